Source: an optimization exercise on an open RTL-to-GDS flow (aim: small area). Production flows keep margins and buffers that such runs may drop. Only simulation tests tie the RTL to the original design; equivalence was not proved. The runs stand in the order in which they began. Some may have run side by side, so a run need not build on the results above it, and the first need not be the original design. Some runs may be left out. An edit can pass the tests and still lose a function that they never use.

### config.mk
export PLATFORM = sky130hd
export DESIGN_NAME = fu_complete_arbiter
export DESIGN_NICKNAME = fu_complete_arbiter
export VERILOG_FILES = /design/flow/design.v
export SDC_FILE = /design/flow/constraint.sdc
export NUM_CORES = 4
export LEC_CHECK = 0
export CAP_MARGIN = 20
export CORE_MARGIN = 2
export CORE_UTILIZATION = 40
export SLEW_MARGIN = 20
### constraint.sdc
create_clock -name core_clock -period 5.0 [get_ports {clk}]
set_input_delay 1.0000 -clock core_clock [delete_from_list [all_inputs] [get_ports {clk}]]
set_output_delay 1.0000 -clock core_clock [all_outputs]
set_load 0.01 [all_outputs]
### design.v
package rv32i_types;
  localparam int NUM_FU_DEFAULT = 4;
  typedef struct packed {
    logic        valid;
    logic [4:0]  rd;
    logic [31:0] data;
    logic [31:0] pc;
    logic [31:0] pc_wdata;
    logic [31:0] inst;
    logic [63:0] order;
    logic [4:0]  rs1_addr;
    logic [4:0]  rs2_addr;
    logic [31:0] rs1_rdata;
    logic [31:0] rs2_rdata;
    logic [31:0] mem_addr;
    logic [3:0]  mem_rmask;
    logic [3:0]  mem_wmask;
    logic [31:0] mem_rdata;
    logic [31:0] mem_wdata;
  } cdb_t;
  localparam int CDB_W = 376;   
endpackage
module cdb_fifo
#(
  parameter int DEPTH = 2,
  localparam int PTR_W = (DEPTH > 1) ? $clog2(DEPTH) : 1,
  localparam int CNT_W = $clog2(DEPTH + 1)
) (
  input  logic             clk,
  input  logic             rst,
  input  logic             flush,
  input  logic             push,
  input  logic [rv32i_types::CDB_W-1:0] push_data,
  input  logic             pop,
  output logic [rv32i_types::CDB_W-1:0] head,
  output logic             empty,
  output logic             full,
  output logic [CNT_W-1:0] count
);
  logic [rv32i_types::CDB_W-1:0] mem [DEPTH];
  logic [PTR_W-1:0] wr_ptr;
  logic [PTR_W-1:0] rd_ptr;
  logic             do_push;
  logic             do_pop;
  function automatic logic [PTR_W-1:0] ptr_next(input logic [PTR_W-1:0] p);
    ptr_next = (p == PTR_W'(DEPTH - 1)) ? '0 : p + 1'b1;
  endfunction
  assign empty   = (count == '0);
  assign full    = (count == CNT_W'(DEPTH));
  assign do_pop  = pop & ~empty & ~flush;
  assign do_push = push & ~flush & (~full | do_pop);
  assign head    = mem[rd_ptr];
  always_ff @(posedge clk) begin
    if (do_push) begin
      mem[wr_ptr] <= push_data;
    end
  end
  always_ff @(posedge clk) begin
    if (rst || flush) begin
      wr_ptr <= '0;
      rd_ptr <= '0;
      count  <= '0;
    end else begin
      if (do_push) begin
        wr_ptr <= ptr_next(wr_ptr);
      end
      if (do_pop) begin
        rd_ptr <= ptr_next(rd_ptr);
      end
      case ({do_push, do_pop})
        2'b10:   count <= count + 1'b1;
        2'b01:   count <= count - 1'b1;
        default: count <= count;
      endcase
    end
  end
endmodule
module fu_complete_arbiter
#(
  parameter int NUM_FU = rv32i_types::NUM_FU_DEFAULT,
  parameter int DEPTH  = 2,
  localparam int SRC_W = $clog2(NUM_FU),
  localparam int CNT_W = $clog2(DEPTH + 1)
) (
  input  logic              clk,
  input  logic              rst,
  input  logic              flush,
  input  logic [NUM_FU-1:0] fu_complete_valid,
  input  logic [NUM_FU*rv32i_types::CDB_W-1:0] fu_complete_data,
  output logic [NUM_FU-1:0] fu_slot_free,
  output logic              cdb_valid,
  output logic [rv32i_types::CDB_W-1:0] cdb_data,
  output logic [SRC_W-1:0]  cdb_src,
  output logic              overflow_err
);
  logic [NUM_FU-1:0][rv32i_types::CDB_W-1:0] head;
  logic [NUM_FU-1:0][CNT_W-1:0] count;
  logic [NUM_FU-1:0] empty;
  logic [NUM_FU-1:0] full;
  logic [NUM_FU-1:0] push;
  logic [NUM_FU-1:0] pop;
  logic [NUM_FU-1:0] ovf;
  logic [SRC_W-1:0]  rr_ptr;
  logic [SRC_W-1:0]  grant_idx;
  logic [SRC_W-1:0]  rr_next;
  logic              grant_valid;
  int                scan_idx;
  for (genvar i = 0; i < NUM_FU; i++) begin : g_fu
    assign push[i] = fu_complete_valid[i] & ~flush;
    assign pop[i]  = grant_valid & (grant_idx == SRC_W'(i)) & ~flush;
    assign ovf[i]  = push[i] & full[i] & ~pop[i];
    assign fu_slot_free[i] =
      (int'(count[i]) + int'(fu_complete_valid[i])) <= (DEPTH - 2);
    logic [rv32i_types::CDB_W-1:0] fifo_head;
    assign head[i] = fifo_head;
    cdb_fifo #(.DEPTH(DEPTH)) u_fifo (
      .clk       (clk),
      .rst       (rst),
      .flush     (flush),
      .push      (push[i]),
      .push_data (fu_complete_data[i*rv32i_types::CDB_W +: rv32i_types::CDB_W]),
      .pop       (pop[i]),
      .head      (fifo_head),
      .empty     (empty[i]),
      .full      (full[i]),
      .count     (count[i])
    );
  end
  always_comb begin
    grant_valid = 1'b0;
    grant_idx   = '0;
    scan_idx    = 0;
    for (int k = 0; k < NUM_FU; k++) begin
      scan_idx = int'(rr_ptr) + k;
      if (scan_idx >= NUM_FU) begin
        scan_idx = scan_idx - NUM_FU;
      end
      if (!grant_valid && !empty[scan_idx]) begin
        grant_valid = 1'b1;
        grant_idx   = SRC_W'(scan_idx);
      end
    end
  end
  assign rr_next = (grant_idx == SRC_W'(NUM_FU - 1)) ? '0 : grant_idx + 1'b1;
  always_ff @(posedge clk) begin
    if (rst || flush) begin
      cdb_valid <= 1'b0;
      cdb_data  <= '0;
      cdb_src   <= '0;
      rr_ptr    <= '0;
    end else if (grant_valid) begin
      cdb_valid <= 1'b1;
      cdb_data  <= head[grant_idx];
      cdb_src   <= grant_idx;
      rr_ptr    <= rr_next;
    end else begin
      cdb_valid <= 1'b0;
      cdb_data  <= '0;
    end
  end
  always_ff @(posedge clk) begin
    if (rst) begin
      overflow_err <= 1'b0;
    end else if (|ovf) begin
      overflow_err <= 1'b1;
    end
  end
endmodule
### run.sh
#!/bin/bash
# synth_recipe.tcl (not shown) runs the flow's synth.tcl, then flattens the netlist and writes it again
# the make line also repeats each setting of config.mk as NAME=value (left out here)
make -C /OpenROAD-flow-scripts/flow DESIGN_CONFIG=/design/flow/config.mk WORK_HOME=/design/flow/orfs CLKGATE_MAP_FILE= SYNTH_SCRIPT=/design/flow/synth_recipe.tcl finish
==> impl_metrics.ini, run 1 <==
[run_status]
status = no timing/DRC/antenna violations

[synthesis]
synthAdderAreaFrac = 0.00157
yosys-top-cells-area = edfxtp_1, mux2_2, dfxtp_1
netlist.area_leader.share = 0.706
synth_xor_area_frac = 0.000891
synth_area_mm2 = 0.128
synth-simple-area-share = 0.0257
yosysWarnings = 2
synth_compound_area_frac = 0.0608
synth_ff_type = edfxtp_1
synth.distinct_cells = 55
yosysTopAreaCell = edfxtp_1
synth_comb_area_leader = multiplexers
synthCells = 7423
muxShareOfSynthArea = 0.125
ys_seq_elements = 3410
synth-edff-count = 3008
ys_seq_area_frac = 0.769
synthArstFlopShare = 0
synth_nets = 8950
avgSynthCellArea_um2 = 17.2

[global_routing]
grt_max_degree = 194
gr-usage-all-layers = 0.279
antenna_found_initial = 336
grt_pass1_wl_um = 625000
overflow = 0
grt_pass1_vias = 77200

[route]
viasPerCell = 5.47
wl_per_cell_um = 33.3
drc = 0
vias = 77000
dr.pass1.iters = 8
antenna_left = 0
routed_wl_um = 468000
dr.first_iter.drc_count = 8759

[timing]
max_freq_ghz = 0.218
hold_viol_final = 0
final.setup_skew_ps = 85.6
period_needed_ps = 4590
max-slew-margin-rel = 0.121
rsz0062_at_grt = no
drv_slew = 0
finalCritPeriodShare = 0.919
setup_viol = 0
tightest_slew_ps = 1320

[floorplanning]
initial_core_util = 0.402
coreArea_mm2 = 0.318
dieWidth_um = 569
ios = 1895
rows = 207
die-area_mm2 = 0.324
dieHeight_um = 569

[run]
max_cap_violations = 0

[cts]
htreeDepth = 5
cts_buffers = 361
cts_hold_buf = 0
cts_tree = done
clk_pin_slew_ps = 60
cts_buffer_depth = 4
cts_root_buffer = clkbuf_16
cts_setup_buffers = 0
cts_sinks = 3410
post_cts_resized = 0
clk-insertion-delay-late_ps = 960

[critical_path]
r2r_slack_ps = 820
slowest_delay_ps = 700
endpoint_kind = output pin
crit_fanout = 3
cp_cell_sequence = clkdlybuf4s50_1, ha_1, ha_1, nor3_1, buf_4, clkdlybuf4s50_1
critPathRequiredTime_ps = 4000
cp.arrival_ps = 3590
crit_type = primary input to output pin
cp-start-kind = primary input
r2r_cells = 12
cpMaxStageDelayCell = nor3_1

[layout]
multi_input_area_mm2 = 0.0275
nFillCells = 26000
drive_gt1_frac = 0.156
layout_commonest_cell = edfxtp_1
area_growth_syn_to_layout_pct = 29.2
nets = 10900
seqCellArea_mm2 = 0.0984
fin_area_mm2 = 0.165
mostFrequentLayoutCells = edfxtp_1, clkdlybuf4s50_1, nand2_1

[worst_hold_path]
hold_path_depth = 2
hold_path_class = flop to flop

[placed_design]
hpwl_um = 341000
placed_area_mm2 = 0.153
io_buffer_count = 1894
gp_congestion = 0.928
[worst paths after layout]
path,start,end
worst max-delay path,fu_complete_valid[2],fu_slot_free[2]
worst min-delay path,g_fu[2].u_fifo.wr_ptr,g_fu[2].u_fifo.wr_ptr
worst max register to register,rr_ptr[1],g_fu[2].u_fifo.mem[0][358]
worst min register to register,g_fu[2].u_fifo.wr_ptr,g_fu[2].u_fifo.wr_ptr
[synth_stat cells (2+ instances only)]
cell type	instances
o211ai_1	753
nand2b_1	5
or2_2	3
or3_1	5
nor3b_1	5
nor2_1	31
buf_1	11
mux2_2	752
buf_4	3
o2111ai_1	2
clkbuf_1	258
o21ai_0	8
dfxtp_1	402
nand3_1	4
mux2i_1	752
nand2_1	756
xnor2_1	9
inv_1	9
xor2_1	4
edfxtp_1	3008
nor2b_1	4
nor3_1	10
buf_2	195
ha_1	16
a21oi_1	388
[sequential cells by signal (all words and copies together), names as in the netlist, named ones only]
signal,flops
g_fu.u_fifo.rd_ptr,4
g_fu.u_fifo.wr_ptr,4
rr_ptr,2
overflow_err,1
g_fu.u_fifo.mem,3008
cdb_valid,1
g_fu.u_fifo.count,8
cdb_data,376
cdb_src,2
[per-layer routing]
metal	global-route usage	vias to the layer above	wire (µm)
met1	0.330	39000	171000
met5	0	-	680
met2	0.464	3889	232000
met3	0.0700	978	39500
li1	-	33100	-
met4	0.159	104	25200
[through the flow]
| stage | hold WS, ps | setup WS, ps | cells | utilization | setup TNS [ps] |
|---|---|---|---|---|---|
| 3_3_place_gp | 461 | 391 | 13200 | 0.480 | 0 |
| 6_report | 508 | 407 | 14100 | 0.520 | 0 |
| 4_1_cts | 484 | 384 | 13900 | 0.518 | 0 |
| 2_1_floorplan | 463 | -3480 | 7423 | - | -9258410 |
| 5_1_grt | 531 | 423 | 14000 | 0.519 | 0 |
| 3_5_place_dp | 466 | 404 | 13200 | 0.480 | 0 |
[critical path, delay by kind of cell]
family                   cells  cell delay (ps)
buffers and inverters        3             1310
AND/OR/NAND/NOR              1              700
adder cells (fa/ha/maj)      2              570
[final cells by class]
class,count,area share
multi-input cells,3533,0.167
clock inverters,149,0.0121
clock buffers,521,0.0611
inverters,11,0.000432
diodes,176,0.00267
flip-flops and latches,3410,0.595
repair buffers,2099,0.130
well taps,4180,0.0316
[kinds of logic after synthesis]
logic type	count (synthesis)
XOR/XNOR	13
AO/OA/AOI/OAI	1164
AND/OR/NAND/NOR	833
adder cells (fa/ha/maj)	16
flip-flops	3410
buffers and inverters	480
multiplexers	1507
Power of run 1 is not shown: the default activity estimate is doubtful for this run.
==> inputs of run 2 (changes only) <==
==> design.v (replaced) <==
package rv32i_types;
  localparam int NUM_FU_DEFAULT = 4;
  typedef struct packed {
    logic        valid;
    logic [4:0]  rd;
    logic [31:0] data;
    logic [31:0] pc;
    logic [31:0] pc_wdata;
    logic [31:0] inst;
    logic [63:0] order;
    logic [4:0]  rs1_addr;
    logic [4:0]  rs2_addr;
    logic [31:0] rs1_rdata;
    logic [31:0] rs2_rdata;
    logic [31:0] mem_addr;
    logic [3:0]  mem_rmask;
    logic [3:0]  mem_wmask;
    logic [31:0] mem_rdata;
    logic [31:0] mem_wdata;
  } cdb_t;
  localparam int CDB_W = 376;   
endpackage
module cdb_fifo (
  input  logic             clk,
  input  logic             rst,
  input  logic             flush,
  input  logic             push,
  input  logic [rv32i_types::CDB_W-1:0] push_data,
  input  logic             pop,
  output logic [rv32i_types::CDB_W-1:0] slot0,
  output logic [rv32i_types::CDB_W-1:0] slot1,
  output logic             rd_ptr,
  output logic             empty,
  output logic             full,
  output logic             do_pop
);
  logic [rv32i_types::CDB_W-1:0] mem0, mem1;
  logic wr_ptr;
  logic do_push;
  assign do_pop  = pop & ~empty;
  assign do_push = push & (~full | do_pop);
  assign slot0   = mem0;
  assign slot1   = mem1;
  always_ff @(posedge clk) begin
    if (do_push & ~wr_ptr) mem0 <= push_data;
  end
  always_ff @(posedge clk) begin
    if (do_push & wr_ptr) mem1 <= push_data;
  end
  always_ff @(posedge clk) begin
    if (rst || flush) begin
      rd_ptr <= 1'b0;
      empty  <= 1'b1;
      full   <= 1'b0;
    end else begin
      if (do_pop) rd_ptr <= ~rd_ptr;
      case ({do_push, do_pop})
        2'b10: begin empty <= 1'b0; full <= ~empty; end
        2'b01: begin full <= 1'b0; empty <= ~full; end
        default: ;
      endcase
    end
  end
  assign wr_ptr = rd_ptr ^ (~empty & ~full);
endmodule
module fu_complete_arbiter
#(
  parameter int NUM_FU = rv32i_types::NUM_FU_DEFAULT,
  localparam int SRC_W = $clog2(NUM_FU)
) (
  input  logic              clk,
  input  logic              rst,
  input  logic              flush,
  input  logic [NUM_FU-1:0] fu_complete_valid,
  input  logic [NUM_FU*rv32i_types::CDB_W-1:0] fu_complete_data,
  output logic [NUM_FU-1:0] fu_slot_free,
  output logic              cdb_valid,
  output logic [rv32i_types::CDB_W-1:0] cdb_data,
  output logic [SRC_W-1:0]  cdb_src,
  output logic              overflow_err
);
  localparam int W = rv32i_types::CDB_W;
  logic [NUM_FU-1:0][W-1:0] slot0;
  logic [NUM_FU-1:0][W-1:0] slot1;
  logic [NUM_FU-1:0] rd_ptr;
  logic [NUM_FU-1:0] empty;
  logic [NUM_FU-1:0] full;
  logic [NUM_FU-1:0] push;
  logic [NUM_FU-1:0] gnt;
  logic [NUM_FU-1:0] pop;
  logic [NUM_FU-1:0] ovf;
  logic [SRC_W-1:0]  rr_ptr;
  logic [SRC_W-1:0]  grant_idx;
  logic              grant_valid;
  logic [W-1:0]      sel_data;
  int                scan_idx;
  for (genvar i = 0; i < NUM_FU; i++) begin : g_fu
    assign push[i] = fu_complete_valid[i] & ~flush;
    assign gnt[i]  = grant_valid & (grant_idx == SRC_W'(i)) & ~flush;
    assign ovf[i]  = push[i] & full[i] & ~pop[i];
    assign fu_slot_free[i] = empty[i] & ~fu_complete_valid[i];
    logic [W-1:0] s0, s1;
    assign slot0[i] = s0;
    assign slot1[i] = s1;
    cdb_fifo u_fifo (
      .clk       (clk),
      .rst       (rst),
      .flush     (flush),
      .push      (push[i]),
      .push_data (fu_complete_data[i*W +: W]),
      .pop       (gnt[i]),
      .slot0     (s0),
      .slot1     (s1),
      .rd_ptr    (rd_ptr[i]),
      .empty     (empty[i]),
      .full      (full[i]),
      .do_pop    (pop[i])
    );
  end
  always_comb begin
    grant_valid = 1'b0;
    grant_idx   = '0;
    scan_idx    = 0;
    for (int k = 0; k < NUM_FU; k++) begin
      scan_idx = int'(rr_ptr) + k;
      if (scan_idx >= NUM_FU) begin
        scan_idx = scan_idx - NUM_FU;
      end
      if (!grant_valid && !empty[scan_idx]) begin
        grant_valid = 1'b1;
        grant_idx   = SRC_W'(scan_idx);
      end
    end
  end
  always_comb begin
    sel_data = '0;
    for (int i = 0; i < NUM_FU; i++) begin
      sel_data = sel_data
               | (slot0[i] & {W{gnt[i] & ~rd_ptr[i]}})
               | (slot1[i] & {W{gnt[i] &  rd_ptr[i]}});
    end
  end
  always_ff @(posedge clk) begin
    cdb_data <= sel_data;
  end
  always_ff @(posedge clk) begin
    if (rst || flush) begin
      cdb_valid <= 1'b0;
      rr_ptr    <= '0;
    end else begin
      cdb_valid <= grant_valid;
      if (grant_valid) begin
        rr_ptr <= grant_idx + 1'b1;
      end
    end
  end
  always_ff @(posedge clk) begin
    cdb_src <= grant_idx;
  end
  always_ff @(posedge clk) begin
    if (rst) begin
      overflow_err <= 1'b0;
    end else if (|ovf) begin
      overflow_err <= 1'b1;
    end
  end
endmodule
==> run 2 against run 1 <==
Effect of this change: sequential share of layout area rose by 1.4 points; wire length shrank 0.14%; maximum frequency rose by 0.53%; clock skew decreased by 52 ps; critical endpoint is now g_fu[2].u_fifo.mem1[231]; cell area down 2.5%; synthesized cell count decreased by 12%; core utilization grew 0.58 points; setup slack improved by 24 ps.
==> impl_metrics.ini, run 2 <==
[placed_design]
hpwl_um = 343000
io_buffer_count = 1894
gp_congestion = 0.921
place_inst = 12400

[critical_path]
crit_type = flop to flop
r2r_cells = 16
cp.arrival_ps = 5080
r2r_start = rr_ptr[0]
cp-start-kind = flop
endpoint_kind = flop
r2r-end = g_fu[2].u_fifo.mem1[231]
r2r_slack_ps = 430
crit_fanout = 42
critPathRequiredTime_ps = 5510

[global_routing]
gr-usage-all-layers = 0.289
use_met2 = 0.460
grt_use_met3 = 0.0803
busiest_layer = met2
overflow = 0
grt_pass1_wl_um = 619000
antenna_found_initial = 377
grt_util_met1 = 0.357
grt_max_degree = 121
grt_pass1_vias = 72200

[synthesis]
synthArstFlopShare = 0
yosysMostFrequentCell = edfxtp_1
muxShareOfSynthArea = 0.0960
yosysWarnings = 2
synth_ff_type = edfxtp_1
synthAdderAreaFrac = 0.00111
synthCells = 6528
yosys-top-cells-area = edfxtp_1, dfxtp_1, mux2i_1
synth_comb_area_leader = multiplexers
synth_compound_area_frac = 0.0683
synth_area_mm2 = 0.123
ys_seq_elements = 3402
ys_seq_area_frac = 0.795
avgSynthCellArea_um2 = 18.9
synth_xor_area_frac = 0.000355
synth-edff-count = 3008
yosysTopAreaCell = edfxtp_1
synth_top_cells_by_count = edfxtp_1, mux2i_1, nor2_1
synth.distinct_cells = 49
synth_nets = 8050
netlist.area_leader.share = 0.732
synth-simple-area-share = 0.0258

[route]
antenna_left = 0
drc = 0
dr.first_iter.drc_count = 9031
vias = 73100
viasPerCell = 5.54
dr.pass1.iters = 6
wl_per_cell_um = 35.4
routed_wl_um = 468000

[timing]
tightest_slew_ps = 1140
rsz0062_at_grt = no
tns_ps = 0
final.setup_skew_ps = 33.9
max-slew-margin-rel = 0.242
period_needed_ps = 4570
max_freq_ghz = 0.219
setup_viol = 0
drv_slew = 0
finalCritPeriodShare = 0.914
hold_viol_final = 0

[floorplanning]
rows = 203
initial_core_util = 0.403
die-area_mm2 = 0.313
ios = 1895
dieWidth_um = 560
dieHeight_um = 560
coreArea_mm2 = 0.307

[worst_hold_path]
hold_end = cdb_data[359]
hold_path_class = flop to flop
hold_path_depth = 2
hp-start = g_fu[2].u_fifo.mem0[359]

[cts]
post_cts_resized = 0
cts_hold_buf = 0
cts_sinks = 3402
cts_tree = done
cts_buffers = 351
cts_setup_buffers = 0
cts_root_buffer = clkbuf_16
clk-insertion-delay-late_ps = 910
htreeDepth = 5
clk_pin_slew_ps = 70
cts_buffer_depth = 4

[run_status]
status = no timing/DRC/antenna violations

[layout]
mostFrequentLayoutCells = edfxtp_1, clkdlybuf4s50_1, mux2i_1
drive_gt1_frac = 0.162
reg.largest.list = g_fu.u_fifo.mem0 x1504, g_fu.u_fifo.mem1 x1504, cdb_data x376
fin_cells = 13200
nets = 10200
area_growth_syn_to_layout_pct = 30.4
layout_commonest_cell = edfxtp_1

[run]
max_cap_violations = 0
==> run 2: cell types whose count changed in the layout (fill, tap and decap cells not counted), moves of 56 or more <==
cell / before / now
nor2_1: 25 / 401
mux2_2: 752 / 380
nand2_1: 756 / 387
a21oi_1: 387 / 11
a221oi_2: 0 / 320
o211ai_1: 753 / 378
a221oi_1: 0 / 56
==> run 2: worst max-delay path: stages (launching register included) <==
cell and delay, ps:
dfxtp_2 520, inv_4 80, ha_4 330, inv_2 50
or3_4 380, a22oi_1 290, nor2_1 100, or2_2 320
inv_1 90, ha_1 150, nand2_1 120, or2_2 350
nand2_1 80, nand3_1 200, nor2b_4 210, buf_12 190
buf_4 610
==> run 2: metrics by stage <==
stage	setup slack, ps	area, µm²	hold WS, ps	utilization
2_1_floorplan	-4310	124000	435	-
6_report	431	161000	439	0.525
3_3_place_gp	352	149000	439	0.485
4_1_cts	396	161000	432	0.524
3_5_place_dp	460	149000	446	0.485
5_1_grt	178	161000	467	0.525
==> run 2: cell families (layout without fill, tap and decap cells) <==
kind of cell,count (synthesis),in the layout
DFF,3402,3402
muxes,1136,1136
and+or+nand+nor,824,824
AOI/OAI and AO/OA,799,799
buffers and inverters,351,2759
adders and majority gates,11,11
xor gates and xnor gates,5,5
other,0,160
==> run 2: worst max path at each step <==
stage | slack, ps | end | depth (start not counted) | startpoint
2_1_floorplan | -4310 | g_fu[3].u_fifo.mem1[0] | 10 | rr_ptr[0]
3_3_place_gp | 350 | g_fu[2].u_fifo.mem1[259] | 16 | rr_ptr[0]
3_5_place_dp | 460 | g_fu[2].u_fifo.mem1[234] | 16 | rr_ptr[0]
4_1_cts | 400 | g_fu[2].u_fifo.mem1[260] | 16 | rr_ptr[0]
5_1_grt | 180 | g_fu[2].u_fifo.mem1[247] | 16 | rr_ptr[0]
6_report | 430 | g_fu[2].u_fifo.mem1[231] | 16 | rr_ptr[0]
==> run 2: cell type report <==
| type | count | area [µm²] |
|---|---|---|
| diodes | 160 | 400 |
| clock buffers | 502 | 9980 |
| clock inverters | 153 | 1880 |
| fillers | 24700 | 146000 |
| inverters | 10 | 40.0 |
| multi-input cells | 2775 | 23800 |
| flip-flops and latches | 3402 | 98200 |
| well taps | 4100 | 5130 |
| repair buffers | 2094 | 21600 |
==> run 2: per-layer routing <==
metal / vias up / part of all wire
met1: 37200 / 0.37
met2: 4259 / 0.47
met4: 136 / 0.056
li1: 30400 / -
met3: 1113 / 0.098
met5: - / 0.0019
Power of run 2 is not shown: the default activity estimate is doubtful for this run.
==> inputs of run 3 (changes only) <==
--- a/design.v
+++ b/design.v
@@ -30,12 +30,15 @@
   output logic [rv32i_types::CDB_W-1:0] slot0,
   output logic [rv32i_types::CDB_W-1:0] slot1,
-  output logic             rd_ptr,
   output logic             empty,
   output logic             full,
-  output logic             do_pop
+  output logic             do_pop,
+  output logic             rd_ptr_next,
+  output logic             empty_next
 );
   logic [rv32i_types::CDB_W-1:0] mem0, mem1;
+  logic rd_ptr;
   logic wr_ptr;
   logic do_push;
+  logic full_next;
   assign do_pop  = pop & ~empty;
   assign do_push = push & (~full | do_pop);
@@ -48,17 +51,25 @@
     if (do_push & wr_ptr) mem1 <= push_data;
   end
-  always_ff @(posedge clk) begin
+  always_comb begin
+    rd_ptr_next = rd_ptr;
+    empty_next  = empty;
+    full_next   = full;
     if (rst || flush) begin
-      rd_ptr <= 1'b0;
-      empty  <= 1'b1;
-      full   <= 1'b0;
+      rd_ptr_next = 1'b0;
+      empty_next  = 1'b1;
+      full_next   = 1'b0;
     end else begin
-      if (do_pop) rd_ptr <= ~rd_ptr;
+      if (do_pop) rd_ptr_next = ~rd_ptr;
       case ({do_push, do_pop})
-        2'b10: begin empty <= 1'b0; full <= ~empty; end
-        2'b01: begin full <= 1'b0; empty <= ~full; end
+        2'b10: begin empty_next = 1'b0; full_next = ~empty; end
+        2'b01: begin full_next = 1'b0; empty_next = ~full; end
         default: ;
       endcase
     end
+  end
+  always_ff @(posedge clk) begin
+    rd_ptr <= rd_ptr_next;
+    empty  <= empty_next;
+    full   <= full_next;
   end
   assign wr_ptr = rd_ptr ^ (~empty & ~full);
@@ -83,6 +94,7 @@
   logic [NUM_FU-1:0][W-1:0] slot0;
   logic [NUM_FU-1:0][W-1:0] slot1;
-  logic [NUM_FU-1:0] rd_ptr;
+  logic [NUM_FU-1:0] rd_ptr_next;
   logic [NUM_FU-1:0] empty;
+  logic [NUM_FU-1:0] empty_next;
   logic [NUM_FU-1:0] full;
   logic [NUM_FU-1:0] push;
@@ -91,8 +103,11 @@
   logic [NUM_FU-1:0] ovf;
   logic [SRC_W-1:0]  rr_ptr;
+  logic [SRC_W-1:0]  rr_ptr_next;
   logic [SRC_W-1:0]  grant_idx;
   logic              grant_valid;
+  logic [SRC_W-1:0]  grant_idx_next;
+  logic              grant_valid_next;
+  logic [NUM_FU-1:0] sel0, sel1;
   logic [W-1:0]      sel_data;
-  int                scan_idx;
   for (genvar i = 0; i < NUM_FU; i++) begin : g_fu
     assign push[i] = fu_complete_valid[i] & ~flush;
@@ -104,31 +119,40 @@
     assign slot1[i] = s1;
     cdb_fifo u_fifo (
-      .clk       (clk),
-      .rst       (rst),
-      .flush     (flush),
-      .push      (push[i]),
-      .push_data (fu_complete_data[i*W +: W]),
-      .pop       (gnt[i]),
-      .slot0     (s0),
-      .slot1     (s1),
-      .rd_ptr    (rd_ptr[i]),
-      .empty     (empty[i]),
-      .full      (full[i]),
-      .do_pop    (pop[i])
+      .clk         (clk),
+      .rst         (rst),
+      .flush       (flush),
+      .push        (push[i]),
+      .push_data   (fu_complete_data[i*W +: W]),
+      .pop         (gnt[i]),
+      .slot0       (s0),
+      .slot1       (s1),
+      .empty       (empty[i]),
+      .full        (full[i]),
+      .do_pop      (pop[i]),
+      .rd_ptr_next (rd_ptr_next[i]),
+      .empty_next  (empty_next[i])
     );
   end
-  always_comb begin
-    grant_valid = 1'b0;
-    grant_idx   = '0;
-    scan_idx    = 0;
-    for (int k = 0; k < NUM_FU; k++) begin
-      scan_idx = int'(rr_ptr) + k;
-      if (scan_idx >= NUM_FU) begin
-        scan_idx = scan_idx - NUM_FU;
-      end
-      if (!grant_valid && !empty[scan_idx]) begin
-        grant_valid = 1'b1;
-        grant_idx   = SRC_W'(scan_idx);
-      end
+  function automatic logic [SRC_W:0] rr_pick(input logic [SRC_W-1:0] ptr,
+                                             input logic [NUM_FU-1:0] emp);
+    int idx;
+    rr_pick = '0;
+    for (int k = NUM_FU - 1; k >= 0; k--) begin
+      idx = int'(ptr) + k;
+      if (idx >= NUM_FU) idx = idx - NUM_FU;
+      if (!emp[idx]) rr_pick = {1'b1, SRC_W'(idx)};
+    end
+  endfunction
+  assign {grant_valid, grant_idx} = rr_pick(rr_ptr, empty);
+  assign rr_ptr_next = (rst || flush) ? '0 :
+                       grant_valid    ? grant_idx + 1'b1 : rr_ptr;
+  assign {grant_valid_next, grant_idx_next} = rr_pick(rr_ptr_next, empty_next);
+  always_ff @(posedge clk) begin
+    rr_ptr <= rr_ptr_next;
+  end
+  always_ff @(posedge clk) begin
+    for (int i = 0; i < NUM_FU; i++) begin
+      sel0[i] <= grant_valid_next & (grant_idx_next == SRC_W'(i)) & ~rd_ptr_next[i];
+      sel1[i] <= grant_valid_next & (grant_idx_next == SRC_W'(i)) &  rd_ptr_next[i];
     end
   end
@@ -136,25 +160,17 @@
     sel_data = '0;
     for (int i = 0; i < NUM_FU; i++) begin
-      sel_data = sel_data
-               | (slot0[i] & {W{gnt[i] & ~rd_ptr[i]}})
-               | (slot1[i] & {W{gnt[i] &  rd_ptr[i]}});
+      sel_data = sel_data | (slot0[i] & {W{sel0[i]}}) | (slot1[i] & {W{sel1[i]}});
     end
   end
   always_ff @(posedge clk) begin
     cdb_data <= sel_data;
+    cdb_src  <= grant_idx;
   end
   always_ff @(posedge clk) begin
     if (rst || flush) begin
       cdb_valid <= 1'b0;
-      rr_ptr    <= '0;
     end else begin
       cdb_valid <= grant_valid;
-      if (grant_valid) begin
-        rr_ptr <= grant_idx + 1'b1;
-      end
     end
-  end
-  always_ff @(posedge clk) begin
-    cdb_src <= grant_idx;
   end
   always_ff @(posedge clk) begin
==> flow/run.sh (new file) <==
#!/bin/bash
# Own layout flow: the standard synthesis unchanged, then the standard ORFS steps with
# minimum-size port buffers and a clock tree built from fewer, larger sink clusters.
set -euo pipefail
bash standard.sh synth > synth.log 2>&1
bash standard.sh \
  "BUFFER_PORTS_ARGS=-buffer_cell sky130_fd_sc_hd__buf_1" \
  "CTS_ARGS=-sink_clustering_enable -repair_clock_nets -dont_use_dummy_load -buf_list {sky130_fd_sc_hd__clkbuf_8 sky130_fd_sc_hd__clkbuf_16} -sink_clustering_size 30 -sink_clustering_max_diameter 80" \
  finish > layout.log 2>&1
==> standard.sh (new file) <==
#!/bin/bash
# synth_recipe.tcl (not shown) runs the flow's synth.tcl, then flattens the netlist and writes it again
# the make line also repeats each setting of config.mk as NAME=value (left out here)
make -C /OpenROAD-flow-scripts/flow DESIGN_CONFIG=/design/flow/config.mk WORK_HOME=/design/flow/orfs CLKGATE_MAP_FILE= SYNTH_SCRIPT=/design/flow/synth_recipe.tcl "${@:-finish}"
--- a/config.mk
+++ b/config.mk
@@ -8,4 +8,5 @@
 export CAP_MARGIN = 20
 export CORE_MARGIN = 2
-export CORE_UTILIZATION = 40
+export CORE_UTILIZATION = 55
+export PLACE_DENSITY = 0.65
 export SLEW_MARGIN = 20
removed: run.sh
==> run 3 against run 2 <==
Effect of this change: the run now fails in 3_2_place_iop; synthesized cell count decreased by 11%; synthesized area decreased by 7.1%.
==> impl_metrics.ini, run 3 <==
[floorplanning]
rows = 167
dieWidth_um = 461
dieHeight_um = 461
initial_core_util = 0.553

[synthesis]
synthArstFlopShare = 0
synth_top_cells_by_count = edfxtp_1, a22oi_1, dfxtp_1
synth_nets = 7361
synth-edff-count = 3008
avgSynthCellArea_um2 = 19.7
synth.distinct_cells = 57
netlist.area_leader.share = 0.787
ys_seq_area_frac = 0.858
yosysMostFrequentCell = edfxtp_1
ys_seq_elements = 3410
yosysWarnings = 2
synthCells = 5834
synth_area_mm2 = 0.115
synth_ff_type = edfxtp_1
yosys-top-cells-area = edfxtp_1, a22oi_1, dfxtp_1
yosysTopAreaCell = edfxtp_1

[run_status]
status = stopped before the end
failed_stage = 3_2_place_iop
firstError = [ERROR PPL-0024] Number of IO pins (1895) exceeds maximum number of available positions (1668). Increase the die perimeter from 1842.76um to 2577.20um.
## run 3: cell types whose count changed after synthesis, sizes merged, moves of 364 or more
cell and delta:
o211ai -375, mux2 -375, nor2 -373, a221oi -375, nand2 -364, mux2i -748, nand4 +378, a22oi +1498
## run 3: cells by family after synthesis
logic type	count (synthesis)	synth area share
flops	3410	0.858
mux	13	0.00119
fa+ha+maj	16	0.00175
xor+xnor	8	0.000611
compound gates	1539	0.101
simple gates	488	0.0256
buf+inv	360	0.0121
==> inputs of run 4 (changes only) <==
==> flow/run.sh (replaced) <==
#!/bin/bash
# Own layout flow: the standard synthesis unchanged, then a netlist pass that maps the
# CDB register's 8-way AND-OR select onto a222oi cells (flow/remap.py), then the standard
# ORFS steps with minimum-size port buffers and a clock tree of larger sink clusters.
set -euo pipefail
bash standard.sh synth > synth.log 2>&1
R=orfs/results/sky130hd/fu_complete_arbiter/base
python3 flow/remap.py $R/1_2_yosys.v $R/1_2_yosys_remap.v > remap.log 2>&1
mv $R/1_2_yosys_remap.v $R/1_2_yosys.v
rm -f $R/1_synth.odb $R/1_synth.sdc
bash standard.sh \
  "BUFFER_PORTS_ARGS=-buffer_cell sky130_fd_sc_hd__buf_1" \
  "CTS_ARGS=-sink_clustering_enable -repair_clock_nets -dont_use_dummy_load -buf_list {sky130_fd_sc_hd__clkbuf_8 sky130_fd_sc_hd__clkbuf_16} -sink_clustering_size 30 -sink_clustering_max_diameter 80" \
  finish > layout.log 2>&1
==> flow/remap.py (new file) <==
#!/usr/bin/env python3
"""Remap 8-input AND-OR trees in a flat Yosys netlist: every nand4 whose four inputs are
a22oi_1 outputs used only by it (eight AND pairs, ORed) becomes
nand3(a222oi_1, a222oi_1, a22oi_1), which is smaller. Usage: remap.py IN.v OUT.v"""
import re
import sys
from collections import defaultdict

src = open(sys.argv[1]).read()
cell_re = re.compile(r'^  (sky130_fd_sc_hd__\w+) (\S+) \((.*?)\n  \);\n', re.S | re.M)
pin_re = re.compile(r'\.(\w+)\((.*?)\)(?:,|\s*$)', re.S)

cells = {}
order = []
for m in cell_re.finditer(src):
    typ, name, body = m.group(1), m.group(2), m.group(3)
    pins = {p: n.strip() for p, n in pin_re.findall(body)}
    cells[name] = [typ, pins, m.span()]
    order.append(name)

outpins = {'Y', 'X', 'Q', 'Q_N', 'COUT', 'SUM', 'HI', 'LO'}
driver = {}
uses = defaultdict(int)
for name in order:
    typ, pins, _ = cells[name]
    for p, n in pins.items():
        if p in outpins:
            driver[n] = name
        else:
            uses[n] += 1
# nets read by ports or assigns count as extra uses
for n in re.findall(r'^\s*assign\s+\S+\s*=\s*(.+?);', src, re.M):
    uses[n.strip()] += 1

def text(typ, name, pins):
    body = ',\n'.join(f'    .{p}({n}{" " if n.startswith(chr(92)) else ""})'
                       for p, n in pins.items())
    return f'  {typ} {name} (\n{body}\n  );\n'

repl = {}
done = 0
for name in order:
    typ, pins, _ = cells[name]
    if typ != 'sky130_fd_sc_hd__nand4_1':
        continue
    ins = [pins[p] for p in 'ABCD']
    src_cells = [driver.get(n) for n in ins]
    if any(c is None or cells[c][0] != 'sky130_fd_sc_hd__a22oi_1' for c in src_cells):
        continue
    if any(uses[n] != 1 for n in ins) or len(set(src_cells)) != 4:
        continue
    pairs = []
    for c in src_cells:
        p = cells[c][1]
        pairs += [(p['A1'], p['A2']), (p['B1'], p['B2'])]
    c0, c1, c2, c3 = src_cells
    y0, y1, y2 = ins[0], ins[1], ins[2]
    repl[c0] = text('sky130_fd_sc_hd__a222oi_1', c0,
                    {'A1': pairs[0][0], 'A2': pairs[0][1], 'B1': pairs[1][0], 'B2': pairs[1][1],
                     'C1': pairs[2][0], 'C2': pairs[2][1], 'Y': y0})
    repl[c1] = text('sky130_fd_sc_hd__a222oi_1', c1,
                    {'A1': pairs[3][0], 'A2': pairs[3][1], 'B1': pairs[4][0], 'B2': pairs[4][1],
                     'C1': pairs[5][0], 'C2': pairs[5][1], 'Y': y1})
    repl[c2] = text('sky130_fd_sc_hd__a22oi_1', c2,
                    {'A1': pairs[6][0], 'A2': pairs[6][1], 'B1': pairs[7][0], 'B2': pairs[7][1],
                     'Y': y2})
    repl[c3] = ''
    repl[name] = text('sky130_fd_sc_hd__nand3_1', name,
                      {'A': y0, 'B': y1, 'C': y2, 'Y': pins['Y']})
    done += 1

out = []
pos = 0
for name in order:
    if name in repl:
        s, e = cells[name][2]
        out.append(src[pos:s])
        out.append(repl[name])
        pos = e
out.append(src[pos:])
res = ''.join(out)
# the net that fed the removed a22oi is now undriven and unused: drop its wire declaration
open(sys.argv[2], 'w').write(res)
print(f'remapped {done} AND-OR trees')
--- a/config.mk
+++ b/config.mk
@@ -8,5 +8,4 @@
 export CAP_MARGIN = 20
 export CORE_MARGIN = 2
-export CORE_UTILIZATION = 55
-export PLACE_DENSITY = 0.65
+export CORE_UTILIZATION = 40
 export SLEW_MARGIN = 20
==> run 4 against run 3 <==
Effect of this change: the run now finishes clean; synthesized area fell by 1.2%; synthesized cell count fell by 6.4%.
==> impl_metrics.ini, run 4 <==
[timing]
setup_viol = 0
tightest_slew_ps = 1410
finalCritPeriodShare = 0.919
hold_viol_final = 0
setup_ws_ps = 405
max_freq_ghz = 0.218
period_needed_ps = 4590
max-slew-margin-rel = 0.0573
drv_slew = 0
tns_ps = 0
final.setup_skew_ps = 140
rsz0062_at_grt = no

[synthesis]
synth_area_mm2 = 0.113
yosysWarnings = 2
synth_nets = 6985
avgSynthCellArea_um2 = 20.8
synthCells = 5458

[route]
drc = 0
viasPerCell = 6.32
antenna_left = 0
routed_wl_um = 467000
wl_per_cell_um = 41.1
dr.first_iter.drc_count = 15300
vias = 71900
dr.pass1.iters = 14

[cts]
cts_buffers = 153
cts_sinks = 3410
cts_buffer_depth = 4
cts_root_buffer = clkbuf_16
htreeDepth = 4
cts_hold_buf = 0
clk_pin_slew_ps = 110
cts_tree = done
clk-insertion-delay-late_ps = 910

[floorplanning]
dieWidth_um = 536
rows = 195
die-area_mm2 = 0.288
initial_core_util = 0.402
coreArea_mm2 = 0.282
dieHeight_um = 536
ios = 1895

[layout]
layout_commonest_cell = edfxtp_1
area_growth_syn_to_layout_pct = 15.4
multi_input_area_mm2 = 0.0137
seqCellArea_mm2 = 0.0984
drive_gt1_frac = 0.0540
fin_area_mm2 = 0.131
nets = 8883
nFillCells = 24400
reg.largest.list = g_fu.u_fifo.mem0 x1504, g_fu.u_fifo.mem1 x1504, cdb_data x376
mostFrequentLayoutCells = edfxtp_1, buf_1, a222oi_1

[worst_hold_path]
hold_path_class = primary input to flop
hold_path_depth = 1

[global_routing]
grt_pass1_vias = 67300
grt_pass1_wl_um = 606000
antenna_found_initial = 421
overflow = 0
grt_max_degree = 129
gr-usage-all-layers = 0.311

[placed_design]
placed_area_mm2 = 0.126
hpwl_um = 334000
gp_congestion = 0.985
preCtsSetupSlack_ps = 224
io_buffer_count = 1894

[critical_path]
crit_fanout = 13
cpMaxStageDelayCell = dfxtp_4
cp_cell_sequence = inv_6, ha_4, mux2_4, nand3_4, and2_4, nand2_1, a21oi_1, a21o_1, ha_1, nand2_1, nand2_1, nand3b_1, ha_1, or3b_2, and3_1, mux2i_1, buf_4, nand2b_1, a21o_1, a31oi_1, nor3_1
crit_path_frequent_cell = nand2_1
slowest_delay_ps = 480
cp.arrival_ps = 5230
cp-start-kind = flop
critPathRequiredTime_ps = 5640
r2r_cells = 21
crit_type = flop to flop
endpoint_kind = flop

[run_status]
status = no timing/DRC/antenna violations

[run]
max_cap_violations = 0
run 4: path summary, 6_finish.rpt:
check,start,to,slack (ps)
worst max-delay path,rr_ptr[0],sel0[0],410
worst min-delay path,fu_complete_data[318],g_fu[0].u_fifo.mem0[318],290
worst max register to register,rr_ptr[0],sel0[0],410
worst min register to register,g_fu[2].u_fifo.mem0[234],cdb_data[234],410
run 4: area by class of cell:
type                    instances  share of cell area
clock buffers                 153              0.0293
repair buffers               2088              0.0717
diodes                        282             0.00540
flip-flops and latches       3410               0.753
multi-input cells            1688               0.104
inverters                      15            0.000469
well taps                    3743              0.0358
run 4: timing repair:
item,CTS,global route
endpoints found under the setup margin,0,5
setup buffers,0,0
gates resized for setup,0,1
run 4: metal layers:
layer | GRT usage | part of all wire | vias up
met5 | 0 | 0.0022 | -
li1 | - | - | 27600
met3 | 0.104 | 0.14 | 1222
met1 | 0.381 | 0.33 | 36200
met2 | 0.463 | 0.45 | 6805
met4 | 0.224 | 0.076 | 160
run 4: worst max-delay path, delay by kind of cell, from the launching register on:
kind	cells	cell delay [ps]
and+or+nand+nor	10	1460
AOI/OAI and AO/OA	4	900
adders and majority gates	3	850
muxes	2	540
DFF	1	480
buffers and inverters	2	210
run 4: stage by stage:
| step | hold WS, ps | util | cells |
|---|---|---|---|
| 3_5_place_dp | 456 | 0.447 | 10900 |
| 6_report | 287 | 0.463 | 11400 |
| 5_1_grt | 257 | 0.463 | 11300 |
| 2_1_floorplan | 445 | - | 5458 |
| 3_3_place_gp | 457 | 0.447 | 10900 |
| 4_1_cts | 217 | 0.461 | 11100 |
Power of run 4 is not shown: the default activity estimate is doubtful for this run.
==> inputs of run 5 (changes only) <==
==> flow/run.sh (replaced) <==
#!/bin/bash
# Own layout flow: the standard synthesis unchanged, then the standard ORFS steps with
# minimum-size port buffers and a clock tree built from fewer, larger sink clusters.
set -euo pipefail
bash standard.sh synth > synth.log 2>&1
bash standard.sh \
  "BUFFER_PORTS_ARGS=-buffer_cell sky130_fd_sc_hd__buf_1" \
  "CTS_ARGS=-sink_clustering_enable -repair_clock_nets -dont_use_dummy_load -buf_list {sky130_fd_sc_hd__clkbuf_8 sky130_fd_sc_hd__clkbuf_16} -sink_clustering_size 30 -sink_clustering_max_diameter 80" \
  finish > layout.log 2>&1
removed: flow/remap.py
==> run 5 against run 4 <==
Effect of this change: still clean; die area rose by 1.2%; setup slack got worse by 4.8 ps; synthesized area rose by 1.2%; via count rose by 1.9%; core utilization barely moved; count of clock-buffer cells in the layout rose by 1; non-clock buffer count rose by 1; flip-flop and latch count did not move; register-to-register slack barely moved.
==> impl_metrics.ini, run 5 <==
[run_status]
status = no timing/DRC/antenna violations

[timing]
rsz0062_at_grt = no
max-slew-margin-rel = 0.239
setup_viol = 0
max_freq_ghz = 0.217
final.setup_skew_ps = 129
finalCritPeriodShare = 0.920
tns_ps = 0
tightest_slew_ps = 1140
period_needed_ps = 4600
drv_slew = 0
hold_viol_final = 0

[synthesis]
synthCells = 5834
synthArstFlopShare = 0
yosysMostFrequentCell = edfxtp_1
synth_ff_type = edfxtp_1
yosys-top-cells-area = edfxtp_1, a22oi_1, dfxtp_1
ys_seq_elements = 3410
yosysWarnings = 2
netlist.area_leader.share = 0.787
avgSynthCellArea_um2 = 19.7
synth_top_cells_by_count = edfxtp_1, a22oi_1, dfxtp_1
synth.distinct_cells = 57
synth-edff-count = 3008
synth_area_mm2 = 0.115
yosysTopAreaCell = edfxtp_1
ys_seq_area_frac = 0.858
synth_nets = 7361

[global_routing]
grt_pass1_wl_um = 628000
grt_pass1_vias = 68600
antenna_found_initial = 417
gr-usage-all-layers = 0.318
grt_max_degree = 124
overflow = 0

[cts]
cts_root_buffer = clkbuf_16
cts_sinks = 3410
cts_setup_buffers = 0
clk_pin_slew_ps = 110
clk-insertion-delay-late_ps = 880
cts_tree = done
htreeDepth = 4
cts_buffer_depth = 4
cts_buffers = 154

[critical_path]
slowest_delay_ps = 480
cp_num_buf_inv = 2
cpMaxStageDelayCell = or3b_2
critPathRequiredTime_ps = 5670
r2r-end = sel1[1]
cp-start-kind = flop
endpoint_kind = flop
cp.arrival_ps = 5270
crit_fanout = 7
crit_path_frequent_cell = nand2_1
r2r_start = rr_ptr[1]
crit_type = flop to flop
r2r_cells = 22
r2r_slack_ps = 400
path_delay_family = simple AND/OR/NAND/NOR gates
cp_cell_sequence = inv_2, ha_4, mux2_4, nand3_4, and2_4, nand2_1, a21oi_1, a21o_1, ha_1, nand2_1, nand2_1, nand3b_1, ha_1, or3b_2, and3_1, inv_1, nand2_1, nand2_1, nor4_1, nand4b_1, o2111a_1, nor4_1

[floorplanning]
rows = 196
coreArea_mm2 = 0.285
ios = 1895
die-area_mm2 = 0.291
initial_core_util = 0.402
dieHeight_um = 540
dieWidth_um = 540

[route]
viasPerCell = 6.24
wl_met2_um = 214000
dr.pass1.iters = 6
vias = 73300
dr.first_iter.drc_count = 12500
antenna_left = 0
routed_wl_um = 481000
wl_per_cell_um = 40.9
wl_met3_um = 58800
wl_met1_um = 173000
drc = 0
highest_layer = met5

[placed_design]
hpwl_um = 345000
gp_congestion = 1.02
io_buffer_count = 1894

[layout]
area_growth_syn_to_layout_pct = 15.2
nFillCells = 24800
layout_commonest_cell = edfxtp_1
mostFrequentLayoutCells = edfxtp_1, buf_1, a22oi_1
drive_gt1_frac = 0.0519
reg.largest.list = g_fu.u_fifo.mem0 x1504, g_fu.u_fifo.mem1 x1504, cdb_data x376
nets = 9261

[worst_hold_path]
hold_path_depth = 1
hold_path_class = primary input to flop
hp-start = fu_complete_data[1341]
hold_end = g_fu[3].u_fifo.mem1[213]

[run]
max_cap_violations = 0
[run 5: metrics by stage]
step	hold WS [ps]	cells	util	worst slack, ps	area, µm²
floorplan	440	5834	-	-3300	115000
global placement	448	11300	0.448	212	128000
detailed placement	454	11300	0.448	295	128000
CTS	221	11500	0.461	306	131000
global route	270	11700	0.463	11.8	132000
finish	317	11700	0.463	400	132000
[run 5: worst reg2reg max path, delay by kind of cell, from the launching register on]
kind,cells,cell delay (ps)
muxes,1,320
and+or+nand+nor,13,2080
DFF,1,400
adders and majority gates,3,860
buffers and inverters,2,300
AOI/OAI and AO/OA,3,580
[run 5: worst max-delay path by stage]
stage,startpoint,end,slack [ps],cells after the start
2_1_floorplan,rr_ptr[0],g_fu[0].u_fifo.mem1[0],-3300,15
3_3_place_gp,rr_ptr[1],sel1[0],210,21
3_5_place_dp,rr_ptr[1],sel0[2],290,21
4_1_cts,rr_ptr[1],sel1[0],310,21
5_1_grt,rr_ptr[1],sel1[0],10,22
6_report,rr_ptr[1],sel1[1],400,22
[run 5: final cells by class]
class                           count  area, µm²  area share
Antenna cell                      254        636     0.00481
Clock buffer                      154       3850      0.0292
Inverter                           15       61.3    0.000464
Multi-Input combinational cell   2064      15100       0.114
Sequential cell                  3410      98400       0.745
Tap cell                         3762       4710      0.0356
Timing Repair Buffer             2089       9400      0.0711
[run 5: routing by layer]
layer / vias to the layer above / global-route usage
met5: - / 0
met4: 154 / 0.228
met3: 1196 / 0.0857
met2: 6120 / 0.462
met1: 37500 / 0.413
li1: 28300 / -
[run 5: timing repair]
action / 4_1_cts / 5_1_grt
hold buffers: 0 / 0
endpoints found under the hold margin: 0 / 0
gates resized for setup: 0 / 2
setup endpoints to repair: 0 / 2
[run 5: cells by family (layout without fill, tap and decap cells)]
logic type                 count (synthesis)  count (layout)  share of synthesized area
other                                      0             254                          0
xor gates and xnor gates                   8               8                   0.000611
and+or+nand+nor                          488             488                     0.0256
adders and majority gates                 16              16                    0.00175
DFF                                     3410            3410                      0.858
buffers and inverters                    360            2258                     0.0121
muxes                                     13              13                    0.00119
AOI/OAI and AO/OA                       1539            1539                      0.101
Power of run 5 is not shown: the default activity estimate is doubtful for this run.
==> inputs of run 6 (changes only) <==
==> flow/run.sh (replaced) <==
#!/bin/bash
# Own layout flow: the standard synthesis unchanged, then a netlist pass that maps the
# CDB register's 8-way AND-OR select onto a222oi cells (flow/remap.py), then the standard
# ORFS steps with minimum-size port buffers and a clock tree of larger sink clusters.
set -euo pipefail
bash standard.sh synth > synth.log 2>&1
R=orfs/results/sky130hd/fu_complete_arbiter/base
python3 flow/remap.py $R/1_2_yosys.v $R/1_2_yosys_remap.v > remap.log 2>&1
mv $R/1_2_yosys_remap.v $R/1_2_yosys.v
rm -f $R/1_synth.odb $R/1_synth.sdc
bash standard.sh \
  "BUFFER_PORTS_ARGS=-buffer_cell sky130_fd_sc_hd__buf_1" \
  "PLACE_PINS_ARGS=-min_distance 1 -min_distance_in_tracks" \
  "CTS_ARGS=-sink_clustering_enable -repair_clock_nets -dont_use_dummy_load -buf_list {sky130_fd_sc_hd__clkbuf_8 sky130_fd_sc_hd__clkbuf_16} -sink_clustering_size 30 -sink_clustering_max_diameter 80" \
  finish > layout.log 2>&1
==> flow/remap.py: back to that of run 4 <==
--- a/config.mk
+++ b/config.mk
@@ -8,4 +8,5 @@
 export CAP_MARGIN = 20
 export CORE_MARGIN = 2
-export CORE_UTILIZATION = 40
+export CORE_UTILIZATION = 55
+export PLACE_DENSITY = 0.65
 export SLEW_MARGIN = 20
==> run 6 against run 5 <==
Effect of this change: the run now fails in 5_1_grt; synthesized area down 1.2%; synthesized cell count down 6.4%.
==> impl_metrics.ini, run 6 <==
[global_routing]
grt_pass1_vias = 71500
grt_max_degree = 144
gr-usage-all-layers = 0.388
overflow = 6
grt_pass1_wl_um = 556000

[synthesis]
synth_nets = 6985
synth_area_mm2 = 0.113
synthCells = 5458
avgSynthCellArea_um2 = 20.8
yosysWarnings = 2

[placed_design]
gp_congestion = 1.01
hpwl_um = 265000
io_buffer_count = 1894

[cts]
htreeDepth = 4
cts_buffer_depth = 3
cts_buffers = 139
post_cts_resized = 0
cts_root_buffer = clkbuf_16
cts_hold_buf = 0
cts_setup_buffers = 0

[floorplanning]
dieWidth_um = 458
dieHeight_um = 458
initial_core_util = 0.553
ios = 1895
rows = 166

[run_status]
firstError = [ERROR GRT-0116] Global routing finished with congestion. Check the congestion regions in the DRC Viewer.
status = stopped before the end
failed_stage = 5_1_grt
[run 6: per-stage QoR]
step	cell area, µm²	hold WS, ps	setup WS, ps	utilization	cells
2_1_floorplan	113000	445	-3300	-	5458
3_3_place_gp	125000	456	242	0.610	9865
3_5_place_dp	125000	456	245	0.610	9865
4_1_cts	128000	290	271	0.627	10000
[run 6: how the worst min path moves through the flow]
stage,start,endpoint,cells past startpoint
after floorplan,g_fu[2].u_fifo.mem1[0],cdb_data[0],2
after global placement,g_fu[0].u_fifo.mem1[142],cdb_data[142],2
after detailed placement,g_fu[0].u_fifo.mem1[230],cdb_data[230],2
after CTS,fu_complete_data[442],g_fu[1].u_fifo.mem0[66],1
[run 6: layer usage]
metal	GRT usage	overflow
met1	0.449	0
met2	0.550	4
met3	0.200	0
met4	0.284	2
met5	0.0193	0
==> inputs of run 7 (changes only) <==
--- a/design.v
+++ b/design.v
@@ -28,4 +28,6 @@
   input  logic [rv32i_types::CDB_W-1:0] push_data,
   input  logic             pop,
+  input  logic             wen0,
+  input  logic             wen1,
   output logic [rv32i_types::CDB_W-1:0] slot0,
   output logic [rv32i_types::CDB_W-1:0] slot1,
@@ -34,11 +36,10 @@
   output logic             do_pop,
   output logic             rd_ptr_next,
-  output logic             empty_next
+  output logic             empty_next,
+  output logic             full_next
 );
   logic [rv32i_types::CDB_W-1:0] mem0, mem1;
   logic rd_ptr;
-  logic wr_ptr;
   logic do_push;
-  logic full_next;
   assign do_pop  = pop & ~empty;
   assign do_push = push & (~full | do_pop);
@@ -46,8 +47,8 @@
   assign slot1   = mem1;
   always_ff @(posedge clk) begin
-    if (do_push & ~wr_ptr) mem0 <= push_data;
+    if (wen0) mem0 <= push_data;
   end
   always_ff @(posedge clk) begin
-    if (do_push & wr_ptr) mem1 <= push_data;
+    if (wen1) mem1 <= push_data;
   end
   always_comb begin
@@ -73,5 +74,4 @@
     full   <= full_next;
   end
-  assign wr_ptr = rd_ptr ^ (~empty & ~full);
 endmodule
 module fu_complete_arbiter
@@ -98,4 +98,5 @@
   logic [NUM_FU-1:0] empty_next;
   logic [NUM_FU-1:0] full;
+  logic [NUM_FU-1:0] full_next;
   logic [NUM_FU-1:0] push;
   logic [NUM_FU-1:0] gnt;
@@ -109,4 +110,6 @@
   logic              grant_valid_next;
   logic [NUM_FU-1:0] sel0, sel1;
+  logic [NUM_FU-1:0] sel0_next, sel1_next;
+  logic [NUM_FU-1:0] wen0, wen1;
   logic [W-1:0]      sel_data;
   for (genvar i = 0; i < NUM_FU; i++) begin : g_fu
@@ -125,4 +128,6 @@
       .push_data   (fu_complete_data[i*W +: W]),
       .pop         (gnt[i]),
+      .wen0        (wen0[i]),
+      .wen1        (wen1[i]),
       .slot0       (s0),
       .slot1       (s1),
@@ -131,5 +136,6 @@
       .do_pop      (pop[i]),
       .rd_ptr_next (rd_ptr_next[i]),
-      .empty_next  (empty_next[i])
+      .empty_next  (empty_next[i]),
+      .full_next   (full_next[i])
     );
   end
@@ -151,8 +157,14 @@
     rr_ptr <= rr_ptr_next;
   end
+  for (genvar i = 0; i < NUM_FU; i++) begin : g_sel
+    assign sel0_next[i] = grant_valid_next & (grant_idx_next == SRC_W'(i)) & ~rd_ptr_next[i];
+    assign sel1_next[i] = grant_valid_next & (grant_idx_next == SRC_W'(i)) &  rd_ptr_next[i];
+  end
   always_ff @(posedge clk) begin
+    sel0 <= sel0_next;
+    sel1 <= sel1_next;
     for (int i = 0; i < NUM_FU; i++) begin
-      sel0[i] <= grant_valid_next & (grant_idx_next == SRC_W'(i)) & ~rd_ptr_next[i];
-      sel1[i] <= grant_valid_next & (grant_idx_next == SRC_W'(i)) &  rd_ptr_next[i];
+      wen0[i] <= empty_next[i] | (~full_next[i] &  rd_ptr_next[i]) | sel0_next[i];
+      wen1[i] <= empty_next[i] | (~full_next[i] & ~rd_ptr_next[i]) | sel1_next[i];
     end
   end
--- a/flow/run.sh
+++ b/flow/run.sh
@@ -11,5 +11,4 @@
 bash standard.sh \
   "BUFFER_PORTS_ARGS=-buffer_cell sky130_fd_sc_hd__buf_1" \
-  "PLACE_PINS_ARGS=-min_distance 1 -min_distance_in_tracks" \
   "CTS_ARGS=-sink_clustering_enable -repair_clock_nets -dont_use_dummy_load -buf_list {sky130_fd_sc_hd__clkbuf_8 sky130_fd_sc_hd__clkbuf_16} -sink_clustering_size 30 -sink_clustering_max_diameter 80" \
   finish > layout.log 2>&1
--- a/config.mk
+++ b/config.mk
@@ -8,5 +8,4 @@
 export CAP_MARGIN = 20
 export CORE_MARGIN = 2
-export CORE_UTILIZATION = 55
-export PLACE_DENSITY = 0.65
+export CORE_UTILIZATION = 40
 export SLEW_MARGIN = 20
==> run 7 against run 6 <==
Effect of this change: now clean on timing, DRC and antenna; synthesized cell count rose by 0.11%; synthesized area is 0.16% higher.
==> impl_metrics.ini, run 7 <==
[route]
antenna_left = 0
wl_met2_um = 206000
wl_per_cell_um = 40.1
dr.pass1.iters = 11
wl_met1_um = 156000
drc = 0
routed_wl_um = 456000
dr.first_iter.drc_count = 14100
vias = 71200
wl_met3_um = 62200
viasPerCell = 6.26
highest_layer = met5

[cts]
clk-insertion-delay-late_ps = 900
cts_buffers = 154
cts_hold_buf = 0
cts_sinks = 3418
cts_buffer_depth = 4
cts_tree = done
cts_root_buffer = clkbuf_16
clk_pin_slew_ps = 110
htreeDepth = 4

[timing]
setup_viol = 0
period_needed_ps = 4720
max-slew-margin-rel = 0.165
tns_ps = 0
fin_hold_ws_ps = 289
final.setup_skew_ps = 112
tightest_slew_ps = 1250
drv_slew = 0
rsz0062_at_grt = no
finalCritPeriodShare = 0.943
max_freq_ghz = 0.212
hold_viol_final = 0

[floorplanning]
dieWidth_um = 537
dieHeight_um = 537
rows = 195
initial_core_util = 0.402
die-area_mm2 = 0.288
ios = 1895
coreArea_mm2 = 0.282

[placed_design]
io_buffer_count = 1894
hpwl_um = 315000
placed_area_mm2 = 0.126
gp_congestion = 0.949

[global_routing]
grt_max_degree = 143
grt_pass1_vias = 66500
overflow = 0
antenna_found_initial = 451
grt_pass1_wl_um = 591000
gr-usage-all-layers = 0.302

[run]
max_cap_violations = 0

[synthesis]
avgSynthCellArea_um2 = 20.8
synth_area_mm2 = 0.113
synth_nets = 6993
yosysWarnings = 2
synthCells = 5464

[critical_path]
cp-start-kind = flop
cp.arrival_ps = 5400
endpoint_kind = flop
crit_fanout = 7
crit_path_frequent_cell = nor3b_2
path_delay_family = simple AND/OR/NAND/NOR gates
cp_cell_sequence = inv_1, ha_2, or3_1, a311oi_2, nor2_1, buf_4, nor4_4, nor2b_1, or3b_1, ha_1, nor3b_2, a211oi_2, mux4_2, a221o_1, nor3b_2, o21ai_2, o211ai_1
cp_num_buf_inv = 2
critPathRequiredTime_ps = 5690
cpMaxStageDelayCell = mux4_2
crit_type = flop to flop
r2r_slack_ps = 280
slowest_delay_ps = 500

[layout]
layout_commonest_cell = edfxtp_1
final_core_util = 0.462
fin_area_mm2 = 0.130
drive_gt1_frac = 0.0495
nets = 8864
mostFrequentLayoutCells = edfxtp_1, buf_1, a222oi_1
area_growth_syn_to_layout_pct = 14.9
reg.largest.list = g_fu.u_fifo.mem0 x1504, g_fu.u_fifo.mem1 x1504, cdb_data x376

[worst_hold_path]
hold_path_class = primary input to flop

[run_status]
status = no timing/DRC/antenna violations
## run 7: worst register-to-register path, delay by kind of cell (launching register included)
kind,cells,cell delay (ps)
adders and majority gates,2,720
and+or+nand+nor,7,1680
DFF,1,370
AOI/OAI and AO/OA,5,1110
buffers and inverters,2,240
muxes,1,510
## run 7: cell type report
type                    count  area (µm²)
fillers                 24400      152000
diodes                    290         726
clock buffers             154        3850
well taps                3743        4680
multi-input cells        1674       13600
inverters                  29         109
repair buffers           2058        8880
flip-flops and latches   3418       98600
## run 7: worst paths after layout
kind,depth (start not counted),to,from
setup / recovery,17,wen1[1],rr_ptr[0]
hold / removal,1,g_fu[1].u_fifo.mem0[362],fu_complete_data[738]
setup reg to reg,17,wen1[1],rr_ptr[0]
hold reg to reg,2,cdb_data[282],g_fu[2].u_fifo.mem0[282]
## run 7: what timing repair did
item,CTS,global route
endpoints found under the setup margin,16,16
pin swaps,0,3
setup buffers,0,1
resized for setup,1,10
## run 7: layer usage
metal / up-vias / track usage
met5: - / 0
met4: 162 / 0.195
met3: 1207 / 0.102
met2: 6194 / 0.453
met1: 36100 / 0.374
li1: 27500 / -
## run 7: through the flow
step                cells  worst slack (ps)
floorplan            5464              -232
global placement    10900              -143
detailed placement  10900              -150
CTS                 11100              11.1
global route        11200              1.07
finish              11400               285
Power of run 7 is not shown: the default activity estimate is doubtful for this run.
==> inputs of run 8 (changes only) <==
--- a/flow/run.sh
+++ b/flow/run.sh
@@ -11,4 +11,4 @@
 bash standard.sh \
   "BUFFER_PORTS_ARGS=-buffer_cell sky130_fd_sc_hd__buf_1" \
-  "CTS_ARGS=-sink_clustering_enable -repair_clock_nets -dont_use_dummy_load -buf_list {sky130_fd_sc_hd__clkbuf_8 sky130_fd_sc_hd__clkbuf_16} -sink_clustering_size 30 -sink_clustering_max_diameter 80" \
+  "CTS_ARGS=-sink_clustering_enable -repair_clock_nets -dont_use_dummy_load -buf_list {sky130_fd_sc_hd__clkbuf_8 sky130_fd_sc_hd__clkbuf_16} -sink_clustering_size 30 -sink_clustering_max_diameter 100" \
   finish > layout.log 2>&1
==> run 8 against run 7 <==
Effect of this change: first-iteration DRC count up 0.60%; cell count about the same; global-route usage hardly changed; synthesized area did not move; still clean on timing, DRC and antenna; flip-flop and latch count did not move; die area did not move; register-to-register slack got worse by 40 ps; wire length barely moved; highest routed layer unchanged; count of clock-buffer cells in the layout decreased by 13; clock skew is 30 ps higher.
==> impl_metrics.ini, run 8 <==
[timing]
rsz0062_at_grt = no
hold_viol_final = 0
fin_hold_ws_ps = 305
tightest_slew_ps = 1300
drv_slew = 0
max-slew-margin-rel = 0.133
period_needed_ps = 4760
final.setup_skew_ps = 142
setup_viol = 0
max_freq_ghz = 0.210
finalCritPeriodShare = 0.952

[worst_hold_path]
hold_path_class = primary input to flop
hold_path_depth = 1

[route]
antenna_left = 0
vias = 70900
dr.first_iter.drc_count = 14200
wl_met2_um = 208000
viasPerCell = 6.24
drc = 0
wl_met1_um = 156000
wl_met3_um = 62200
dr.pass1.iters = 13
highest_layer = met5
wl_per_cell_um = 40.0
routed_wl_um = 455000

[cts]
cts_buffers = 141
cts_sinks = 3418
cts_buffer_depth = 4
cts_tree = done
clk-insertion-delay-late_ps = 890
cts_root_buffer = clkbuf_16
clk_pin_slew_ps = 110
htreeDepth = 4
cts_hold_buf = 0

[critical_path]
crit_path_frequent_cell = buf_4
cp_cell_sequence = buf_4, ha_1, nor2b_1, or3_1, a311oi_2, nor2_1, buf_4, nor4_4, nor2b_1, or3b_1, ha_1, a211oi_2, mux2i_1, buf_4, o2111ai_1, nor3b_2, o21ai_2, o211ai_1
cpMaxStageDelayCell = a211oi_2
r2r-end = wen1[1]
crit_start = rr_ptr[0]
r2r_start = rr_ptr[0]
critPathRequiredTime_ps = 5630
r2r_slack_ps = 240
cp-endpoint = wen1[1]
r2r_cells = 18
cp.arrival_ps = 5390
cp-start-kind = flop
slowest_delay_ps = 520
crit_fanout = 5
crit_type = flop to flop
endpoint_kind = flop

[floorplanning]
ios = 1895
initial_core_util = 0.402
die-area_mm2 = 0.288
dieWidth_um = 537
coreArea_mm2 = 0.282
dieHeight_um = 537
rows = 195

[layout]
drive_gt1_frac = 0.0477
layout_commonest_cell = edfxtp_1
reg.largest.list = g_fu.u_fifo.mem0 x1504, g_fu.u_fifo.mem1 x1504, cdb_data x376
area_growth_syn_to_layout_pct = 14.7
mostFrequentLayoutCells = edfxtp_1, buf_1, a222oi_1
nets = 8851

[run_status]
status = no timing/DRC/antenna violations

[global_routing]
grt_pass1_vias = 66400
grt_pass1_wl_um = 591000
antenna_found_initial = 468
gr-usage-all-layers = 0.302
overflow = 0
grt_max_degree = 143

[placed_design]
hpwl_um = 315000
gp_congestion = 0.949
io_buffer_count = 1894

[synthesis]
synthCells = 5464
avgSynthCellArea_um2 = 20.8
yosysWarnings = 2
synth_area_mm2 = 0.113
synth_nets = 6993

[run]
max_cap_violations = 0
==> run 8: area by class of cell <==
type	count	area, µm²
Inverter	29	109
Sequential cell	3418	98600
Clock buffer	141	3530
Fill cell	24400	152000
Multi-Input combinational cell	1674	13600
Tap cell	3743	4680
Timing Repair Buffer	2058	8880
Antenna cell	301	753
==> run 8: critical path, delay by kind of cell (launching register included) <==
family	cells	cell delay, ps
simple gates	7	1500
flops	1	330
buf+inv	3	500
compound gates	5	1550
mux	1	180
fa+ha+maj	2	580
==> run 8: timing repair <==
item,in CTS,in global routing
endpoints found under the setup margin,16,16
setup buffers,0,1
pin swaps,0,3
cloned,0,0
hold endpoints to repair,0,0
resized for setup,1,8
==> run 8: through the flow <==
| step | cells | setup slack [ps] | setup TNS (ps) | cell area [µm²] | utilization |
|---|---|---|---|---|---|
| after global placement | 10900 | -143 | -1080 | 126000 | 0.446 |
| after detailed placement | 10900 | -150 | -1030 | 126000 | 0.446 |
| final | 11400 | 240 | 0 | 130000 | 0.461 |
| after global routing | 11200 | 0.404 | 0 | 130000 | 0.460 |
| after floorplan | 5464 | -232 | -348810 | 114000 | - |
| after CTS | 11100 | 29.7 | 0 | 129000 | 0.458 |
==> run 8: worst min path at each step <==
stage                                        start                        to  slack (ps)
after floorplan             g_fu[0].u_fifo.mem0[0]               cdb_data[0]         440
after global placement    g_fu[1].u_fifo.mem0[107]             cdb_data[107]         460
after detailed placement  g_fu[0].u_fifo.mem0[322]             cdb_data[322]         460
after CTS                    fu_complete_data[370]  g_fu[0].u_fifo.mem0[370]         210
after global routing        fu_complete_data[1500]  g_fu[3].u_fifo.mem0[372]         260
final                        fu_complete_data[381]    g_fu[1].u_fifo.mem0[5]         310
==> run 8: layer usage <==
metal	track usage	up-vias
met5	0	-
met4	0.190	190
met3	0.105	1148
met2	0.455	5931
met1	0.373	36100
li1	-	27500
Power of run 8 is not shown: the default activity estimate is doubtful for this run.
==> inputs of run 9 (changes only) <==
--- a/flow/run.sh
+++ b/flow/run.sh
@@ -11,4 +11,5 @@
 bash standard.sh \
   "BUFFER_PORTS_ARGS=-buffer_cell sky130_fd_sc_hd__buf_1" \
+  "PLACE_PINS_ARGS=-min_distance 1 -min_distance_in_tracks" \
   "CTS_ARGS=-sink_clustering_enable -repair_clock_nets -dont_use_dummy_load -buf_list {sky130_fd_sc_hd__clkbuf_8 sky130_fd_sc_hd__clkbuf_16} -sink_clustering_size 30 -sink_clustering_max_diameter 100" \
   finish > layout.log 2>&1
--- a/config.mk
+++ b/config.mk
@@ -8,4 +8,4 @@
 export CAP_MARGIN = 20
 export CORE_MARGIN = 2
-export CORE_UTILIZATION = 40
+export CORE_UTILIZATION = 46
 export SLEW_MARGIN = 20
==> run 9 against run 8 <==
Effect of this change: synthesized area stayed put; the run now fails in 5_1_grt; synthesized cell count unchanged.
==> impl_metrics.ini, run 9 <==
[global_routing]
grt_max_degree = 133
grt_pass1_vias = 71100
overflow = 4
gr-usage-all-layers = 0.314
grt_pass1_wl_um = 548000

[floorplanning]
initial_core_util = 0.462
rows = 182
ios = 1895
dieWidth_um = 501
dieHeight_um = 501

[placed_design]
preCtsSetupSlack_ps = 126
hpwl_um = 262000
gp_congestion = 0.943
io_buffer_count = 1894

[cts]
cts_buffer_depth = 3
cts_root_buffer = clkbuf_16
cts_buffers = 134
cts_hold_buf = 0
cts_setup_buffers = 0
htreeDepth = 4
post_cts_resized = 0

[synthesis]
yosysWarnings = 2
avgSynthCellArea_um2 = 20.8
synth_area_mm2 = 0.113
synth_nets = 6993
synthCells = 5464

[run_status]
status = stopped before the end
failed_stage = 5_1_grt
firstError = [ERROR GRT-0116] Global routing finished with congestion. Check the congestion regions in the DRC Viewer.
run 9: worst max path at each step:
stage	end	depth (start not counted)	startpoint
after floorplan	g_fu[2].u_fifo.mem0[0]	0	wen0[2]
after global placement	wen1[3]	17	rr_ptr[0]
after detailed placement	wen0[1]	17	rr_ptr[0]
after CTS	wen1[3]	17	rr_ptr[0]
run 9: layer usage:
| metal | overflow | global-route usage |
|---|---|---|
| met5 | 0 | 0.0166 |
| met4 | 0 | 0.212 |
| met3 | 0 | 0.133 |
| met2 | 4 | 0.486 |
| met1 | 0 | 0.354 |
run 9: per-stage QoR:
step                      hold slack [ps]   util  cells  area [µm²]
after floorplan                       445      -   5464      114000
after global placement                454  0.509  10400      125000
after detailed placement              458  0.509  10400      125000
after CTS                             282  0.523  10500      128000
==> inputs of run 10 (changes only) <==
--- a/flow/run.sh
+++ b/flow/run.sh
@@ -11,5 +11,4 @@
 bash standard.sh \
   "BUFFER_PORTS_ARGS=-buffer_cell sky130_fd_sc_hd__buf_1" \
-  "PLACE_PINS_ARGS=-min_distance 1 -min_distance_in_tracks" \
   "CTS_ARGS=-sink_clustering_enable -repair_clock_nets -dont_use_dummy_load -buf_list {sky130_fd_sc_hd__clkbuf_8 sky130_fd_sc_hd__clkbuf_16} -sink_clustering_size 30 -sink_clustering_max_diameter 100" \
   finish > layout.log 2>&1
--- a/config.mk
+++ b/config.mk
@@ -6,6 +6,6 @@
 export NUM_CORES = 4
 export LEC_CHECK = 0
-export CAP_MARGIN = 20
+export CAP_MARGIN = 10
 export CORE_MARGIN = 2
-export CORE_UTILIZATION = 46
-export SLEW_MARGIN = 20
+export CORE_UTILIZATION = 40
+export SLEW_MARGIN = 10
==> run 10 against run 9 <==
Effect of this change: the run now finishes clean; synthesized area stayed put; synthesized cell count stayed put.
==> impl_metrics.ini, run 10 <==
[timing]
max-slew-margin-rel = 0.133
drv_slew = 0
tightest_slew_ps = 1300
hold_viol_final = 0
max_freq_ghz = 0.210
rsz0062_at_grt = no
finalCritPeriodShare = 0.952
setup_viol = 0
period_needed_ps = 4760
final.setup_skew_ps = 142

[global_routing]
busiest_layer = met2
gr-usage-all-layers = 0.302
overflow = 0
grt_util_met1 = 0.373
grt_max_degree = 143
grt_pass1_wl_um = 591000
antenna_found_initial = 468
grt_use_met3 = 0.105
use_met2 = 0.455
grt_pass1_vias = 66400

[worst_hold_path]
hp-start = fu_complete_data[381]
hold_path_depth = 1
hold_path_class = primary input to flop
hold_end = g_fu[1].u_fifo.mem0[5]

[layout]
nets = 8851
area_growth_syn_to_layout_pct = 14.7
fin_cells = 11400
multi_input_area_mm2 = 0.0136
layout_commonest_cell = edfxtp_1
reg.largest.list = g_fu.u_fifo.mem0 x1504, g_fu.u_fifo.mem1 x1504, cdb_data x376
seqCellArea_mm2 = 0.0986
nFillCells = 24400
drive_gt1_frac = 0.0477
fin_area_mm2 = 0.130
mostFrequentLayoutCells = edfxtp_1, buf_1, a222oi_1

[floorplanning]
rows = 195
coreArea_mm2 = 0.282
dieWidth_um = 537
dieHeight_um = 537
initial_core_util = 0.402
ios = 1895
die-area_mm2 = 0.288

[cts]
cts_buffers = 141
cts_buffer_depth = 4
cts_root_buffer = clkbuf_16
cts_tree = done
clk-insertion-delay-late_ps = 890
htreeDepth = 4
clk_pin_slew_ps = 110
cts_sinks = 3418

[route]
drc = 0
dr.first_iter.drc_count = 14200
wl_per_cell_um = 40.0
routed_wl_um = 455000
dr.pass1.iters = 13
vias = 70900
viasPerCell = 6.24
antenna_left = 0

[critical_path]
r2r_start = rr_ptr[0]
cp-start-kind = flop
r2r-end = wen1[1]
cp.arrival_ps = 5390
r2r_slack_ps = 240
crit_fanout = 5
critPathRequiredTime_ps = 5630
crit_type = flop to flop
endpoint_kind = flop
r2r_cells = 18

[placed_design]
gp_congestion = 0.949
io_buffer_count = 1894
placed_area_mm2 = 0.126
hpwl_um = 315000
place_inst = 10900

[synthesis]
synthCells = 5464
avgSynthCellArea_um2 = 20.8
yosysWarnings = 2
synth_area_mm2 = 0.113
synth_nets = 6993

[run]
max_cap_violations = 0

[run_status]
status = no timing/DRC/antenna violations
==> run 10: per-stage QoR <==
| stage | setup TNS (ps) | util | worst slack (ps) | hold slack (ps) |
|---|---|---|---|---|
| 6_report | 0 | 0.461 | 240 | 305 |
| 4_1_cts | 0 | 0.458 | 29.7 | 207 |
| 2_1_floorplan | -348810 | - | -232 | 445 |
| 3_5_place_dp | -1030 | 0.446 | -150 | 456 |
| 5_1_grt | 0 | 0.460 | 0.404 | 259 |
| 3_3_place_gp | -1080 | 0.446 | -143 | 457 |
==> run 10: how the worst max path moves through the flow <==
stage / startpoint / endpoint / slack, ps / cells after the start
floorplan: wen0[2] / g_fu[2].u_fifo.mem0[0] / -230 / 0
global placement: rr_ptr[0] / wen0[3] / -140 / 17
detailed placement: rr_ptr[0] / wen0[3] / -150 / 17
CTS: rr_ptr[0] / wen0[3] / 30 / 21
global route: rr_ptr[0] / wen1[1] / 0.4 / 22
finish: rr_ptr[0] / wen1[1] / 240 / 18
==> run 10: critical path, stage by stage (launching register included) <==
cell and delay (ps):
dfxtp_1 330, buf_4 160, ha_1 200, nor2b_1 140
or3_1 400, a311oi_2 330, nor2_1 90, buf_4 160
nor4_4 260, nor2b_1 90, or3b_1 400, ha_1 380
a211oi_2 520, mux2i_1 180, buf_4 180, o2111ai_1 380
nor3b_2 120, o21ai_2 220, o211ai_1 100
==> run 10: layout make-up <==
type	count	share of cell area
diodes	301	0.00579
clock buffers	141	0.0271
inverters	29	0.000837
multi-input cells	1674	0.104
flip-flops and latches	3418	0.758
well taps	3743	0.0360
repair buffers	2058	0.0682
==> run 10: layer usage <==
| layer | up-vias | wire (µm) |
|---|---|---|
| li1 | 27500 | - |
| met1 | 36100 | 156000 |
| met2 | 5931 | 208000 |
| met3 | 1148 | 62200 |
| met4 | 190 | 28200 |
| met5 | - | 1210 |
==> run 10: timing repair <==
action / 4_1_cts / 5_1_grt
resized for setup: 1 / 8
endpoints found under the setup margin: 16 / 16
setup buffers: 0 / 1
hold buffers: 0 / 0
pin swaps: 0 / 3
Power of run 10 is not shown: the default activity estimate is doubtful for this run.

-- afterwards: timing with drivers on the ports --
The results above use ideal ports. As a check the final layouts listed here were re-extracted and re-timed, cells and wires unchanged.
Step 1 (the two cells are an assumption about what drives the block):
set clk [get_ports {clk}]
set_driving_cell -lib_cell sky130_fd_sc_hd__clkbuf_16 $clk
set_driving_cell -lib_cell sky130_fd_sc_hd__buf_2 [delete_from_list [all_inputs] $clk]
Step 2 moves the port delays by t, midway between the first and last clock arrival at a register: inputs arrive t later, outputs are due t later. That takes back most of the time a late clock gives input paths.
Three values: ideal ports, drivers, drivers and shift; two values: the first two.
run | shift t [ns] | setup slack, ns | clock arrival spread, ns | worst slew at a driven data input, ns
run 1 | 1.035 | 0.407 / 0.341 / 0.341 | 0.091 / 0.091 | 0.27
run 2 | 0.993 | 0.431 / 0.431 / 0.431 | 0.047 / 0.048 | 0.35
run 4 | 0.948 | 0.405 / 0.405 / 0.405 | 0.140 / 0.140 | 0.45
run 5 | 0.915 | 0.400 / 0.400 / 0.400 | 0.130 / 0.129 | 0.49
run 7 | 0.928 | 0.285 / 0.285 / 0.285 | 0.164 / 0.164 | 0.35
run 8 | 0.923 | 0.240 / 0.240 / 0.240 | 0.156 / 0.155 | 0.38
run 10 | 0.923 | 0.240 / 0.240 / 0.240 | 0.156 / 0.155 | 0.38
After both steps every run listed still meets setup and hold. For run 1, which loses most, drivers alone change the setup slack by -0.066 ns; drivers and shift together by -0.066 ns.
